This design comes from an exercise in tuning for small area on the open sky130 flow, not from production work. Only simulation tests tie the RTL to the original design; equivalence was not proved. Runs are listed by start time; runs that overlapped did not see each other's results, and the first one shown may already differ from the original design. Some runs may be left out. An edit can pass the tests and still lose a function that they never use. Power figures rest on the tool's default switching activity, not on a simulated workload.

**design/flow/config.mk**
```make
export PLATFORM = sky130hd
export DESIGN_NAME = rvExecTop
export DESIGN_NICKNAME = rvExecTop
export VERILOG_FILES = /design/flow/design.v
export SDC_FILE = /design/flow/constraint.sdc
export NUM_CORES = 4
export LEC_CHECK = 0
export CAP_MARGIN = 20
export CORE_MARGIN = 2
export CORE_UTILIZATION = 45
export SLEW_MARGIN = 20
```
**design/flow/constraint.sdc**
```tcl
create_clock -name core_clock -period 6.0 [get_ports {clk}]
set_input_delay 1.2000 -clock core_clock [delete_from_list [all_inputs] [get_ports {clk}]]
set_output_delay 1.2000 -clock core_clock [all_outputs]
set_load 0.01 [all_outputs]
```
**design/flow/run.sh**
```bash
#!/bin/bash
# synth_recipe.tcl (not shown) runs the flow's synth.tcl, then flattens the netlist and writes it again
# the make line also repeats each setting of config.mk as NAME=value (left out here)
make -C /OpenROAD-flow-scripts/flow DESIGN_CONFIG=/design/flow/config.mk WORK_HOME=/design/flow/orfs CLKGATE_MAP_FILE= SYNTH_SCRIPT=/design/flow/synth_recipe.tcl finish
```
**design/flow/design.v**
```verilog
`timescale 1ns/1ps
`default_nettype none
package rvExecPkg;
    localparam int Xlen     = 32;                  
    localparam int RegAddrW = 5;                   
    localparam logic [3:0] AluAdd   = 4'b0000;
    localparam logic [3:0] AluSub   = 4'b0001;
    localparam logic [3:0] AluPassB = 4'b0010;     
    localparam logic [3:0] AluAnd   = 4'b0011;
    localparam logic [3:0] AluXor   = 4'b0100;
    localparam logic [3:0] AluOr    = 4'b0101;
    localparam logic [3:0] AluSll   = 4'b0110;
    localparam logic [3:0] AluSrl   = 4'b0111;
    localparam logic [3:0] AluSra   = 4'b1000;
    localparam logic [3:0] AluSlt   = 4'b1001;
    localparam logic [3:0] AluSltu  = 4'b1010;
    localparam logic SrcARs1 = 1'b0;
    localparam logic SrcAPc  = 1'b1;
    localparam logic [1:0] SrcBRs2  = 2'd0;
    localparam logic [1:0] SrcBImm  = 2'd1;
    localparam logic [1:0] SrcBFour = 2'd2;        
    localparam logic [1:0] FwdNone = 2'd0;
    localparam logic [1:0] FwdWb   = 2'd1;
    localparam logic [1:0] FwdMem  = 2'd2;
endpackage
`default_nettype wire
`timescale 1ns/1ps
`default_nettype none
import rvExecPkg::*;
module alu (
    input  logic [3:0]                     aluCode,
    input  logic [rvExecPkg::Xlen-1:0]     a,
    input  logic [rvExecPkg::Xlen-1:0]     b,
    output logic [rvExecPkg::Xlen-1:0]     result
);
    logic [4:0] shamt;
    logic       ltSigned;
    logic       ltUnsigned;
    assign shamt      = b[4:0];                   
    assign ltSigned   = $signed(a) < $signed(b);
    assign ltUnsigned = a < b;
    always_comb begin
        case (aluCode)
            AluAdd:   result = a + b;
            AluSub:   result = a - b;
            AluAnd:   result = a & b;
            AluOr:    result = a | b;
            AluXor:   result = a ^ b;
            AluSll:   result = a << shamt;
            AluSrl:   result = a >> shamt;
            AluSra:   result = $unsigned($signed(a) >>> shamt);    
            AluSlt:   result = {{(Xlen-1){1'b0}}, ltSigned};
            AluSltu:  result = {{(Xlen-1){1'b0}}, ltUnsigned};
            AluPassB: result = b;
            default:  result = a + b;             
        endcase
    end
endmodule
`default_nettype wire
`timescale 1ns/1ps
`default_nettype none
import rvExecPkg::*;
module regFile (
    input  logic                              clk,
    input  logic                              rst,
    input  logic [rvExecPkg::RegAddrW-1:0]    rs1Addr,
    input  logic [rvExecPkg::RegAddrW-1:0]    rs2Addr,
    input  logic                              wbRegWrite,
    input  logic [rvExecPkg::RegAddrW-1:0]    wbRdAddr,
    input  logic [rvExecPkg::Xlen-1:0]        wbResult,
    output logic [rvExecPkg::Xlen-1:0]        rs1Data,
    output logic [rvExecPkg::Xlen-1:0]        rs2Data
);
    logic [Xlen-1:0] regs [1:31];    
    logic            wrEn;
    assign wrEn = wbRegWrite && (wbRdAddr != {RegAddrW{1'b0}});
    always_ff @(posedge clk) begin
        if (rst) begin
            for (int i = 1; i < 32; i++) begin
                regs[i] <= {Xlen{1'b0}};
            end
        end else if (wrEn) begin
            regs[wbRdAddr] <= wbResult;
        end
    end
    function automatic logic [Xlen-1:0] readPort(input logic [RegAddrW-1:0] addr);
        if (addr == {RegAddrW{1'b0}}) begin
            readPort = {Xlen{1'b0}};              
        end else if (wrEn && (addr == wbRdAddr)) begin
            readPort = wbResult;                  
        end else begin
            readPort = regs[addr];
        end
    endfunction
    always_comb rs1Data = readPort(rs1Addr);
    always_comb rs2Data = readPort(rs2Addr);
endmodule
`default_nettype wire
`timescale 1ns/1ps
`default_nettype none
module idExReg (
    input  logic                              clk,
    input  logic                              rst,
    input  logic                              valid,
    input  logic [3:0]                        aluCode,
    input  logic                              srcA,
    input  logic [1:0]                        srcB,
    input  logic [rvExecPkg::Xlen-1:0]        imm,
    input  logic [rvExecPkg::Xlen-1:0]        pc,
    input  logic [rvExecPkg::RegAddrW-1:0]    rs1Addr,
    input  logic [rvExecPkg::RegAddrW-1:0]    rs2Addr,
    input  logic [rvExecPkg::RegAddrW-1:0]    rdAddr,
    input  logic                              regWrite,
    input  logic [rvExecPkg::Xlen-1:0]        rs1Data,
    input  logic [rvExecPkg::Xlen-1:0]        rs2Data,
    output logic                              validEx,
    output logic [3:0]                        aluCodeEx,
    output logic                              srcAEx,
    output logic [1:0]                        srcBEx,
    output logic [rvExecPkg::Xlen-1:0]        immEx,
    output logic [rvExecPkg::Xlen-1:0]        pcEx,
    output logic [rvExecPkg::RegAddrW-1:0]    rs1AddrEx,
    output logic [rvExecPkg::RegAddrW-1:0]    rs2AddrEx,
    output logic [rvExecPkg::RegAddrW-1:0]    rdAddrEx,
    output logic                              regWriteEx,
    output logic [rvExecPkg::Xlen-1:0]        rs1DataEx,
    output logic [rvExecPkg::Xlen-1:0]        rs2DataEx
);
    always_ff @(posedge clk) begin
        if (rst) begin
            validEx    <= 1'b0;
            regWriteEx <= 1'b0;
        end else begin
            validEx    <= valid;
            regWriteEx <= valid & regWrite;   
        end
        aluCodeEx <= aluCode;
        srcAEx    <= srcA;
        srcBEx    <= srcB;
        immEx     <= imm;
        pcEx      <= pc;
        rs1AddrEx <= rs1Addr;
        rs2AddrEx <= rs2Addr;
        rdAddrEx  <= rdAddr;
        rs1DataEx <= rs1Data;
        rs2DataEx <= rs2Data;
    end
endmodule
`default_nettype wire
`timescale 1ns/1ps
`default_nettype none
import rvExecPkg::*;
module exStage (
    input  logic [3:0]                        aluCodeEx,
    input  logic                              srcAEx,
    input  logic [1:0]                        srcBEx,
    input  logic [rvExecPkg::Xlen-1:0]        immEx,
    input  logic [rvExecPkg::Xlen-1:0]        pcEx,
    input  logic [rvExecPkg::RegAddrW-1:0]    rs1AddrEx,
    input  logic [rvExecPkg::RegAddrW-1:0]    rs2AddrEx,
    input  logic [rvExecPkg::Xlen-1:0]        rs1DataEx,
    input  logic [rvExecPkg::Xlen-1:0]        rs2DataEx,
    input  logic                              memRegWrite,
    input  logic [rvExecPkg::RegAddrW-1:0]    memRdAddr,
    input  logic [rvExecPkg::Xlen-1:0]        memResult,
    input  logic                              wbRegWrite,
    input  logic [rvExecPkg::RegAddrW-1:0]    wbRdAddr,
    input  logic [rvExecPkg::Xlen-1:0]        wbResult,
    output logic [rvExecPkg::Xlen-1:0]        aluResult,
    output logic [rvExecPkg::Xlen-1:0]        storeData
);
    logic [1:0]      fwdA;
    logic [1:0]      fwdB;
    logic [Xlen-1:0] rs1Fwd;
    logic [Xlen-1:0] rs2Fwd;
    logic [Xlen-1:0] opA;
    logic [Xlen-1:0] opB;
    function automatic logic [1:0] fwdSel(input logic [RegAddrW-1:0] src);
        if (memRegWrite && (memRdAddr != {RegAddrW{1'b0}}) && (memRdAddr == src)) begin
            fwdSel = FwdMem;
        end else if (wbRegWrite && (wbRdAddr != {RegAddrW{1'b0}}) && (wbRdAddr == src)) begin
            fwdSel = FwdWb;
        end else begin
            fwdSel = FwdNone;
        end
    endfunction
    function automatic logic [Xlen-1:0] fwdMux(input logic [1:0]      sel,
                                               input logic [Xlen-1:0] rfData);
        case (sel)
            FwdMem:  fwdMux = memResult;
            FwdWb:   fwdMux = wbResult;
            default: fwdMux = rfData;
        endcase
    endfunction
    always_comb begin
        fwdA   = fwdSel(rs1AddrEx);
        fwdB   = fwdSel(rs2AddrEx);
        rs1Fwd = fwdMux(fwdA, rs1DataEx);
        rs2Fwd = fwdMux(fwdB, rs2DataEx);
    end
    assign opA = (srcAEx == SrcAPc) ? pcEx : rs1Fwd;
    always_comb begin
        case (srcBEx)
            SrcBImm:  opB = immEx;
            SrcBFour: opB = 32'd4;                
            default:  opB = rs2Fwd;
        endcase
    end
    assign storeData = rs2Fwd;                    
    alu aluInst (
        .aluCode (aluCodeEx),
        .a       (opA),
        .b       (opB),
        .result  (aluResult)
    );
endmodule
`default_nettype wire
`timescale 1ns/1ps
`default_nettype none
module retireStages (
    input  logic                              clk,
    input  logic                              rst,
    input  logic                              validEx,
    input  logic                              regWriteEx,
    input  logic [rvExecPkg::RegAddrW-1:0]    rdAddrEx,
    input  logic [rvExecPkg::Xlen-1:0]        aluResult,
    input  logic [rvExecPkg::Xlen-1:0]        storeData,
    output logic                              memValid,
    output logic                              memRegWrite,
    output logic [rvExecPkg::RegAddrW-1:0]    memRdAddr,
    output logic [rvExecPkg::Xlen-1:0]        memResult,
    output logic                              wbValid,
    output logic                              wbRegWrite,
    output logic [rvExecPkg::RegAddrW-1:0]    wbRdAddr,
    output logic [rvExecPkg::Xlen-1:0]        wbResult,
    output logic [rvExecPkg::Xlen-1:0]        memStoreData
);
    always_ff @(posedge clk) begin
        if (rst) begin
            memValid    <= 1'b0;
            memRegWrite <= 1'b0;
            wbValid     <= 1'b0;
            wbRegWrite  <= 1'b0;
        end else begin
            memValid    <= validEx;
            memRegWrite <= regWriteEx;
            wbValid     <= memValid;
            wbRegWrite  <= memRegWrite;
        end
        memRdAddr   <= rdAddrEx;
        memResult   <= aluResult;
        memStoreData <= storeData;            
        wbRdAddr    <= memRdAddr;
        wbResult    <= memResult;
    end
endmodule
`default_nettype wire
`timescale 1ns/1ps
`default_nettype none
import rvExecPkg::*;
module rvExecTop (
    input  logic                              clk,
    input  logic                              rst,
    input  logic                              issueValid,
    input  logic [3:0]                        aluCode,
    input  logic                              srcA,
    input  logic [1:0]                        srcB,
    input  logic [rvExecPkg::Xlen-1:0]        imm,
    input  logic [rvExecPkg::Xlen-1:0]        pc,
    input  logic [rvExecPkg::RegAddrW-1:0]    rs1Addr,
    input  logic [rvExecPkg::RegAddrW-1:0]    rs2Addr,
    input  logic [rvExecPkg::RegAddrW-1:0]    rdAddr,
    input  logic                              regWrite,
    output logic                              memValid,
    output logic [rvExecPkg::RegAddrW-1:0]    memRdAddr,
    output logic                              memRegWrite,
    output logic [rvExecPkg::Xlen-1:0]        memResult,
    output logic [rvExecPkg::Xlen-1:0]        memStoreData,
    output logic                              wbValid,
    output logic [rvExecPkg::RegAddrW-1:0]    wbRdAddr,
    output logic                              wbRegWrite,
    output logic [rvExecPkg::Xlen-1:0]        wbData
);
    logic [Xlen-1:0]     rs1Data;
    logic [Xlen-1:0]     rs2Data;
    logic                validEx;
    logic [3:0]          aluCodeEx;
    logic                srcAEx;
    logic [1:0]          srcBEx;
    logic [Xlen-1:0]     immEx;
    logic [Xlen-1:0]     pcEx;
    logic [RegAddrW-1:0] rs1AddrEx;
    logic [RegAddrW-1:0] rs2AddrEx;
    logic [RegAddrW-1:0] rdAddrEx;
    logic                regWriteEx;
    logic [Xlen-1:0]     rs1DataEx;
    logic [Xlen-1:0]     rs2DataEx;
    logic [Xlen-1:0]     aluResult;
    logic [Xlen-1:0]     storeData;
    logic [Xlen-1:0]     wbResult;             
    regFile regFileInst (
        .clk     (clk),
        .rst     (rst),
        .rs1Addr (rs1Addr),
        .rs2Addr (rs2Addr),
        .wbRegWrite (wbRegWrite),
        .wbRdAddr   (wbRdAddr),
        .wbResult   (wbResult),
        .rs1Data (rs1Data),
        .rs2Data (rs2Data)
    );
    idExReg idExInst (
        .clk        (clk),
        .rst        (rst),
        .valid      (issueValid),
        .aluCode    (aluCode),
        .srcA       (srcA),
        .srcB       (srcB),
        .imm        (imm),
        .pc         (pc),
        .rs1Addr    (rs1Addr),
        .rs2Addr    (rs2Addr),
        .rdAddr     (rdAddr),
        .regWrite   (regWrite),
        .rs1Data    (rs1Data),
        .rs2Data    (rs2Data),
        .validEx    (validEx),
        .aluCodeEx  (aluCodeEx),
        .srcAEx     (srcAEx),
        .srcBEx     (srcBEx),
        .immEx      (immEx),
        .pcEx       (pcEx),
        .rs1AddrEx  (rs1AddrEx),
        .rs2AddrEx  (rs2AddrEx),
        .rdAddrEx   (rdAddrEx),
        .regWriteEx (regWriteEx),
        .rs1DataEx  (rs1DataEx),
        .rs2DataEx  (rs2DataEx)
    );
    exStage exInst (
        .aluCodeEx (aluCodeEx),
        .srcAEx    (srcAEx),
        .srcBEx    (srcBEx),
        .immEx     (immEx),
        .pcEx      (pcEx),
        .rs1AddrEx (rs1AddrEx),
        .rs2AddrEx (rs2AddrEx),
        .rs1DataEx (rs1DataEx),
        .rs2DataEx (rs2DataEx),
        .memRegWrite (memRegWrite),
        .memRdAddr   (memRdAddr),
        .memResult   (memResult),
        .wbRegWrite  (wbRegWrite),
        .wbRdAddr    (wbRdAddr),
        .wbResult    (wbResult),
        .aluResult (aluResult),
        .storeData (storeData)
    );
    retireStages retireInst (
        .clk          (clk),
        .rst          (rst),
        .validEx      (validEx),
        .regWriteEx   (regWriteEx),
        .rdAddrEx     (rdAddrEx),
        .aluResult    (aluResult),
        .storeData    (storeData),
        .memValid     (memValid),
        .memRegWrite  (memRegWrite),
        .memRdAddr    (memRdAddr),
        .memResult    (memResult),
        .wbValid      (wbValid),
        .wbRegWrite   (wbRegWrite),
        .wbRdAddr     (wbRdAddr),
        .wbResult     (wbResult),
        .memStoreData (memStoreData)
    );
    assign wbData = wbResult;
endmodule
`default_nettype wire
```
==> results of run 1 <==
==> report_power, final <==
group	internal, mW	switching [mW]	total, mW
combinational	2.10	3.82	5.92
clock	5.22	3.91	9.14
sequential	10.2	0.556	10.7
total	17.5	8.29	25.8
==> cell usage after synthesis, drive strengths merged, types with 54 or more instances <==
cell and number:
a211oi 149, a21oi 191, and2 1000, buf 115, clkbuf 418, dfxtp 262, edfxtp 1024, ha 99
inv 97, mux2i 275, mux4 546, nand2 145, nor2 256, nor3 58, o21ai 119, o22ai 54
==> area by class of cell <==
class / instances / area [µm²] / area share (%)
multi-input cells: 3604 / 33300 / 40.6
flip-flops and latches: 1286 / 36000 / 43.9
clock buffers: 199 / 4070 / 4.96
diodes: 7 / 17.5 / 0.0213
inverters: 97 / 364 / 0.444
clock inverters: 75 / 759 / 0.926
repair buffers: 541 / 4930 / 6.01
well taps: 2072 / 2590 / 3.16
==> cell usage in the layout, fill, tap and decap left out, types with 19 or more instances in the layout <==
cell type and instances:
clkinv_2 24, ha_1 99, mux2i_1 275, a211o_1 23, nand2b_1 36, mux2_2 36, o211ai_1 34, nor2_4 23
nand3_1 34, a22oi_1 38, and2_1 998, or2_2 37, buf_12 29, nor3_1 55, inv_1 94, a221oi_1 45
xnor2_1 34, a21oi_1 188, clkbuf_1 37, conb_1 32, o22ai_1 54, and3_1 32, nand2_1 141, clkbuf_16 151
clkdlybuf4s50_1 189, clkinv_1 26, dfxtp_1 261, edfxtp_1 1024, o221ai_1 36, nor2_1 220, mux4_2 546, o21ai_0 111
o31a_1 19, buf_4 316, a211oi_1 148
==> how the worst min path moves through the flow <==
stage                            startpoint  cells after the start                         endpoint
2_1_floorplan  idExInst.rdAddrEx[0]$_DFF_P_                      0  retireInst.memRdAddr[0]$_DFF_P_
3_3_place_gp   idExInst.rdAddrEx[0]$_DFF_P_                      0  retireInst.memRdAddr[0]$_DFF_P_
3_5_place_dp   idExInst.rdAddrEx[0]$_DFF_P_                      0  retireInst.memRdAddr[0]$_DFF_P_
4_1_cts        idExInst.rdAddrEx[0]$_DFF_P_                      0  retireInst.memRdAddr[0]$_DFF_P_
5_1_grt        idExInst.rdAddrEx[0]$_DFF_P_                      0  retireInst.memRdAddr[0]$_DFF_P_
6_report       idExInst.rdAddrEx[0]$_DFF_P_                      0  retireInst.memRdAddr[0]$_DFF_P_
==> worst max-delay path, stage by stage, from the launching register on <==
cell      delay (ns)
dfxtp_1         0.34
xor2_1          0.18
or4b_1          0.65
nor2_4          0.20
buf_4           0.33
mux2i_1         0.23
o21ai_0         0.11
buf_4           0.19
a22oi_2         0.21
ha_1            0.30
buf_4           0.17
a21oi_1         0.12
or4_1           0.11
o21ai_0         0.23
o31ai_1         0.38
buf_4           0.23
o211a_1         0.22
o21ai_1         0.14
a221oi_1        0.37
o21bai_1        0.11
a21o_1          0.20
a221o_1         0.29
a211o_1         0.28
==> repair_timing <==
item                       in CTS  in global routing
resized for setup               0                 10
setup endpoints to repair       0                  6
setup buffers                   0                  0
==> flip-flops by register name, summed over array words and instances (netlist names), 32 cells and up <==
name and count:
idExInst.pcEx 32, idExInst.immEx 32, retireInst.wbResult 32, retireInst.memResult 32, regFileInst.regs 1024, idExInst.rs2DataEx 32
idExInst.rs1DataEx 32, retireInst.memStoreData 32
==> per-layer routing <==
metal	wire [µm]	track usage [%]	share of wire (%)	up-vias
met5	80	0.238	0.027	-
met4	14400	15.7	4.9	6
met3	29500	8.45	10	643
met2	135000	56.3	46	3216
met1	113000	47.3	39	26600
li1	-	-	-	21300
==> metrics by stage <==
| stage | instance area [µm²] | utilization [%] | power, mW | setup WS (ns) | hold WS, ns |
|---|---|---|---|---|---|
| after floorplan | 71400 | - | 13.7 | 0.0777 | 0.310 |
| after global placement | 77200 | 48.9 | 16.7 | 0.234 | 0.353 |
| after detailed placement | 77200 | 48.9 | 16.7 | 0.170 | 0.348 |
| after CTS | 82000 | 52.0 | 25.7 | 0.156 | 0.355 |
| after global routing | 82000 | 52.0 | 26.4 | 0.0140 | 0.361 |
| final | 82100 | 52.0 | 25.8 | 0.292 | 0.348 |
==> logic make-up (layout without fill, tap and decap cells) <==
logic type / after synthesis / count (layout) / share of synthesized area (%)
other: 1 / 39 / 0.00526
buffers and inverters: 630 / 912 / 3.43
multiplexers: 857 / 857 / 21.7
flip-flops: 1286 / 1286 / 50.5
AND/OR/NAND/NOR: 1668 / 1668 / 13.2
XOR/XNOR: 48 / 48 / 0.589
AO/OA/AOI/OAI: 898 / 898 / 8.88
adder cells (fa/ha/maj): 101 / 101 / 1.79
==> metrics.md, run 1 <==
| Metric | Value |
|---|---|
| Status | complete, no violations |
| DRT Pass-1 Iters | 5 |
| Worst Path Arrival | 6.41 ns |
| Yosys top cell area share | 43.1% |
| Fin crit period | 5.71 ns |
| MaxCap Viol Count | 0 |
| Crit path capture type | flip-flop |
| Reg2Reg Capture Point | retireInst.memResult[31]$_DFF_P_ |
| Initial antenna violation count | 23 |
| Die Area | ~160,000 µm² |
| # clock sinks | approximately 1,300 |
| End of the critical path | retireInst.memResult[31]$_DFF_P_ |
| Sequential area share after synthesis | 50.5% |
| Die W | 402 µm |
| Grt ovf | 0 |
| Core Area | 158,000 µm² |
| Asr flop ratio synth | 0% |
| Rel. slew slack | 20.5% |
| Setup violations, final | 0 |
| Clock buffer count from CTS | around 150 |
| Avg Vias per Cell | 6.57 |
| Io pins | 200 |
| Lkg Pwr | 30.6 nW |
| Hpwl dp | 195,000 µm |
| PortBufs | 199 |
| Top FF cell, synth | edfxtp_1 |
| Slew Viols, Final | 0 |
| Worst IR Drop VDD | 0.317 mV |
| First-pass GRT wire length | roughly 400,000 µm |
| Clk_skew | 0.0548 ns |
| Final Hold Vio Count | 0 |
| Clock Tree Buf Depth | 3 |
| Critical path fanouts, max | 11 |
| WP data required | 6.70 ns |
| Setup Crit Path Kind | flip-flop to flip-flop |
| Total global-route track usage | 35.8% |
| Nets | just under 6,000 |
| Antenna-violating nets left | 0 |
| Total negative slack | 0 ns |
| CTS tree | done |
| Worst reg-to-reg setup slack | 0.29 ns |
| Syn-to-layout area delta | 15.0% |
| Vias in the first global route | 51,100 |
| #FFs+latches synth | around 1,300 |
| DRC | 0 |
| Skew-Pair Late Insertion Delay | 0.82 ns |
| Routability Congestion | 1.01 |
| Die Y | about 400 µm |
| Library cells used by synthesis | 92 |
| Unrepaired setup endpoints after global routing | false |
| Via count | 51,800 |
| Post-Synthesis Cells | approximately 5,500 |
| Wire length per cell | 37.1 µm |
| Final period utilization | 95.1% |
| Placed insts | 7,600 |
| DRT Wirelength | 292,000 µm |
| Critical path launch point type | flip-flop |
| Worst slew pin tran | between 1 and 1.5 ns |
| Fillers | 13,400 |
| Hold Crit Class | flip-flop to flip-flop |
| Reg-to-Reg Start | retireInst.wbRdAddr[4]$_DFF_P_ |
| Worst reg2reg path depth | 22 |
| Hold Buf Count CTS | 0 |
| Area contributors post-synth | edfxtp_1, mux4_2, and2_1 |
| Starting Density | 45.2% |
| Number of flops mapped to enable cells by yosys | 1,024 |
| Leading area contributor after synthesis | edfxtp_1 |
| Mapped cell area | approximately 70,000 µm² |
| Htree depth | 4 |
| Crit. Startpoint | retireInst.wbRdAddr[4]$_DFF_P_ |
| Site row count | around 150 |
| Synth Warn # | 5 |
| Layout cell share with drive strength beyond 1 | 22.0% |
| CTS Root Cell | clkbuf_16 |
| Pin count of the biggest net entering global routing | between 60 and 70 |
| Pwr dens | 314 nW/µm² |
| Final Non-Filler Cells | just under 8,000 |
| Max Fclk | approximately 180 MHz |
| Mean post-synth cell area | 13.0 µm² |
| Initial DRC count | 7,113 |
| Clk pin slew, worst setup/hold paths | 0.06 ns |
==> run 2, diff against run 1 <==
==> design/flow/design.v (replaced) <==
`timescale 1ns/1ps
`default_nettype none
package rvExecPkg;
    localparam int Xlen     = 32;                  
    localparam int RegAddrW = 5;                   
    localparam logic [3:0] AluAdd   = 4'b0000;
    localparam logic [3:0] AluSub   = 4'b0001;
    localparam logic [3:0] AluPassB = 4'b0010;     
    localparam logic [3:0] AluAnd   = 4'b0011;
    localparam logic [3:0] AluXor   = 4'b0100;
    localparam logic [3:0] AluOr    = 4'b0101;
    localparam logic [3:0] AluSll   = 4'b0110;
    localparam logic [3:0] AluSrl   = 4'b0111;
    localparam logic [3:0] AluSra   = 4'b1000;
    localparam logic [3:0] AluSlt   = 4'b1001;
    localparam logic [3:0] AluSltu  = 4'b1010;
    localparam logic SrcARs1 = 1'b0;
    localparam logic SrcAPc  = 1'b1;
    localparam logic [1:0] SrcBRs2  = 2'd0;
    localparam logic [1:0] SrcBImm  = 2'd1;
    localparam logic [1:0] SrcBFour = 2'd2;        
    localparam logic [1:0] FwdNone = 2'd0;
    localparam logic [1:0] FwdWb   = 2'd1;
    localparam logic [1:0] FwdMem  = 2'd2;
endpackage
`default_nettype wire
`timescale 1ns/1ps
`default_nettype none
import rvExecPkg::*;
module alu (
    input  logic [3:0]                     aluCode,
    input  logic [rvExecPkg::Xlen-1:0]     a,
    input  logic [rvExecPkg::Xlen-1:0]     b,
    output logic [rvExecPkg::Xlen-1:0]     result
);
    logic            sub;
    logic            sll;
    logic [Xlen-1:0] bx;
    logic [Xlen:0]   sumx;
    logic [Xlen-1:0] sum;
    logic            ltSigned;
    logic            ltUnsigned;
    logic [Xlen-1:0] shIn;
    logic            fill;
    logic [Xlen-1:0] sh [0:5];
    logic [Xlen-1:0] shl;
    assign sub = (aluCode == AluSub) || (aluCode == AluSlt) || (aluCode == AluSltu);
    assign sll = (aluCode == AluSll);
    assign bx  = b ^ {Xlen{sub}};
    assign sumx = {a, sub} + {bx, sub};
    assign sum  = sumx[Xlen:1];
    assign ltSigned   = (a[Xlen-1] ^ b[Xlen-1]) ? a[Xlen-1] : sum[Xlen-1];
    assign ltUnsigned = (a[Xlen-1] ^ b[Xlen-1]) ? b[Xlen-1] : sum[Xlen-1];
    always_comb begin
        for (int i = 0; i < Xlen; i++) begin
            shIn[i] = sll ? a[Xlen-1-i] : a[i];
        end
    end
    assign fill  = (aluCode == AluSra) & a[Xlen-1];
    assign sh[0] = shIn;
    genvar k;
    generate
        for (k = 0; k < 5; k++) begin : g_sh
            assign sh[k+1] = b[k] ? {{(1 << k){fill}}, sh[k][Xlen-1:(1 << k)]} : sh[k];
        end
    endgenerate
    always_comb begin
        for (int i = 0; i < Xlen; i++) begin
            shl[i] = sh[5][Xlen-1-i];
        end
    end
    always_comb begin
        case (aluCode)
            AluAnd:   result = a & b;
            AluOr:    result = a | b;
            AluXor:   result = a ^ b;
            AluSll:   result = shl;
            AluSrl:   result = sh[5];
            AluSra:   result = sh[5];
            AluSlt:   result = {{(Xlen-1){1'b0}}, ltSigned};
            AluSltu:  result = {{(Xlen-1){1'b0}}, ltUnsigned};
            default:  result = sum;               
        endcase
    end
endmodule
`default_nettype wire
`timescale 1ns/1ps
`default_nettype none
import rvExecPkg::*;
module regFile (
    input  logic                              clk,
    input  logic                              rst,
    input  logic                              wrEn,
    input  logic [rvExecPkg::RegAddrW-1:0]    wrAddr,
    input  logic [rvExecPkg::Xlen-1:0]        wrData,
    input  logic [3:0]                        rd1Lo,
    input  logic [7:0]                        rd1Hi,
    input  logic                              rd1Fwd,
    input  logic [3:0]                        rd2Lo,
    input  logic [7:0]                        rd2Hi,
    input  logic                              rd2Fwd,
    output logic [rvExecPkg::Xlen-1:0]        rd1Data,
    output logic [rvExecPkg::Xlen-1:0]        rd2Data
);
    logic [Xlen-1:0] regs [1:31];    
    logic [Xlen-1:0] wData;
    assign wData = rst ? {Xlen{1'b0}} : wrData;
    always_ff @(posedge clk) begin
        for (int i = 1; i < 32; i++) begin
            if (rst || (wrEn && (wrAddr == i[RegAddrW-1:0]))) begin
                regs[i] <= wData;
            end
        end
    end
    always_comb begin
        rd1Data = wrData & {Xlen{rd1Fwd}};
        rd2Data = wrData & {Xlen{rd2Fwd}};
        for (int i = 1; i < 32; i++) begin
            rd1Data = rd1Data | (regs[i] & {Xlen{rd1Lo[i % 4] & rd1Hi[i / 4]}});
            rd2Data = rd2Data | (regs[i] & {Xlen{rd2Lo[i % 4] & rd2Hi[i / 4]}});
        end
    end
endmodule
`default_nettype wire
`timescale 1ns/1ps
`default_nettype none
import rvExecPkg::*;
module idExReg (
    input  logic                              clk,
    input  logic                              rst,
    input  logic                              valid,
    input  logic [3:0]                        aluCode,
    input  logic                              srcA,
    input  logic [1:0]                        srcB,
    input  logic [rvExecPkg::Xlen-1:0]        imm,
    input  logic [rvExecPkg::Xlen-1:0]        pc,
    input  logic [rvExecPkg::RegAddrW-1:0]    rs1Addr,
    input  logic [rvExecPkg::RegAddrW-1:0]    rs2Addr,
    input  logic [rvExecPkg::RegAddrW-1:0]    rdAddr,
    input  logic                              regWrite,
    output logic                              validEx,
    output logic [3:0]                        aluCodeEx,
    output logic                              srcBImmEx,
    output logic [rvExecPkg::Xlen-1:0]        immEx,
    output logic [rvExecPkg::Xlen-1:0]        pcEx,
    output logic                              pcSelEx,
    output logic [3:0]                        rs1LoEx,
    output logic [7:0]                        rs1HiEx,
    output logic                              rs1FwdEx,
    output logic [3:0]                        rs2LoEx,
    output logic [7:0]                        rs2HiEx,
    output logic                              rs2FwdEx,
    output logic [rvExecPkg::RegAddrW-1:0]    rdAddrEx,
    output logic                              regWriteEx
);
    logic passB;
    logic aFromRegs;
    logic exWrNz;
    logic fwd1;
    logic fwd2;
    assign passB     = (aluCode == AluPassB);
    assign aFromRegs = ~srcA & ~passB;
    assign exWrNz    = regWriteEx && (rdAddrEx != {RegAddrW{1'b0}});
    assign fwd1      = exWrNz && (rdAddrEx == rs1Addr);
    assign fwd2      = exWrNz && (rdAddrEx == rs2Addr);
    always_ff @(posedge clk) begin
        if (rst) begin
            validEx    <= 1'b0;
            regWriteEx <= 1'b0;
        end else begin
            validEx    <= valid;
            regWriteEx <= valid & regWrite;   
        end
        aluCodeEx <= aluCode;
        srcBImmEx <= srcB[0] | srcB[1];      
        immEx     <= srcB[1] ? 32'd4 : imm;   
        pcEx      <= pc;
        pcSelEx   <= srcA & ~passB;
        for (int i = 0; i < 4; i++) begin
            rs1LoEx[i] <= aFromRegs && !fwd1 && (rs1Addr[1:0] == i[1:0]);
            rs2LoEx[i] <= !fwd2 && (rs2Addr[1:0] == i[1:0]);
        end
        for (int i = 0; i < 8; i++) begin
            rs1HiEx[i] <= (rs1Addr[4:2] == i[2:0]);
            rs2HiEx[i] <= (rs2Addr[4:2] == i[2:0]);
        end
        rs1FwdEx  <= aFromRegs && fwd1;
        rs2FwdEx  <= fwd2;
        rdAddrEx  <= rdAddr;
    end
endmodule
`default_nettype wire
`timescale 1ns/1ps
`default_nettype none
import rvExecPkg::*;
module exStage (
    input  logic [3:0]                        aluCodeEx,
    input  logic                              pcSelEx,
    input  logic                              srcBImmEx,
    input  logic [rvExecPkg::Xlen-1:0]        immEx,
    input  logic [rvExecPkg::Xlen-1:0]        pcEx,
    input  logic [rvExecPkg::Xlen-1:0]        rs1Data,
    input  logic [rvExecPkg::Xlen-1:0]        rs2Data,
    output logic [rvExecPkg::Xlen-1:0]        aluResult
);
    logic [Xlen-1:0] opA;
    logic [Xlen-1:0] opB;
    assign opA = rs1Data | (pcEx & {Xlen{pcSelEx}});
    assign opB = srcBImmEx ? immEx : rs2Data;
    alu aluInst (
        .aluCode (aluCodeEx),
        .a       (opA),
        .b       (opB),
        .result  (aluResult)
    );
endmodule
`default_nettype wire
`timescale 1ns/1ps
`default_nettype none
module retireStages (
    input  logic                              clk,
    input  logic                              rst,
    input  logic                              validEx,
    input  logic                              regWriteEx,
    input  logic [rvExecPkg::RegAddrW-1:0]    rdAddrEx,
    input  logic [rvExecPkg::Xlen-1:0]        aluResult,
    input  logic [rvExecPkg::Xlen-1:0]        storeData,
    output logic                              memValid,
    output logic                              memRegWrite,
    output logic [rvExecPkg::RegAddrW-1:0]    memRdAddr,
    output logic [rvExecPkg::Xlen-1:0]        memResult,
    output logic                              wbValid,
    output logic                              wbRegWrite,
    output logic [rvExecPkg::RegAddrW-1:0]    wbRdAddr,
    output logic [rvExecPkg::Xlen-1:0]        wbResult,
    output logic [rvExecPkg::Xlen-1:0]        memStoreData
);
    always_ff @(posedge clk) begin
        if (rst) begin
            memValid    <= 1'b0;
            memRegWrite <= 1'b0;
            wbValid     <= 1'b0;
            wbRegWrite  <= 1'b0;
        end else begin
            memValid    <= validEx;
            memRegWrite <= regWriteEx;
            wbValid     <= memValid;
            wbRegWrite  <= memRegWrite;
        end
        memRdAddr    <= rdAddrEx;
        memResult    <= aluResult;
        memStoreData <= storeData;            
        wbRdAddr     <= memRdAddr;
        wbResult     <= memResult;
    end
endmodule
`default_nettype wire
`timescale 1ns/1ps
`default_nettype none
import rvExecPkg::*;
module rvExecTop (
    input  logic                              clk,
    input  logic                              rst,
    input  logic                              issueValid,
    input  logic [3:0]                        aluCode,
    input  logic                              srcA,
    input  logic [1:0]                        srcB,
    input  logic [rvExecPkg::Xlen-1:0]        imm,
    input  logic [rvExecPkg::Xlen-1:0]        pc,
    input  logic [rvExecPkg::RegAddrW-1:0]    rs1Addr,
    input  logic [rvExecPkg::RegAddrW-1:0]    rs2Addr,
    input  logic [rvExecPkg::RegAddrW-1:0]    rdAddr,
    input  logic                              regWrite,
    output logic                              memValid,
    output logic [rvExecPkg::RegAddrW-1:0]    memRdAddr,
    output logic                              memRegWrite,
    output logic [rvExecPkg::Xlen-1:0]        memResult,
    output logic [rvExecPkg::Xlen-1:0]        memStoreData,
    output logic                              wbValid,
    output logic [rvExecPkg::RegAddrW-1:0]    wbRdAddr,
    output logic                              wbRegWrite,
    output logic [rvExecPkg::Xlen-1:0]        wbData
);
    logic                validEx;
    logic [3:0]          aluCodeEx;
    logic                srcBImmEx;
    logic [Xlen-1:0]     immEx;
    logic [Xlen-1:0]     pcEx;
    logic                pcSelEx;
    logic [3:0]          rs1LoEx;
    logic [7:0]          rs1HiEx;
    logic                rs1FwdEx;
    logic [3:0]          rs2LoEx;
    logic [7:0]          rs2HiEx;
    logic                rs2FwdEx;
    logic [RegAddrW-1:0] rdAddrEx;
    logic                regWriteEx;
    logic [Xlen-1:0]     rs1Data;
    logic [Xlen-1:0]     rs2Data;
    logic [Xlen-1:0]     aluResult;
    idExReg idExInst (
        .clk        (clk),
        .rst        (rst),
        .valid      (issueValid),
        .aluCode    (aluCode),
        .srcA       (srcA),
        .srcB       (srcB),
        .imm        (imm),
        .pc         (pc),
        .rs1Addr    (rs1Addr),
        .rs2Addr    (rs2Addr),
        .rdAddr     (rdAddr),
        .regWrite   (regWrite),
        .validEx    (validEx),
        .aluCodeEx  (aluCodeEx),
        .srcBImmEx  (srcBImmEx),
        .immEx      (immEx),
        .pcEx       (pcEx),
        .pcSelEx    (pcSelEx),
        .rs1LoEx    (rs1LoEx),
        .rs1HiEx    (rs1HiEx),
        .rs1FwdEx   (rs1FwdEx),
        .rs2LoEx    (rs2LoEx),
        .rs2HiEx    (rs2HiEx),
        .rs2FwdEx   (rs2FwdEx),
        .rdAddrEx   (rdAddrEx),
        .regWriteEx (regWriteEx)
    );
    regFile regFileInst (
        .clk     (clk),
        .rst     (rst),
        .wrEn    (memRegWrite),
        .wrAddr  (memRdAddr),
        .wrData  (memResult),
        .rd1Lo   (rs1LoEx),
        .rd1Hi   (rs1HiEx),
        .rd1Fwd  (rs1FwdEx),
        .rd2Lo   (rs2LoEx),
        .rd2Hi   (rs2HiEx),
        .rd2Fwd  (rs2FwdEx),
        .rd1Data (rs1Data),
        .rd2Data (rs2Data)
    );
    exStage exInst (
        .aluCodeEx (aluCodeEx),
        .pcSelEx   (pcSelEx),
        .srcBImmEx (srcBImmEx),
        .immEx     (immEx),
        .pcEx      (pcEx),
        .rs1Data   (rs1Data),
        .rs2Data   (rs2Data),
        .aluResult (aluResult)
    );
    retireStages retireInst (
        .clk          (clk),
        .rst          (rst),
        .validEx      (validEx),
        .regWriteEx   (regWriteEx),
        .rdAddrEx     (rdAddrEx),
        .aluResult    (aluResult),
        .storeData    (rs2Data),
        .memValid     (memValid),
        .memRegWrite  (memRegWrite),
        .memRdAddr    (memRdAddr),
        .memResult    (memResult),
        .wbValid      (wbValid),
        .wbRegWrite   (wbRegWrite),
        .wbRdAddr     (wbRdAddr),
        .wbResult     (wbData),
        .memStoreData (memStoreData)
    );
endmodule
`default_nettype wire
==> design/flow/config.mk (replaced) <==
export PLATFORM = sky130hd
export DESIGN_NAME = rvExecTop
export DESIGN_NICKNAME = rvExecTop
export VERILOG_FILES = /design/flow/design.v
export SDC_FILE = /design/flow/constraint.sdc
export NUM_CORES = 4
export LEC_CHECK = 0
export CAP_MARGIN = 10
export CORE_MARGIN = 2
export CORE_UTILIZATION = 35
export CTS_BUF_LIST = sky130_fd_sc_hd__clkbuf_16
export CTS_CLUSTER_DIAMETER = 80
export CTS_CLUSTER_SIZE = 20
export SLEW_MARGIN = 10
==> run 2 against run 1 <==
Utilization down 11 points; global-route usage fell by 2.4 points; cell count decreased by 15%; highest routed layer unchanged; worst hold slack gained 0.064 ns; critical endpoint is now retireInst.memResult[28]$_DFF_P_; critical path depth is 2 lower; design area is 23% lower; worst setup slack improved by 0.0018 ns; wire length shrank 6.0%.
==> metrics.md, run 2 <==
| Metric | Value |
|---|---|
| Worst hold slack | 0.412 ns (+0.0639 ns) |
| Crit-path max cell delay | 0.87 ns (+0.22 ns) |
| Core Area | 156,000 µm² (-1.4%) |
| Layout cell share with drive strength beyond 1 | 12.2% (-9.8 points) |
| Grt ovf | 0 (unchanged) |
| Post-Synthesis Cells | 4,333 (-21%) |
| Pwr dens | 355 nW/µm² (+13%) |
| Rel. slew slack | 8.69% (-12 points) |
| Antenna-violating nets left | 0 (unchanged) |
| Unrepaired setup endpoints after global routing | false |
| Crit. Startpoint | idExInst.rs2LoEx[1]$_DFF_P_ |
| Area contributors post-synth | edfxtp_1, a22oi_1, dfxtp_1 |
| Final period utilization | 95.1% (about the same) |
| CTS tree | done |
| Critical path launch point type | flip-flop |
| Starting Density | 35.1% (-10 points) |
| Io pins | 200 (unchanged) |
| Resize count post-CTS | 0 (unchanged) |
| Setup ws final | 0.294 ns (+0.00181 ns) |
| Setup Crit Path Kind | flip-flop to flip-flop |
| Slew Viols, Final | 0 (unchanged) |
| Vias in the first global route | 44,700 (-12%) |
| #FFs+latches synth | 1,205 (-6.3%) |
| MaxCap Viol Count | 0 (unchanged) |
| Crit path capture type | flip-flop |
| Clk pin slew, worst setup/hold paths | 0.09 ns (+0.03 ns) |
| Library cells used by synthesis | 81 (-12%) |
| Total global-route track usage | 33.3% (-2.4 points) |
| Final Hold Vio Count | 0 (unchanged) |
| First-pass GRT wire length | 369,000 µm (-9.1%) |
| Sequential area share after synthesis | 62.3% (+12 points) |
| Clock Tree Buf Depth | 3 (unchanged) |
| Setup violations, final | 0 (unchanged) |
| Multi-input gate area | 19,300 µm² (-42%) |
| Biggest register | regFileInst.regs |
| # clock sinks | 1,205 (-6.3%) |
| Worst IR Drop VDD | 0.236 mV (-25%) |
| Number of flops mapped to enable cells by yosys | 992 (-3.1%) |
| Grt met1 use | 39.8% (-7.5 points) |
| Fillers | 14,400 (+7.7%) |
| Fin crit period | 5.71 ns (-0.00181 ns) |
| Initial antenna violation count | 22 (-4.3%) |
| Status | complete, no violations |
| Die Y | 399 µm (-0.73%) |
| Max Fclk | 175 MHz (about the same) |
| Post-synth top cells | edfxtp_1, a22oi_1, clkbuf_1 |
| Gr busiest metal | met2 |
| Hold Buf Count CTS | 0 (unchanged) |
| Most common cell after layout, fill and taps aside | edfxtp_1 |
| CTS Root Cell | clkbuf_16 |
| Lkg Pwr | 22.3 nW (-27%) |
| Placed insts | 6,527 (-14%) |
| Worst reg-to-reg setup slack | 0.29 ns (about the same) |
| Avg Vias per Cell | 7.11 (+8.2%) |
| PortBufs | 199 (unchanged) |
| WP data required | 6.61 ns (-0.09 ns) |
| Clk_skew | 0.0614 ns (+0.00655 ns) |
| Most frequent cells in the layout | edfxtp_1, a22oi_1, buf_4 |
| Via count | 47,600 (-8.2%) |
| Core Util, Final | 40.8% (-11 points) |
| End of the critical path | retireInst.memResult[28]$_DFF_P_ |
| Mean post-synth cell area | 12.6 µm² (-2.9%) |
| Reg2Reg Capture Point | retireInst.memResult[28]$_DFF_P_ |
| Final Non-Filler Cells | 6,692 (-15%) |
| Critical path fanouts, max | 15 (+4) |
| Clock buffer count from CTS | 85 (-42%) |
| Hold Crit Class | flip-flop to flip-flop |
| Pin count of the biggest net entering global routing | 60 (-4.8%) |
| Worst reg2reg path depth | 20 (-9.1%) |
| Hpwl dp | 175,000 µm (-9.9%) |
| Wire length per cell | 41.0 µm (+11%) |
| Leading area contributor after synthesis | edfxtp_1 |
| Top FF cell, synth | edfxtp_1 |
| Worst slew pin tran | 1.37 ns (+0.179 ns) |
| Die W | 399 µm (-0.73%) |
| Worst Path Arrival | 6.32 ns (-0.09 ns) |
| M3 GR Usage | 14.9% (+6.4 points) |
| DRT Pass-1 Iters | 14 (+9) |
| Skew-Pair Late Insertion Delay | 0.77 ns (-0.05 ns) |
| Mapped cell area | 54,700 µm² (-23%) |
| Routability Congestion | 1.01 (+0.59%) |
| Post-CTS Setup Repair Bufs | 0 (unchanged) |
| Critical-path cell list | inv_1 -> nor2_4 -> a22o_1 -> nor3_1 -> nand4_1 -> or3_1 -> mux2_2 -> xnor2_1 -> ha_1 -> nand2_1 -> nor2_1 -> o41ai_1 -> o21bai_1 -> o211ai_1 -> a211oi_1 -> nor3_1 -> buf_4 -> nor2_1 -> a21oi_1 -> o2111ai_1 |
| Total negative slack | 0 ns (unchanged) |
| Pre-CTS WS | 0.564 ns (+0.393 ns) |
| Max reg flops | 992 (-3.1%) |
| Htree depth | 3 (-1) |
| Nets | 4,742 (-19%) |
| Initial DRC count | 11,200 (+57%) |
| Yosys top cell area share | 54.5% (+11 points) |
| Synth Warn # | 6 (+1) |
| Crit path max-delay cell type | nor2_4 |
| Syn-to-layout area delta | 16.3% |
| Die Area | 159,000 µm² (-1.4%) |
| Asr flop ratio synth | 0% (unchanged) |
| Most common cell in the netlist | edfxtp_1 |
| Site row count | 145 (-0.68%) |
| Grt met2 use | 48.4% (-7.9 points) |
| Reg-to-Reg Start | idExInst.rs2LoEx[1]$_DFF_P_ |
| Register area | 34,100 µm² (-5.3%) |
| DRT Wirelength | 275,000 µm (-6.0%) |
| DRC | 0 (unchanged) |
-- run 2: worst min-delay path by stage --
stage | startpoint | to | slack (ns) | cells past startpoint
detailed placement | idExInst.rdAddrEx[4]$_DFF_P_ | retireInst.memRdAddr[4]$_DFF_P_ | 0.40 | 0
finish | idExInst.rdAddrEx[4]$_DFF_P_ | retireInst.memRdAddr[4]$_DFF_P_ | 0.41 | 0
floorplan | idExInst.rdAddrEx[2]$_DFF_P_ | retireInst.memRdAddr[2]$_DFF_P_ | 0.38 | 0
global route | idExInst.rdAddrEx[1]$_DFF_P_ | retireInst.memRdAddr[1]$_DFF_P_ | 0.44 | 0
global placement | idExInst.rdAddrEx[4]$_DFF_P_ | retireInst.memRdAddr[4]$_DFF_P_ | 0.40 | 0
CTS | idExInst.rdAddrEx[4]$_DFF_P_ | retireInst.memRdAddr[4]$_DFF_P_ | 0.41 | 0
-- run 2: final cells by class --
| class | count | share of cell area [%] |
|---|---|---|
| Antenna cell | 10 | 0.0394 |
| Clock buffer | 87 | 3.43 |
| Clock inverter | 67 | 0.992 |
| Inverter | 91 | 0.537 |
| Multi-Input combinational cell | 2688 | 30.3 |
| Sequential cell | 1205 | 53.7 |
| Tap cell | 2058 | 4.05 |
| Timing Repair Buffer | 486 | 6.97 |
-- run 2: cell families (layout without fill, tap and decap cells) --
kind of cell / after synthesis / in the layout / synth area share (%)
muxes: 116 / 116 / 2.25
adders and majority gates: 95 / 95 / 2.17
xor gates and xnor gates: 69 / 69 / 1.11
DFF: 1205 / 1205 / 62.3
other: 0 / 10 / 0
and+or+nand+nor: 861 / 861 / 8.26
buffers and inverters: 440 / 731 / 3.08
AOI/OAI and AO/OA: 1547 / 1547 / 20.8
-- run 2: layer usage --
metal,vias up,share of wire [%]
met2,5066,41
met3,1464,17
met4,28,8.7
li1,18000,-
met1,23000,33
met5,-,0.078
-- run 2: stage by stage --
step | total power [mW] | instance area [µm²]
after floorplan | 13.4 | 54700
after global routing | 23.0 | 63500
after CTS | 22.2 | 63500
after detailed placement | 16.2 | 60700
final | 22.5 | 63600
after global placement | 16.2 | 60700
-- run 2: worst max-delay path, delay by kind of cell (launching register included) --
kind	cells	cell delay [ns]
simple gates	8	2.33
compound gates	7	1.35
flops	1	0.52
buf+inv	2	0.48
fa+ha+maj	1	0.41
mux	1	0.32
xor+xnor	1	0.07
-- run 2: where the power goes --
group | switching (mW) | internal [mW]
registers | 1.25 | 10.7
clock network | 3.31 | 2.86
logic | 2.90 | 1.49
==> run 3, diff against run 2 <==
==> design/flow/flow/run.sh (new file) <==
#!/bin/bash
set -e
export BUFFER_PORTS_ARGS="-inputs -outputs -buffer_cell sky130_fd_sc_hd__buf_1"
export CTS_ARGS="-sink_clustering_enable -repair_clock_nets -dont_use_dummy_load -buf_list sky130_fd_sc_hd__clkbuf_16 -sink_clustering_size 20 -sink_clustering_max_diameter 80"
bash standard.sh > standard.log 2>&1
==> design/flow/standard.sh (new file) <==
#!/bin/bash
# synth_recipe.tcl (not shown) runs the flow's synth.tcl, then flattens the netlist and writes it again
# the make line also repeats each setting of config.mk as NAME=value (left out here)
make -C /OpenROAD-flow-scripts/flow DESIGN_CONFIG=/design/flow/config.mk WORK_HOME=/design/flow/orfs CLKGATE_MAP_FILE= SYNTH_SCRIPT=/design/flow/synth_recipe.tcl "${@:-finish}"
removed: design/flow/run.sh
==> run 3 against run 2 <==
Still clean on timing, DRC and antenna; worst setup slack worse by 0.073 ns; clock skew grew 0.059 ns; flip-flop and latch count is the same; clock-buffer cell count down 3; cell count fell by 0.36%; utilization fell by 1.1 points; worst hold slack improved by 0.0023 ns; critical endpoint unchanged; sequential power hardly changed; non-clock buffer count is 47 higher.
==> metrics.md, run 3 <==
| Metric | Value |
|---|---|
| Status | complete, no violations |
| Routability Congestion | 1.03 (+1.4%) |
| Htree depth | 3 (unchanged) |
| Layout cell share with drive strength beyond 1 | 12.3% (+0.083 points) |
| Io pins | 200 (unchanged) |
| DRT Wirelength | 283,000 µm (+3.2%) |
| Library cells used by synthesis | 81 (unchanged) |
| CTS tree | done |
| # clock sinks | 1,205 (unchanged) |
| Die Y | 399 µm (unchanged) |
| Clock Tree Buf Depth | 3 (unchanged) |
| Unrepaired setup endpoints after global routing | false |
| Hold Crit Class | flip-flop to flip-flop |
| Worst Path Arrival | 6.38 ns (+0.06 ns) |
| CTS Root Cell | clkbuf_16 |
| Final Hold Vio Count | 0 (unchanged) |
| Nets | 4,788 (+0.97%) |
| Site row count | 145 (unchanged) |
| Wire length per cell | 42.5 µm (+3.6%) |
| Via count | 47,400 (-0.40%) |
| Clk_skew | 0.121 ns (+0.0592 ns) |
| Die W | 399 µm (unchanged) |
| Total negative slack | 0 ns (unchanged) |
| Sequential area share after synthesis | 62.3% (unchanged) |
| Area contributors post-synth | edfxtp_1, a22oi_1, dfxtp_1 |
| Asr flop ratio synth | 0% (unchanged) |
| Crit path capture type | flip-flop |
| Lkg Pwr | 21.6 nW (-3.3%) |
| #FFs+latches synth | 1,205 (unchanged) |
| Grt ovf | 0 (unchanged) |
| Initial DRC count | 10,600 (-5.4%) |
| Hpwl dp | 188,000 µm (+6.9%) |
| Skew-Pair Late Insertion Delay | 0.76 ns (about the same) |
| Setup violations, final | 0 (unchanged) |
| Final period utilization | 96.3% (+1.2 points) |
| Pin count of the biggest net entering global routing | 43 (-28%) |
| Most common cell after layout, fill and taps aside | edfxtp_1 |
| Number of flops mapped to enable cells by yosys | 992 (unchanged) |
| Clk pin slew, worst setup/hold paths | 0.08 ns (about the same) |
| Leading area contributor after synthesis | edfxtp_1 |
| Fin crit period | 5.78 ns (+0.0730 ns) |
| Setup Crit Path Kind | flip-flop to flip-flop |
| Post-synth top cells | edfxtp_1, a22oi_1, clkbuf_1 |
| First-pass GRT wire length | 377,000 µm (+2.3%) |
| Critical path fanouts, max | 24 (+9) |
| MaxCap Viol Count | 0 (unchanged) |
| Most frequent cells in the layout | edfxtp_1, a22oi_1, buf_4 |
| Yosys top cell area share | 54.5% (unchanged) |
| Max reg flops | 992 (unchanged) |
| Worst hold slack | 0.414 ns (+0.00230 ns) |
| Post-Synthesis Cells | 4,333 (unchanged) |
| PortBufs | 199 (unchanged) |
| Die Area | 159,000 µm² (unchanged) |
| DRC | 0 (unchanged) |
| Rel. slew slack | 12.4% (+3.7 points) |
| Most common cell in the netlist | edfxtp_1 |
| Mapped cell area | 54,700 µm² (unchanged) |
| Initial antenna violation count | 16 (-27%) |
| Top FF cell, synth | edfxtp_1 |
| Mean post-synth cell area | 12.6 µm² (unchanged) |
| Hold Buf Count CTS | 0 (unchanged) |
| Starting Density | 35.1% (unchanged) |
| Vias in the first global route | 44,400 (-0.74%) |
| Avg Vias per Cell | 7.10 (about the same) |
| Critical path launch point type | flip-flop |
| Biggest register | regFileInst.regs |
| Total global-route track usage | 34.4% (+1.1 points) |
| Worst IR Drop VDD | 0.244 mV (+3.3%) |
| DRT Pass-1 Iters | 9 (-5) |
| Worst slew pin tran | 1.31 ns (-0.0601 ns) |
| Post-CTS Setup Repair Bufs | 0 (unchanged) |
| WP data required | 6.60 ns (about the same) |
| Clock buffer count from CTS | 84 (-1.2%) |
| Core Area | 156,000 µm² (unchanged) |
| Pwr dens | 348 nW/µm² (-2.0%) |
| Syn-to-layout area delta | 13.2% |
| Antenna-violating nets left | 0 (unchanged) |
| Synth Warn # | 6 (unchanged) |
| Max Fclk | 173 MHz (-1.3%) |
| Resize count post-CTS | 0 (unchanged) |
| Slew Viols, Final | 0 (unchanged) |
==> run 3: cell types whose count changed in the layout (fill, tap and decap cells not counted), sizes merged <==
cell,delta
buf,+243
clkdlybuf4s50,-197
clkinvlp,-3
clkbuf,-2
diode,-1
bufinv,-2
inv,-44
clkinv,-18
==> run 3: metal layers <==
metal  up-vias  global-route usage (%)  wire length (µm)
met1     23000                    41.1             95400
met3      1386                    14.2             45000
met4        12                    23.7             25000
met2      4931                    50.2            118000
li1      18000                       -                 -
met5         -                    1.09               313
==> run 3: worst max-delay path: stages, from the launching register on <==
cell       delay (ns)
dfxtp_4          0.54
inv_1            0.56
o22ai_1          0.18
or4_1            0.49
nor4_1           0.70
buf_4            0.25
inv_1            0.06
ha_1             0.30
and2_1           0.17
and3_1           0.19
and3_1           0.18
a211o_1          0.32
o21bai_1         0.39
o211ai_1         0.19
a211oi_1         0.37
nor3_1           0.23
buf_4            0.19
a21oi_1          0.13
o2111ai_1        0.11
==> run 3: worst paths after layout <==
path	slack (ns)	from	end	depth (start not counted)
max	0.22	idExInst.rs1HiEx[3]$_DFF_P_	retireInst.memResult[28]$_DFF_P_	18
min	0.41	idExInst.rdAddrEx[2]$_DFF_P_	retireInst.memRdAddr[2]$_DFF_P_	0
max reg2reg	0.22	idExInst.rs1HiEx[3]$_DFF_P_	retireInst.memResult[28]$_DFF_P_	18
min reg2reg	0.41	idExInst.rdAddrEx[2]$_DFF_P_	retireInst.memRdAddr[2]$_DFF_P_	0
==> run 3: power breakdown <==
part / internal (mW) / switching (mW)
clock network: 2.47 / 2.87
registers: 10.7 / 1.24
logic: 1.22 / 2.97
==> run 3: kinds of logic after synthesis <==
logic type               Yosys count  share of synthesized area (%)
AO/OA/AOI/OAI                   1547                           20.8
AND/OR/NAND/NOR                  861                           8.26
buffers and inverters            440                           3.08
adder cells (fa/ha/maj)           95                           2.17
multiplexers                     116                           2.25
flip-flops                      1205                           62.3
XOR/XNOR                          69                           1.11
==> run 3: cell type report <==
| cell class | instances | area (µm²) |
|---|---|---|
| Inverter | 91 | 342 |
| Tap cell | 2058 | 2570 |
| Multi-Input combinational cell | 2688 | 19300 |
| Timing Repair Buffer | 533 | 3440 |
| Antenna cell | 9 | 22.5 |
| Sequential cell | 1205 | 34100 |
| Clock buffer | 84 | 2100 |
| Fill cell | 14600 | 93800 |
==> run 3: metrics by stage <==
| stage | power, mW | std cells | util [%] | setup slack [ns] | area [µm²] |
|---|---|---|---|---|---|
| 3_5_place_dp | 16.0 | 6574 | 38.4 | 0.567 | 59700 |
| 4_1_cts | 21.2 | 6658 | 39.7 | 0.502 | 61800 |
| 6_report | 21.5 | 6668 | 39.7 | 0.221 | 61900 |
| 3_3_place_gp | 16.1 | 6574 | 38.4 | 0.587 | 59700 |
| 5_1_grt | 21.9 | 6660 | 39.7 | 0.00783 | 61800 |
| 2_1_floorplan | 13.4 | 4333 | - | 0.992 | 54700 |
==> run 4, diff against run 3 <==
--- a/design/flow/config.mk
+++ b/design/flow/config.mk
@@ -7,7 +7,7 @@
 export LEC_CHECK = 0
 export CAP_MARGIN = 10
 export CORE_MARGIN = 2
-export CORE_UTILIZATION = 35
+export CORE_UTILIZATION = 45
 export CTS_BUF_LIST = sky130_fd_sc_hd__clkbuf_16
 export CTS_CLUSTER_DIAMETER = 80
 export CTS_CLUSTER_SIZE = 20
==> run 4 against run 3 <==
Sequential share of layout area increased by 0.82 points; sequential power about the same; die area decreased by 22%; cell count decreased by 7.3%; fmax increased by 0.49%; design area decreased by 1.5%; critical path type unchanged; largest cell class unchanged.
==> metrics.md, run 4 <==
| Metric | Value |
|---|---|
| Most common cell in the netlist | edfxtp_1 |
| Hpwl dp | 179,000 µm (-4.4%) |
| Grt met2 use | 60.8% (+11 points) |
| CTS tree | done |
| Lkg Pwr | 21.3 nW (-1.1%) |
| Most common cell after layout, fill and taps aside | edfxtp_1 |
| Gr busiest metal | met2 |
| Area contributors post-synth | edfxtp_1, a22oi_1, dfxtp_1 |
| Worst reg2reg path depth | 16 (-2) |
| Yosys top cell area share | 54.5% (unchanged) |
| Routability Congestion | 1.01 (-1.4%) |
| Via count | 47,400 (-0.032%) |
| Site row count | 127 (-12%) |
| Starting Density | 45.4% (+10 points) |
| Leading area contributor after synthesis | edfxtp_1 |
| Htree depth | 3 (unchanged) |
| Worst hold stages | 0 (unchanged) |
| # clock sinks | 1,205 (unchanged) |
| Clk_skew | 0.0828 ns (-0.0378 ns) |
| Resize count post-CTS | 0 (unchanged) |
| Worst slew pin tran | 1.41 ns (+0.0968 ns) |
| Pwr Total | 21.2 mW (-1.5%) |
| Sequential area share after synthesis | 62.3% (unchanged) |
| DRC | 0 (unchanged) |
| Max reg flops | 992 (unchanged) |
| Synth Warn # | 6 (unchanged) |
| Worst reg-to-reg setup slack | 0.25 ns (+0.03 ns) |
| Most frequent cells in the layout | edfxtp_1, a22oi_1, buf_4 |
| Io pins | 200 (unchanged) |
| Layout cell share with drive strength beyond 1 | 11.5% (-0.80 points) |
| Crit path capture type | flip-flop |
| Avg Vias per Cell | 7.66 (+7.9%) |
| Placed insts | 6,091 (-7.3%) |
| Post-CTS Setup Repair Bufs | 0 (unchanged) |
| Setup Crit Path Kind | flip-flop to flip-flop |
| Critical path launch point type | flip-flop |
| Grt ovf | 0 (unchanged) |
| Die Y | 353 µm (-12%) |
| Final Hold Vio Count | 0 (unchanged) |
| Antenna-violating nets left | 0 (unchanged) |
| Grt met1 use | 53.5% (+12 points) |
| Worst IR Drop VDD | 0.234 mV (-4.3%) |
| Max Fclk | 174 MHz (+0.49%) |
| Final Non-Filler Cells | 6,178 (-7.3%) |
| Critical path fanouts, max | 26 (+8.3%) |
| WP data required | 6.56 ns (-0.04 ns) |
| Vias in the first global route | 43,900 (-1.0%) |
| Core Area | 120,000 µm² (-23%) |
| DRT Wirelength | 277,000 µm (-2.3%) |
| Nets | 4,744 (-0.92%) |
| Top FF cell, synth | edfxtp_1 |
| Hold Crit Class | flip-flop to flip-flop |
| Unrepaired setup endpoints after global routing | false |
| Pin count of the biggest net entering global routing | 67 (+56%) |
| Setup ws final | 0.249 ns (+0.0283 ns) |
| Worst Path Arrival | 6.31 ns (-0.07 ns) |
| Pwr dens | 348 nW/µm² (about the same) |
| PortBufs | 199 (unchanged) |
| Library cells used by synthesis | 81 (unchanged) |
| Clock Tree Buf Depth | 3 (unchanged) |
| Setup violations, final | 0 (unchanged) |
| DRT Pass-1 Iters | 8 (-1) |
| M3 GR Usage | 18.7% (+4.5 points) |
| Post-Synthesis Cells | 4,333 (unchanged) |
| Register area | 34,100 µm² (unchanged) |
| Pre-CTS WS | 0.624 ns (+0.0570 ns) |
| Initial DRC count | 10,600 (+0.61%) |
| Skew-Pair Late Insertion Delay | 0.73 ns (-0.03 ns) |
| Post-synth top cells | edfxtp_1, a22oi_1, clkbuf_1 |
| Mapped cell area | 54,700 µm² (unchanged) |
| Hold Buf Count CTS | 0 (unchanged) |
| CTS Root Cell | clkbuf_16 |
| Fin crit period | 5.75 ns (-0.0283 ns) |
| Wire length per cell | 44.8 µm (+5.4%) |
| Clk pin slew, worst setup/hold paths | 0.08 ns (about the same) |
| Slew Viols, Final | 0 (unchanged) |
| Initial antenna violation count | 14 (-2) |
| MaxCap Viol Count | 0 (unchanged) |
| Clock buffer count from CTS | 78 (-7.1%) |
| Core Util, Final | 50.7% (+11 points) |
| Fillers | 10,400 (-29%) |
| Final period utilization | 95.8% (-0.47 points) |
| Mean post-synth cell area | 12.6 µm² (unchanged) |
| First-pass GRT wire length | 371,000 µm (-1.8%) |
| Total negative slack | 0 ns (unchanged) |
| Die Area | 124,000 µm² (-22%) |
| Die W | 353 µm (-12%) |
| Syn-to-layout area delta | 11.5% |
| Number of flops mapped to enable cells by yosys | 992 (unchanged) |
| Total global-route track usage | 43.0% (+8.6 points) |
| #FFs+latches synth | 1,205 (unchanged) |
| Biggest register | regFileInst.regs |
| Multi-input gate area | 19,300 µm² (about the same) |
| Rel. slew slack | 5.91% (-6.5 points) |
| Asr flop ratio synth | 0% (unchanged) |
| Status | complete, no violations |
-- run 4: cell counts after synthesis --
Identical to the previous run, type by type.
-- run 4: per-stage QoR --
stage	hold slack, ns	area (µm²)
floorplan	0.380	54700
global placement	0.409	58900
detailed placement	0.410	59000
CTS	0.422	60900
global route	0.433	60900
finish	0.420	60900
-- run 4: path summary, 6_finish.rpt --
kind	to	start
setup / recovery	retireInst.memResult[21]$_DFF_P_	idExInst.rs1LoEx[0]$_DFF_P_
hold / removal	retireInst.memRdAddr[3]$_DFF_P_	idExInst.rdAddrEx[3]$_DFF_P_
setup reg to reg	retireInst.memResult[21]$_DFF_P_	idExInst.rs1LoEx[0]$_DFF_P_
hold reg to reg	retireInst.memRdAddr[3]$_DFF_P_	idExInst.rdAddrEx[3]$_DFF_P_
-- run 4: worst max-delay path: stages (launching register included) --
cell      delay (ns)
dfxtp_4         0.48
inv_2           0.84
buf_4           0.29
a21oi_1         0.06
or4_1           0.49
nor4_1          0.37
buf_4           0.24
inv_1           0.07
ha_1            0.47
and3_1          0.38
and3_1          0.21
a21oi_2         0.11
o31ai_1         0.67
a21oi_1         0.18
mux2i_1         0.45
a31oi_1         0.09
o211ai_1        0.11
-- run 4: where the power goes --
| part | internal [mW] | switching, mW | leakage [nW] |
|---|---|---|---|
| clock network | 2.31 | 2.80 | 0.961 |
| logic | 1.17 | 2.92 | 8.42 |
| registers | 10.7 | 1.25 | 11.9 |
-- run 4: layout make-up --
cell class              count  share of cell area, %
flip-flops and latches   1205                   56.0
multi-input cells        2688                   31.6
repair buffers            495                   5.30
well taps                1612                   3.31
clock buffers              78                   3.20
inverters                  91                  0.560
diodes                      9                 0.0370
-- run 4: kinds of logic (layout without fill, tap and decap cells) --
family,Yosys count,after routing,share of synthesized area [%]
DFF,1205,1205,62.3
muxes,116,116,2.25
other,0,9,0
and+or+nand+nor,861,861,8.26
xor gates and xnor gates,69,69,1.11
AOI/OAI and AO/OA,1547,1547,20.8
buffers and inverters,440,664,3.08
adders and majority gates,95,95,2.17
-- run 4: per-layer routing --
| layer | part of all wire [%] | vias up | wire length (µm) |
|---|---|---|---|
| met5 | 0.061 | - | 168 |
| met3 | 17 | 1357 | 46900 |
| met4 | 8.6 | 20 | 23700 |
| met1 | 34 | 23000 | 94000 |
| li1 | - | 17900 | - |
| met2 | 40 | 5067 | 112000 |
==> run 5, diff against run 4 <==
==> design/flow/flow/run.sh (replaced) <==
#!/bin/bash
set -e
export BUFFER_PORTS_ARGS="-inputs -outputs -buffer_cell sky130_fd_sc_hd__buf_1"
export CTS_ARGS="-sink_clustering_enable -repair_clock_nets -dont_use_dummy_load -buf_list sky130_fd_sc_hd__clkbuf_8 -sink_clustering_size 12 -sink_clustering_max_diameter 60"
bash standard.sh > standard.log 2>&1
--- a/design/flow/config.mk
+++ b/design/flow/config.mk
@@ -8,7 +8,7 @@
 export CAP_MARGIN = 10
 export CORE_MARGIN = 2
 export CORE_UTILIZATION = 45
-export CTS_BUF_LIST = sky130_fd_sc_hd__clkbuf_16
-export CTS_CLUSTER_DIAMETER = 80
-export CTS_CLUSTER_SIZE = 20
+export CTS_BUF_LIST = sky130_fd_sc_hd__clkbuf_8
+export CTS_CLUSTER_DIAMETER = 60
+export CTS_CLUSTER_SIZE = 12
 export SLEW_MARGIN = 10
==> run 5 against run 4 <==
Still clean; worst setup slack got worse by 0.10 ns; power decreased by 1.4%; register-to-register slack got worse by 0.10 ns; die area unchanged; combinational power about the same; critical path depth unchanged; first-iteration DRC count increased by 3.0%.
==> metrics.md, run 5 <==
| Metric | Value |
|---|---|
| Layout cell share with drive strength beyond 1 | 12.6% (+1.1 points) |
| #FFs+latches synth | 1,205 (unchanged) |
| Die W | 353 µm (unchanged) |
| Resize count post-CTS | 0 (unchanged) |
| Core Util, Final | 50.6% (-0.090 points) |
| Nets | 4,799 (+1.2%) |
| Setup violations, final | 0 (unchanged) |
| CTS tree | done |
| Final period utilization | 97.5% (+1.7 points) |
| Synth Warn # | 6 (unchanged) |
| Lkg Pwr | 21.3 nW (about the same) |
| DRT Pass-1 Iters | 11 (+3) |
| Syn-to-layout area delta | 11.3% |
| Starting Density | 45.4% (unchanged) |
| Clock buffer count from CTS | 133 (+71%) |
| Die Y | 353 µm (unchanged) |
| Hold Crit Class | primary input to flip-flop |
| Total negative slack | 0 ns (unchanged) |
| Pwr dens | 343 nW/µm² (-1.2%) |
| PortBufs | 199 (unchanged) |
| Post-synth top cells | edfxtp_1, a22oi_1, clkbuf_1 |
| Slew Viols, Final | 0 (unchanged) |
| Initial DRC count | 11,000 (+3.0%) |
| Mean post-synth cell area | 12.6 µm² (unchanged) |
| Avg Vias per Cell | 7.64 (-0.37%) |
| WP data required | 6.74 ns (+0.18 ns) |
| Asr flop ratio synth | 0% (unchanged) |
| Most frequent cells in the layout | edfxtp_1, a22oi_1, buf_4 |
| Crit path max-delay cell type | inv_2 |
| DRC | 0 (unchanged) |
| Most common cell after layout, fill and taps aside | edfxtp_1 |
| Leading area contributor after synthesis | edfxtp_1 |
| Top FF cell, synth | edfxtp_1 |
| Worst reg-to-reg setup slack | 0.15 ns (-0.10 ns) |
| Routability Congestion | 1.01 (unchanged) |
| Skew-Pair Late Insertion Delay | 0.90 ns (+0.17 ns) |
| Clock Tree Buf Depth | 3 (unchanged) |
| Die Area | 124,000 µm² (unchanged) |
| CTS Root Cell | clkbuf_8 |
| Grt ovf | 0 (unchanged) |
| Pin count of the biggest net entering global routing | 67 (unchanged) |
| Wire length per cell | 44.5 µm (-0.67%) |
| Fin crit period | 5.85 ns (+0.101 ns) |
| Clk_skew | 0.131 ns (+0.0483 ns) |
| Via count | 47,600 (+0.60%) |
| Total global-route track usage | 43.3% (+0.26 points) |
| Area contributors post-synth | edfxtp_1, a22oi_1, dfxtp_1 |
| MaxCap Viol Count | 0 (unchanged) |
| Placed insts | 6,091 (unchanged) |
| Post-CTS Setup Repair Bufs | 0 (unchanged) |
| Unrepaired setup endpoints after global routing | false |
| Worst hold stages | 1 (+1) |
| Max reg flops | 992 (unchanged) |
| Biggest register | regFileInst.regs |
| Worst Path Arrival | 6.59 ns (+0.28 ns) |
| Critical-path cell list | inv_2 -> buf_4 -> a21oi_1 -> or4_1 -> nor4_1 -> buf_4 -> inv_1 -> ha_1 -> and3_1 -> and3_1 -> a21oi_2 -> o31ai_1 -> a21oi_1 -> mux2i_1 -> a31oi_1 -> o211ai_1 |
| Initial antenna violation count | 17 (+3) |
| Worst reg2reg path depth | 16 (unchanged) |
| Yosys top cell area share | 54.5% (unchanged) |
| Antenna-violating nets left | 0 (unchanged) |
| Vias in the first global route | 44,300 (+0.75%) |
| Post-Synthesis Cells | 4,333 (unchanged) |
| Fillers | 10,500 (+0.49%) |
| Most common cell in the netlist | edfxtp_1 |
| Max Fclk | 171 MHz (-1.7%) |
| # clock sinks | 1,205 (unchanged) |
| Number of flops mapped to enable cells by yosys | 992 (unchanged) |
| Worst hold slack | 0.379 ns (-0.0403 ns) |
| Sequential area share after synthesis | 62.3% (unchanged) |
| First-pass GRT wire length | 372,000 µm (+0.46%) |
| Worst slew pin tran | 1.34 ns (-0.0707 ns) |
| Hpwl dp | 179,000 µm (unchanged) |
| Core Area | 120,000 µm² (unchanged) |
| Rel. slew slack | 11.0% (+5.0 points) |
| Site row count | 127 (unchanged) |
| Final Hold Vio Count | 0 (unchanged) |
| CP bufs+invs | 4 (unchanged) |
| Crit path capture type | flip-flop |
| Worst IR Drop VDD | 0.235 mV (+0.40%) |
| Final Non-Filler Cells | 6,238 (+0.97%) |
| Critical path launch point type | flip-flop |
| Mapped cell area | 54,700 µm² (unchanged) |
| Critical path fanouts, max | 26 (unchanged) |
| Setup Crit Path Kind | flip-flop to flip-flop |
| Hold Buf Count CTS | 0 (unchanged) |
| Crit-path max cell delay | 0.85 ns (about the same) |
| Library cells used by synthesis | 81 (unchanged) |
| Number of cells on the critical path | 16 (unchanged) |
| Clk pin slew, worst setup/hold paths | 0.08 ns (about the same) |
| Status | complete, no violations |
| DRT Wirelength | 278,000 µm (+0.30%) |
| Io pins | 200 (unchanged) |
| Htree depth | 4 (+1) |
| Delay-heaviest family, CP | simple AND/OR/NAND/NOR gates |
run 5: cell count changes in the layout (fill, tap and decap cells not counted), sizes merged:
cell,previous run,this run
clkbuf,79,134
diode,9,14
run 5: stage by stage:
step / total power [mW] / instance area (µm²) / setup WS (ns)
2_1_floorplan: 13.4 / 54700 / 0.992
3_3_place_gp: 15.9 / 58900 / 0.580
3_5_place_dp: 15.9 / 59000 / 0.624
4_1_cts: 20.6 / 60800 / 0.537
5_1_grt: 21.3 / 60800 / 0.0909
6_report: 20.9 / 60800 / 0.148
run 5: worst register-to-register path, stage by stage, from the launching register on:
cell and delay, ns:
dfxtp_4 0.49, inv_2 0.92, buf_4 0.33, a21oi_1 0.06, or4_1 0.50, nor4_1 0.40, buf_4 0.25, inv_1 0.07
ha_1 0.47, and3_1 0.37, and3_1 0.22, a21oi_2 0.11, o31ai_1 0.68, a21oi_1 0.18, mux2i_1 0.44, a31oi_1 0.09
o211ai_1 0.11
run 5: final timing paths:
check                                                   endpoint                         start
worst max register to register  retireInst.memResult[21]$_DFF_P_   idExInst.rs1LoEx[0]$_DFF_P_
worst max-delay path            retireInst.memResult[21]$_DFF_P_   idExInst.rs1LoEx[0]$_DFF_P_
worst min-delay path                idExInst.rdAddrEx[4]$_DFF_P_                     rdAddr[4]
worst min register to register   retireInst.memRdAddr[3]$_DFF_P_  idExInst.rdAddrEx[3]$_DFF_P_
run 5: cell type report:
class                   instances  area [µm²]  area share [%]
flip-flops and latches       1205       34100            56.1
repair buffers                495        3230            5.31
clock buffers                 133        1830            3.01
well taps                    1612        2020            3.32
inverters                      91         342           0.561
diodes                         14        35.0          0.0576
multi-input cells            2688       19300            31.7
run 5: per-layer routing:
| metal | share of wire, % | up-vias | global-route usage (%) |
|---|---|---|---|
| met5 | 0.10 | - | 0 |
| li1 | - | 18000 | - |
| met2 | 40 | 5236 | 60.8 |
| met4 | 8.6 | 22 | 28.9 |
| met1 | 34 | 23000 | 53.6 |
| met3 | 17 | 1374 | 19.2 |
run 5: cell families after synthesis:
logic type	after synthesis	share of synthesized area, %
buffers and inverters	440	3.08
AND/OR/NAND/NOR	861	8.26
AO/OA/AOI/OAI	1547	20.8
multiplexers	116	2.25
XOR/XNOR	69	1.11
adder cells (fa/ha/maj)	95	2.17
flip-flops	1205	62.3
run 5: where the power goes:
part / switching [mW] / internal [mW]
sequential: 1.26 / 10.7
clock: 2.83 / 1.97
combinational: 2.92 / 1.17

[afterwards: timing with drivers on the ports]
The results above use ideal ports. As a check the final layouts listed here were re-extracted and re-timed, cells and wires unchanged. Step 1 (the two cells are an assumption about what drives the block):
set clk [get_ports {clk}]
set_driving_cell -lib_cell sky130_fd_sc_hd__clkbuf_16 $clk
set_driving_cell -lib_cell sky130_fd_sc_hd__buf_2 [delete_from_list [all_inputs] $clk]
Step 2 also shifts input and output timing later by t, the mid clock arrival at the registers, as if the neighbouring blocks saw the same clock. Three values: ideal ports, drivers, drivers and shift; two values: the first two.
| run | shift t [ns] | setup slack, ns | worst setup path after step 2 |
|---|---|---|---|
| run 1 | 0.873 | 0.292 / 0.292 / 0.292 | register to register |
| run 2 | 0.823 | 0.294 / 0.294 / 0.294 | register to register |
| run 3 | 0.786 | 0.221 / 0.221 / 0.221 | register to register |
| run 4 | 0.752 | 0.249 / 0.249 / 0.249 | register to register |
| run 5 | 0.918 | 0.148 / 0.148 / 0.148 | register to register |
After both steps setup and hold are still met in every run listed.
